Context: an optimization exercise on an open-source flow, tuned for small area, a short achievable clock period and few clock cycles per item. The choices shown serve that exercise and are no tape-out recipe. At most, simulation tests tie the RTL to the original design; equivalence was not proved. The runs stand in the order in which they began. Some may have run side by side, so a run need not build on the results above it, and the first need not be the original design. Not every run is shown, and edits may drop behaviour that the tests do not exercise. The RTL of runs 3 and 5 was laid out without a check of its function. Power is estimated from default activity; no workload was simulated.

<file path="flow/config.mk">
export PLATFORM = sky130hd
export DESIGN_NAME = lz77_stream_encoder
export DESIGN_NICKNAME = lz77_stream_encoder
export VERILOG_FILES = /design/flow/design.v
export SDC_FILE = /design/flow/constraint.sdc
export NUM_CORES = 4
export LEC_CHECK = 0
export CAP_MARGIN = 20
export CORE_MARGIN = 2
export CORE_UTILIZATION = 40
export SLEW_MARGIN = 20
</file>
<file path="flow/constraint.sdc">
create_clock -name core_clock -period 6.5 [get_ports {clk}]
set_input_delay 1.3000 -clock core_clock [delete_from_list [all_inputs] [get_ports {clk}]]
set_output_delay 1.3000 -clock core_clock [all_outputs]
set_load 0.01 [all_outputs]
</file>
<file path="flow/design.v">
module lz77_stream_encoder #(
  parameter int DATA_WIDTH = 8,
  parameter int DICT_DEPTH = 512,
  parameter int DICT_LOG   = 9,
  parameter int MAX_LEN    = 65,
  parameter int LEN_WIDTH  = 7
) (
  input  logic                  clk,
  input  logic                  rst_n,
  input  logic                  in_valid,
  output logic                  in_ready,
  input  logic [DATA_WIDTH-1:0] in_data,
  input  logic                  in_last,
  output logic                  out_valid,
  input  logic                  out_ready,
  output logic [LEN_WIDTH-1:0]  out_len,
  output logic [DICT_LOG-1:0]   out_dist,
  output logic [DATA_WIDTH-1:0] out_literal,
  output logic                  out_last
);
  localparam int TW    = LEN_WIDTH + DICT_LOG + DATA_WIDTH + 1;   
  localparam int FDEPTH = 5;                                        
  logic [DATA_WIDTH-1:0] H [DICT_DEPTH];
  logic [DATA_WIDTH-1:0] xr;
  logic                  lr;
  logic                  vr;
  logic                  pv;        
  logic [DICT_LOG-1:0]   cnt;
  logic                  full;
  logic                  accept;
  assign accept = in_valid & in_ready & rst_n;
  always_ff @(posedge clk) begin
    if (accept) begin
      H[0] <= xr;
      for (int i = 1; i < DICT_DEPTH; i++) H[i] <= H[i-1];
      xr <= in_data;
      lr <= in_last;
    end
  end
  always_ff @(posedge clk) begin
    if (!rst_n) begin
      vr   <= 1'b0;
      pv   <= 1'b0;
      cnt  <= '0;
      full <= 1'b0;
    end else begin
      vr <= accept;
      if (accept) begin
        pv <= ~in_last;
        if (!pv) begin
          cnt  <= '0;
          full <= 1'b0;
        end else if (!full) begin
          {full, cnt} <= {full, cnt} + 1'b1;
        end
      end
    end
  end
  localparam int LO_W = 4;
  localparam int HI_N = DICT_DEPTH >> LO_W;
  logic [HI_N-1:0]      hi_gt, hi_eq;
  logic [(1<<LO_W)-1:0] lo_gt;
  logic [DICT_DEPTH-1:0] vld;
  always_comb begin
    for (int j = 0; j < HI_N; j++) begin
      hi_gt[j] = full | (cnt[DICT_LOG-1:LO_W] > (DICT_LOG-LO_W)'(j));
      hi_eq[j] = ~full & (cnt[DICT_LOG-1:LO_W] == (DICT_LOG-LO_W)'(j));
    end
    for (int k = 0; k < (1<<LO_W); k++) lo_gt[k] = cnt[LO_W-1:0] > LO_W'(k);
    for (int i = 0; i < DICT_DEPTH; i++)
      vld[i] = hi_gt[i >> LO_W] | (hi_eq[i >> LO_W] & lo_gt[i & ((1<<LO_W)-1)]);
  end
  logic [DICT_DEPTH-1:0] E;
  logic                  v1, l1;
  logic [DATA_WIDTH-1:0] x1;
  always_ff @(posedge clk) begin
    for (int i = 0; i < DICT_DEPTH; i++) E[i] <= ~vr | (vld[i] & (H[i] == xr));
    l1 <= lr;
    x1 <= xr;
  end
  always_ff @(posedge clk) begin
    if (!rst_n) v1 <= 1'b0;
    else        v1 <= vr;
  end
  logic [DICT_DEPTH-1:0] A;
  logic                  r;
  logic [LEN_WIDTH-1:0]  L;
  logic                  lt_max;    
  logic                  any_hit, ext, emit;
  assign any_hit = r ? (|E) : (|(E & A));
  assign ext     = v1 & ~l1 & lt_max & any_hit;
  assign emit    = v1 & ~ext;
  always_ff @(posedge clk) begin
    A <= E & (A | {DICT_DEPTH{r}});
  end
  always_ff @(posedge clk) begin
    if (!rst_n) begin
      r      <= 1'b1;
      L      <= '0;
      lt_max <= 1'b1;
    end else if (v1) begin
      r      <= ~ext;
      L      <= ext ? L + 1'b1 : '0;
      lt_max <= ext ? (L != LEN_WIDTH'(MAX_LEN - 1)) : 1'b1;
    end
  end
  logic [2*DICT_DEPTH-1:0]          pe_any;
  logic [2*DICT_DEPTH*DICT_LOG-1:0] pe_idx;
  always_comb begin
    pe_any = '0;
    pe_idx = '0;
    for (int i = 0; i < DICT_DEPTH; i++) begin
      pe_any[DICT_DEPTH + i] = A[i];
      pe_idx[(DICT_DEPTH + i)*DICT_LOG +: DICT_LOG] = DICT_LOG'(i);
    end
    for (int k = DICT_DEPTH - 1; k >= 1; k--) begin
      pe_any[k] = pe_any[2*k] | pe_any[2*k+1];
      pe_idx[k*DICT_LOG +: DICT_LOG] = pe_any[2*k] ? pe_idx[2*k*DICT_LOG +: DICT_LOG]
                                                   : pe_idx[(2*k+1)*DICT_LOG +: DICT_LOG];
    end
  end
  logic                  tv, tz, tlast;
  logic [LEN_WIDTH-1:0]  tlen;
  logic [DATA_WIDTH-1:0] tlit;
  logic [DICT_LOG-1:0]   dsel;
  always_ff @(posedge clk) begin
    tlen  <= L;
    tz    <= r;
    tlit  <= x1;
    tlast <= l1;
    dsel  <= pe_idx[DICT_LOG +: DICT_LOG];
  end
  always_ff @(posedge clk) begin
    if (!rst_n) tv <= 1'b0;
    else        tv <= emit;
  end
  logic [TW-1:0] tok;
  assign tok = {tlen, tz ? DICT_LOG'(0) : dsel, tlit, tlast};
  logic [TW-1:0] fq [FDEPTH];
  logic [2:0]    ocount;       
  logic [2:0]    nocc;
  logic          pop;
  logic [3:0]    owed;         
  assign pop = out_valid & out_ready;
  always_ff @(posedge clk) begin
    for (int k = 0; k < FDEPTH; k++) begin
      if (tv && (3'(k) == ocount - 3'(pop))) fq[k] <= tok;
      else if (pop && k + 1 < FDEPTH) fq[k] <= fq[k + 1];
    end
  end
  assign nocc = ocount + 3'(tv) - 3'(pop);
  assign owed = 4'(accept) + 4'(vr) + 4'(v1) + 4'(nocc);
  always_ff @(posedge clk) begin
    if (!rst_n) begin
      ocount    <= '0;
      out_valid <= 1'b0;
      in_ready  <= 1'b0;
    end else begin
      ocount    <= nocc;
      out_valid <= nocc != '0;
      in_ready  <= owed < 4'(FDEPTH);
    end
  end
  assign {out_len, out_dist, out_literal, out_last} = fq[0];
endmodule
</file>
<file path="flow/run.sh">
#!/bin/bash
# synth_recipe.tcl (not shown) runs the flow's synth.tcl, then flattens the netlist and writes it again
# the make line also repeats each setting of config.mk as NAME=value (left out here)
make -C /OpenROAD-flow-scripts/flow DESIGN_CONFIG=/design/flow/config.mk WORK_HOME=/design/flow/orfs CLKGATE_MAP_FILE= SYNTH_SCRIPT=/design/flow/synth_recipe.tcl finish
</file>
==> impl_results.md, run 1 <==
- Row cnt: 269
- Worst-Skew Late Latency: 1090 ps
- Crit end category: flip-flop
- Crit path from: E[223]
- Post-CTS sizing: 0
- Switch share: 25.7%
- Drt drc: 0
- Critical Path AT: 5140 ps
- Multi-input logic area: 0.0640 mm²
- Gpl congestion: 0.969
- Post-synth EDFFs: 4230
- Reg clk slew, reported paths: 60 ps
- Worst slew margin: 22.4%
- Core area: 0.537 mm²
- Hold slack: 314 ps
- Ys async rst share: 0%
- Max cap viols: 0
- Worst setup path class: flip-flop to flip-flop
- Final Max Tran Viols: 0
- Share of cells above drive strength 1: 8.55%
- Final Critical Period: 4170 ps
- Post-synth top area cell: edfxtp_1
- Top post-synthesis cells by area: edfxtp_1 59%, xnor2_1 12%, dfxtp_1 10%
- Wire length per cell: 27.7 µm
- Fillers: 47000
- Area Overhead vs Synth: 13.3%
- Buf+Inv Stages, Crit Path: 0
- Status: complete, no violations
- CP Cell Sequence: nor4_1 > nand4_1 > nor4_1 > nand4_1 > o32a_1 > nand3_1 > nor2_1
- Post-synth top cells: 4230 x edfxtp_1, 3069 x xnor2_1, 1087 x dfxtp_1, 1042 x xor2_1, 816 x nand4_1
- Critical Path Start Type: flip-flop
- Hold Path Stages: 0
- Slew @ Worst Pin: 1150 ps
- Pwr Density: 327 mW/mm²
- Root buf cell: clkbuf_16
- Clock skew: 61.2 ps
- Grt ovf: 0
- CTS Buf Count: 572
- Launch point of the worst hold path: x1[6]
- RSZ-0062 raised after global routing: no
- Post-Syn Instances: 14500
- Ys Warns: 3
- Post-DR vias/cell: 5.58
- First-pass GRT wire length: 889000 µm
- PortBufs: 39
- Setup TNS: 0 ps
- Initial Util: 40.2%
- Final Hold Fails: 0
- Largest net degree at the start of global routing: 193
- Lkg Pwr: 63.6 nW
- Launch point of the worst reg-to-reg path: E[223]
- Worst Hold Endpoint: tlit[6]
- Top delay family on crit path: simple AND/OR/NAND/NOR gates
- Seq/Total Area, Yosys: 69.0%
- Io pins: 40
- Area occupied by registers: 0.149 mm²
- Initial antenna violation count: 56
- Slowest stage delay, CP: 790 ps
- R2R setup slack: 2330 ps
- Net Sw Power: 0.0205 W
- Top-area cell type share of the netlist area: 58.9%
- Crit Path Max Fanout: 8
- Final net count: 14800
- Dpl ws: 1510 ps
- Flop pwr share: 50.8%
- First-iteration detailed-routing DRC count: 15700
- CTS Hold Buffers Added: 0
- Synth Flop Type: edfxtp_1
- Post-Syn Nets: 14600
- DP Wirelength: 410000 µm
- Clk network pwr share: 40.2%
- Critical-path top delay cell: nor4_1
- CTS sink cnt: 5317
- Final setup margin: 2330 ps
- 1st-pass router iterations: 6
- Peak Freq: 0.240 GHz
- Mapped Area: 0.216 mm²
- Chip height: 738 µm
- Die W: 738 µm
- Vias in the first global route: 122000
- R2R cell count: 7
- Die footprint: 0.545 mm²
- Total track usage: 22.0%
- ANT nets after route: 0
- Yosys reg bits: 5317
- H-tree lvl count: 6
- Post-Syn Area per Cell: 14.8 µm²
- Setup-failing EPs final: 0
- Count leader, synth: edfxtp_1
- CTS tree: done
- Hold Crit Class: flip-flop to flip-flop
- Cell Int Power: 0.0593 W
- Synth cell types: 90
- Worst VDD drop: 0.272 mV
- Data required time of the worst path: 7470 ps
- R2R Path End: L[3]
- Period utilization: 64.2%
- Post-CTS Setup Repair Bufs: 0
- Clock Path Buffers: 4
- Total Wirelength: 621000 µm
- Via count: 125000
- Combinational share of power: 9.0%
[cell usage in the layout, fill, tap and decap left out, types with 81 or more instances in the layout]
| master | n |
|---|---|
| nand4_1 | 816 |
| o31ai_1 | 365 |
| xnor2_1 | 3069 |
| inv_1 | 126 |
| nor4_1 | 433 |
| nor2_1 | 226 |
| buf_12 | 81 |
| clkbuf_16 | 584 |
| a21oi_1 | 462 |
| clkbuf_1 | 173 |
| o21ai_0 | 157 |
| o21a_1 | 515 |
| edfxtp_1 | 4230 |
| buf_4 | 243 |
| nand2_1 | 180 |
| o2111ai_1 | 113 |
| xor2_1 | 1042 |
| nand3_1 | 89 |
| a22oi_1 | 130 |
| dfxtp_1 | 1082 |
[power groups by stage]
stage                     Sequential, W  Combinational, W  Clock (W)
after global placement           0.0412           0.00706          0
after floorplan                  0.0430           0.00276          0
after CTS                        0.0405           0.00716     0.0325
final                            0.0406           0.00715     0.0321
after detailed placement         0.0412           0.00712          0
after global routing             0.0407           0.00766     0.0339
[flip-flops by register name (all words and copies together) (netlist names), 7 cells and up]
name,count
tlit,8
xr,8
cnt,9
L,7
E,512
A,512
fq,125
H,4096
x1,8
tlen,7
dsel,9
[worst register-to-register path, stage by stage (launching register included)]
cell and delay, ps:
dfxtp_1 380, nor4_1 800, nand4_1 380, nor4_1 780, nand4_1 610, o32a_1 690, nand3_1 370, nor2_1 100
[metal layers]
| layer | vias to the layer above | global-route usage (%) | routed length, µm |
|---|---|---|---|
| met5 | - | 0 | 68 |
| met4 | 10 | 7.13 | 21500 |
| met3 | 887 | 3.16 | 44900 |
| met2 | 4890 | 33.7 | 279000 |
| met1 | 64700 | 32.2 | 276000 |
| li1 | 54700 | - | - |
[kinds of logic (layout without fill, tap and decap cells)]
| group | Yosys count | after routing | synth area share (%) |
|---|---|---|---|
| compound gates | 2149 | 2149 | 6.98 |
| xor+xnor | 4111 | 4111 | 16.7 |
| fa+ha+maj | 14 | 14 | 0.0916 |
| buf+inv | 860 | 1551 | 1.51 |
| flops | 5317 | 5317 | 69.0 |
| mux | 68 | 68 | 0.353 |
| other cells | 0 | 11 | 0 |
| simple gates | 2025 | 2025 | 5.41 |
[final cells by class]
type / count / share of cell area (%)
flip-flops and latches: 5317 / 60.9
clock buffers: 828 / 6.63
diodes: 11 / 0.0113
multi-input cells: 8367 / 26.2
well taps: 7181 / 3.68
inverters: 127 / 0.197
repair buffers: 369 / 1.61
clock inverters: 227 / 0.853
[worst max-delay path by stage]
stage / slack, ps / to / depth (start not counted)
2_1_floorplan: -62810 / in_ready / 6
3_3_place_gp: 1560 / H[411][2] / 6
3_5_place_dp: 1510 / H[412][5] / 6
4_1_cts: 2350 / L[3] / 7
5_1_grt: 2420 / L[0] / 7
6_report: 2330 / L[3] / 7
[through the flow]
step           total power [W]  utilization [%]  cells  cell area, µm²
2_1_floorplan           0.0458                -  14500          216000
3_3_place_gp            0.0483             42.1  21400          226000
3_5_place_dp            0.0483             42.1  21400          226000
4_1_cts                 0.0802             45.5  22400          244000
5_1_grt                 0.0822             45.5  22400          244000
6_report                0.0798             45.5  22400          244000
Testbench counts, summed over its fixed seeds: cycles 24,040, items 24,000.
==> inputs of run 2 (changes only) <==
==> flow/design.v (replaced) <==
module lz77_stream_encoder #(
  parameter int DATA_WIDTH = 8,
  parameter int DICT_DEPTH = 512,
  parameter int DICT_LOG   = 9,
  parameter int MAX_LEN    = 65,
  parameter int LEN_WIDTH  = 7
) (
  input  logic                  clk,
  input  logic                  rst_n,
  input  logic                  in_valid,
  output logic                  in_ready,
  input  logic [DATA_WIDTH-1:0] in_data,
  input  logic                  in_last,
  output logic                  out_valid,
  input  logic                  out_ready,
  output logic [LEN_WIDTH-1:0]  out_len,
  output logic [DICT_LOG-1:0]   out_dist,
  output logic [DATA_WIDTH-1:0] out_literal,
  output logic                  out_last
);
  localparam int TW     = LEN_WIDTH + DICT_LOG + DATA_WIDTH + 1;   
  localparam int FDEPTH = 4;                                        
  logic [DATA_WIDTH-1:0] H [DICT_DEPTH];
  logic [DICT_LOG-1:0]   cnt;
  logic                  full;
  logic                  accept;
  assign accept = in_valid & in_ready & rst_n;
  always_ff @(posedge clk) begin
    if (accept) begin
      H[0] <= in_data;
      for (int i = 1; i < DICT_DEPTH; i++) H[i] <= H[i-1];
    end
  end
  localparam int LO_W = 4;
  localparam int HI_N = DICT_DEPTH >> LO_W;
  logic [DICT_LOG:0]     fc_nx;     
  logic [HI_N-1:0]       hi_gt, hi_eq;
  logic [(1<<LO_W)-1:0]  lo_gt;
  logic [DICT_DEPTH-1:0] vld;
  always_comb begin
    fc_nx = {full, cnt};
    if (!rst_n)                 fc_nx = '0;
    else if (accept && in_last) fc_nx = '0;    
    else if (accept && !full)   fc_nx = {full, cnt} + 1'b1;
  end
  always_ff @(posedge clk) begin
    {full, cnt} <= fc_nx;
    for (int j = 0; j < HI_N; j++) begin
      hi_gt[j] <= fc_nx[DICT_LOG] | (fc_nx[DICT_LOG-1:LO_W] > (DICT_LOG-LO_W)'(j));
      hi_eq[j] <= ~fc_nx[DICT_LOG] & (fc_nx[DICT_LOG-1:LO_W] == (DICT_LOG-LO_W)'(j));
    end
    for (int k = 0; k < (1<<LO_W); k++) lo_gt[k] <= fc_nx[LO_W-1:0] > LO_W'(k);
  end
  always_comb begin
    for (int i = 0; i < DICT_DEPTH; i++)
      vld[i] = hi_gt[i >> LO_W] | (hi_eq[i >> LO_W] & lo_gt[i & ((1<<LO_W)-1)]);
  end
  logic [DICT_DEPTH-1:0] Ec;        
  logic [DICT_DEPTH-1:0] E;         
  logic                  v1, l1;
  logic [DATA_WIDTH-1:0] x1;
  always_comb begin
    for (int i = 0; i < DICT_DEPTH; i++) Ec[i] = ~accept | (vld[i] & (H[i] == in_data));
  end
  always_ff @(posedge clk) begin
    E  <= Ec;
    l1 <= in_last;
    x1 <= in_data;
  end
  always_ff @(posedge clk) begin
    if (!rst_n) v1 <= 1'b0;
    else        v1 <= accept;
  end
  localparam int GS = 32;
  localparam int NG = DICT_DEPTH / GS;
  logic [DICT_DEPTH-1:0] A, A_nx, pq;
  logic [NG-1:0]         gp, gq;
  logic                  r;
  logic [LEN_WIDTH-1:0]  L;
  logic                  lt_max;    
  logic                  any_hit, ext, emit;
  assign A_nx    = E & (A | {DICT_DEPTH{r}});
  assign pq      = Ec & A_nx;
  assign any_hit = r ? (|gq) : (|gp);
  assign ext     = v1 & ~l1 & lt_max & any_hit;
  assign emit    = v1 & ~ext;
  always_ff @(posedge clk) begin
    A <= A_nx;
    for (int g = 0; g < NG; g++) begin
      gp[g] <= |pq[g*GS +: GS];
      gq[g] <= |Ec[g*GS +: GS];
    end
  end
  always_ff @(posedge clk) begin
    if (!rst_n) begin
      r      <= 1'b1;
      L      <= '0;
      lt_max <= 1'b1;
    end else if (v1) begin
      r      <= ~ext;
      L      <= ext ? L + 1'b1 : '0;
      lt_max <= ext ? (L != LEN_WIDTH'(MAX_LEN - 1)) : 1'b1;
    end
  end
  localparam int PS   = 32;
  localparam int PLOG = 5;
  localparam int NP   = DICT_DEPTH / PS;
  localparam int NLOG = DICT_LOG - PLOG;
  logic [NP-1:0]   pz;                
  logic [PLOG-1:0] plo [NP];          
  always_ff @(posedge clk) begin
    for (int g = 0; g < NP; g++) begin
      pz[g]  <= |A[g*PS +: PS];
      plo[g] <= '0;
      for (int j = PS - 1; j >= 0; j--) if (A[g*PS + j]) plo[g] <= PLOG'(j);
    end
  end
  logic [DICT_LOG-1:0] dsel;
  logic [NP-1:0]       pfirst;          
  always_comb begin
    dsel = '0;
    for (int g = 0; g < NP; g++) begin
      pfirst[g] = pz[g] & ~(|(pz & ((NP'(1) << g) - 1'b1)));
      dsel = dsel | ({NLOG'(g), plo[g]} & {DICT_LOG{pfirst[g]}});
    end
  end
  logic                  tv, tz, tlast;
  logic [LEN_WIDTH-1:0]  tlen;
  logic [DATA_WIDTH-1:0] tlit;
  always_ff @(posedge clk) begin
    tlen  <= L;
    tz    <= r;
    tlit  <= x1;
    tlast <= l1;
  end
  always_ff @(posedge clk) begin
    if (!rst_n) tv <= 1'b0;
    else        tv <= emit;
  end
  logic [TW-1:0] tok;
  assign tok = {tlen, tz ? DICT_LOG'(0) : dsel, tlit, tlast};
  logic [TW-1:0]     fq [1:FDEPTH-1];
  logic [TW-1:0]     out_q;
  logic [FDEPTH:0]   occ;          
  logic [FDEPTH:0]   occ_nx;
  logic [FDEPTH-1:0] wr;           
  logic              pop;
  logic              h_tok, h_nxt, h_hold;
  logic [2:0]        ocount;
  logic [2:0]        base;         
  assign pop = out_valid & out_ready;
  always_comb begin
    for (int k = 0; k < FDEPTH; k++) wr[k] = tv & (pop ? occ[k+1] : occ[k]);
    case ({tv, pop})
      2'b10:   occ_nx = occ << 1;
      2'b01:   occ_nx = occ >> 1;
      default: occ_nx = occ;
    endcase
    ocount = '0;
    for (int k = 0; k <= FDEPTH; k++) if (occ[k]) ocount = 3'(k);
  end
  assign h_tok  = wr[0];
  assign h_nxt  = pop & ~wr[0];
  assign h_hold = ~pop & ~wr[0];
  always_ff @(posedge clk) begin
    for (int k = 1; k < FDEPTH; k++) begin
      if (wr[k]) fq[k] <= tok;
      else if (pop && k + 1 < FDEPTH) fq[k] <= fq[k + 1];
    end
    out_q <= ({TW{h_tok}} & tok) | ({TW{h_nxt}} & fq[1]) | ({TW{h_hold}} & out_q);
  end
  assign base = 3'(v1) + 3'(tv) + ocount;
  always_ff @(posedge clk) begin
    if (!rst_n) begin
      occ       <= (FDEPTH+1)'(1);
      out_valid <= 1'b0;
      in_ready  <= 1'b0;
    end else begin
      occ       <= occ_nx;
      out_valid <= ~occ_nx[0];
      case ({accept, pop})
        2'b10:   in_ready <= base < 3'(FDEPTH - 1);
        2'b01:   in_ready <= base < 3'(FDEPTH + 1);
        default: in_ready <= base < 3'(FDEPTH);
      endcase
    end
  end
  assign {out_len, out_dist, out_literal, out_last} = out_q;
endmodule
--- a/flow/config.mk
+++ b/flow/config.mk
@@ -5,7 +5,11 @@
 export SDC_FILE = /design/flow/constraint.sdc
 export NUM_CORES = 4
 export LEC_CHECK = 0
+export ABC_CLOCK_PERIOD_IN_PS = 2500
 export CAP_MARGIN = 20
 export CORE_MARGIN = 2
-export CORE_UTILIZATION = 40
+export CORE_UTILIZATION = 65
+export CTS_CLUSTER_DIAMETER = 100
+export CTS_CLUSTER_SIZE = 25
+export SETUP_SLACK_MARGIN = 3.8
 export SLEW_MARGIN = 20
==> impl_results.md, run 2 <==
- Max cap viols: 0 (unchanged)
- Slowest stage delay, CP: 430 ps (was 790 ps)
- Die W: 591 µm (was 738 µm)
- Post-Syn Nets: 16500 (was 14600)
- 1st-pass router iterations: 7 (was 6)
- Final setup margin: 3650 ps (was 2330 ps)
- Worst setup path class: flip-flop to output pin (was flip-flop to flip-flop)
- Final net count: 16600 (was 14800)
- Top-area cell type share of the netlist area: 55.9% (was 58.9%)
- H-tree lvl count: 4 (was 6)
- Top delay family on crit path: flip-flops (was simple AND/OR/NAND/NOR gates)
- Mapped Area: 0.224 mm² (was 0.216 mm²)
- CTS sink cnt: 5480 (was 5317)
- Row cnt: 215 (was 269)
- Share of cells above drive strength 1: 6.45% (was 8.55%)
- Total Wirelength: 637000 µm (was 621000 µm)
- Slew @ Worst Pin: 1290 ps (was 1150 ps)
- Io pins: 40 (unchanged)
- Largest regs: H x4096, A x512, E x512 (unchanged)
- Total track usage: 34.9% (was 22.0%)
- Worst slew margin: 11.5% (was 22.4%)
- First-pass GRT wire length: 899000 µm (was 889000 µm)
- Crit path from: in_ready (was E[223])
- Final Critical Period: 2850 ps (was 4170 ps)
- Top post-synthesis cells by area: edfxtp_1 56%, dfxtp_1 12%, xor2_1 11% (was edfxtp_1 59%, xnor2_1 12%, dfxtp_1 10%)
- Gpl congestion: 0.952 (was 0.969)
- Root buf cell: clkbuf_16 (unchanged)
- Status: complete, no violations (unchanged)
- CTS Hold Buffers Added: 0 (unchanged)
- PortBufs: 39 (unchanged)
- Wire length per cell: 29.8 µm (was 27.7 µm)
- Post-DR vias/cell: 6.44 (was 5.58)
- Crit end category: output pin (was flip-flop)
- Largest net degree at the start of global routing: 191 (was 193)
- R2R Path End: gp[2] (was L[3])
- Buf+Inv Stages, Crit Path: 1 (was 0)
- Worst VDD drop: 0.316 mV (was 0.272 mV)
- Synth cell types: 75 (was 90)
- Ys async rst share: 0% (unchanged)
- Critical Path AT: 1550 ps (was 5140 ps)
- Fraction of the mapped netlist area in compound gates: 4.86% (was 6.98%)
- Post-Syn Area per Cell: 13.6 µm² (was 14.8 µm²)
- CTS Buf Count: 241 (was 572)
- Dpl ws: 1710 ps (was 1510 ps)
- R2R cell count: 8 (was 7)
- Largest family of logic cells by synthesized area: XOR/XNOR gates (unchanged)
- Chip height: 591 µm (was 738 µm)
- Fillers: 23100 (was 47000)
- Initial Util: 65.3% (was 40.2%)
- CP Capture Point: in_ready (was L[3])
- Data required time of the worst path: 5200 ps (was 7470 ps)
- Count leader, synth: edfxtp_1 (unchanged)
- Ys Warns: 4 (was 3)
- Xor-xnor portion of the synthesized cell area: 16.1% (was 16.7%)
- Post-Syn Instances: 16500 (was 14500)
- Vias in the first global route: 133000 (was 122000)
- Post-synth top cells: 4171 x edfxtp_1, 2893 x xor2_1, 1309 x dfxtp_1, 1218 x xnor2_1, 734 x nand4_1 (was 4230 x edfxtp_1, 3069 x xnor2_1, 1087 x dfxtp_1, 1042 x xor2_1, 816 x nand4_1)
- Grt ovf: 0 (unchanged)
- Drt drc: 0 (unchanged)
- Period utilization: 43.9% (was 64.2%)
- Peak Freq: 0.350 GHz (was 0.240 GHz)
- ANT nets after route: 0 (unchanged)
- Simple-gate portion of the synthesized area: 8.40% (was 5.41%)
- Post-synth EDFFs: 4171 (was 4230)
- First-iteration detailed-routing DRC count: 17400 (was 15700)
- Crit Path Max Fanout: 2 (was 8)
- Launch point of the worst reg-to-reg path: lo_gt[7] (was E[223])
- Final Hold Fails: 0 (unchanged)
- Synth Flop Type: edfxtp_1 (unchanged)
- Lkg Pwr: 65.3 nW (was 63.6 nW)
- Mux share of post-synthesis cell area: 0.189% (was 0.353%)
- Final Max Tran Viols: 0 (unchanged)
- DP Wirelength: 386000 µm (was 410000 µm)
- Clock skew: 42.2 ps (was 61.2 ps)
- Setup TNS: 0 ps (unchanged)
- Hold Crit Class: flip-flop to flip-flop (unchanged)
- Pwr Density: 249 mW/mm² (was 327 mW/mm²)
- Clock Path Buffers: 4 (unchanged)
- Worst-Skew Late Latency: 1010 ps (was 1090 ps)
- Critical Path Start Type: flip-flop (unchanged)
- Initial antenna violation count: 34 (was 56)
- WP depth: 1 (was 7)
- Yosys reg bits: 5480 (was 5317)
- Post-synth top area cell: edfxtp_1 (unchanged)
- Core area: 0.343 mm² (was 0.537 mm²)
- Die footprint: 0.350 mm² (was 0.545 mm²)
- Biggest register: H (unchanged)
- Most frequent standard cell in the layout excluding fill and tap cells: edfxtp_1 (unchanged)
- Seq/Total Area, Yosys: 67.6% (was 69.0%)
- Area Overhead vs Synth: 8.25% (was 13.3%)
- Reg clk slew, reported paths: 100 ps (was 60 ps)
- Max reg flops: 4096 (unchanged)
- Critical-path top delay cell: dfxtp_4 (was nor4_1)
- RSZ-0062 raised after global routing: yes (was no)
- CTS tree: done (unchanged)
- CP Cell Sequence: buf_6 (was nor4_1 > nand4_1 > nor4_1 > nand4_1 > o32a_1 > nand3_1 > nor2_1)
- Adder-Cell Fraction of Synth Area: 0.0536% (was 0.0916%)
- Via count: 138000 (was 125000)
- Most frequent cells in the layout: 4171 x edfxtp_1, 2892 x xor2_1, 1259 x dfxtp_1 (was 4230 x edfxtp_1, 3069 x xnor2_1, 1082 x dfxtp_1)
- R2R setup slack: 3710 ps (was 2330 ps)
- Setup-failing EPs final: 0 (unchanged)
==> run 2: cell types whose count changed in the layout (fill, tap and decap cells not counted), moves of 191 or more <==
| cell | change |
|---|---|
| o21ai_0 | +261 |
| clkbuf_16 | -306 |
| xor2_1 | +1850 |
| nor2_1 | +277 |
| o22ai_1 | +191 |
| o21a_1 | -481 |
| inv_1 | +470 |
| nor4_1 | +261 |
| xnor2_1 | -1851 |
| o31ai_1 | -314 |
| nor3_1 | +506 |
| nand2_1 | +519 |
==> run 2: how the worst min path moves through the flow <==
stage	start	to	slack (ps)	cells after the start
after floorplan	x1[0]	tlit[0]	310	0
after global placement	x1[4]	tlit[4]	310	0
after detailed placement	x1[4]	tlit[4]	310	0
after CTS	x1[2]	tlit[2]	340	0
after global routing	x1[4]	tlit[4]	350	0
final	x1[4]	tlit[4]	340	0
==> run 2: final cells by class <==
cell class                      count  area [µm²]  area share, %
Multi-Input combinational cell   9633       67200           27.7
Clock buffer                      443        6850           2.82
Inverter                          609        2320          0.957
Tap cell                         4557        5700           2.35
Timing Repair Buffer              600        8730           3.60
Sequential cell                  5480      152000           62.5
Timing Repair inverter              4        73.8         0.0304
Clock inverter                     10         124         0.0511
Antenna cell                       22        55.1         0.0227
==> run 2: what timing repair did <==
| action | 4_1_cts | 5_1_grt |
|---|---|---|
| endpoints found under the setup margin | 4798 | 1519 |
| pin swaps | 21 | 18 |
| cloned | 46 | 36 |
| setup buffers | 76 | 77 |
| gates resized for setup | 386 | 169 |
==> run 2: report_power, final <==
part / leakage (nW) / switching (W) / internal (W)
registers: 36.6 / 0.000462 / 0.0379
logic: 25.5 / 0.00253 / 0.00142
clock network: 3.30 / 0.0109 / 0.00724
==> run 2: per-stage QoR <==
step	hold slack, ps	total power (W)	utilization, %	cell area [µm²]	cells
final	338	0.0604	70.7	243000	21400
after global routing	345	0.0619	70.7	243000	21300
after CTS	336	0.0603	70.1	240000	21200
after detailed placement	313	0.0425	67.1	230000	20600
after global placement	312	0.0424	67.1	230000	20600
after floorplan	310	0.0418	-	224000	16500
==> run 2: layer usage <==
metal | vias to the layer above | GRT usage, % | part of all wire [%]
met5 | - | 0 | 0.016
met2 | 7013 | 55.4 | 46
met1 | 69800 | 48.4 | 39
met3 | 1228 | 5.42 | 9.6
met4 | 14 | 15.2 | 5.0
li1 | 59600 | - | -
==> run 2: kinds of logic (layout without fill, tap and decap cells) <==
kind of cell	after synthesis	count (layout)
DFF	5480	5480
muxes	38	38
AOI/OAI and AO/OA	1848	1848
other	0	22
adders and majority gates	9	9
xor gates and xnor gates	4111	4111
and+or+nand+nor	3626	3627
buffers and inverters	1362	1666
Testbench counts for the RTL of run 2, summed over its fixed seeds: cycles 24,032, items 24,000.
==> inputs of run 3 (changes only) <==
--- a/flow/design.v
+++ b/flow/design.v
@@ -24,7 +24,9 @@
   logic [DICT_LOG-1:0]   cnt;
   logic                  full;
   logic                  accept;
-  assign accept = in_valid & in_ready & rst_n;
+  logic rdy, rdy_o, rdy_nx;
+  assign in_ready = rdy_o;
+  assign accept   = in_valid & rdy & rst_n;
   always_ff @(posedge clk) begin
     if (accept) begin
       H[0] <= in_data;
@@ -76,12 +78,13 @@
   logic [DICT_DEPTH-1:0] A, A_nx, pq;
   logic [NG-1:0]         gp, gq;
   logic                  r;
+  logic                  r_hit;     
   logic [LEN_WIDTH-1:0]  L;
   logic                  lt_max;    
   logic                  any_hit, ext, emit;
   assign A_nx    = E & (A | {DICT_DEPTH{r}});
   assign pq      = Ec & A_nx;
-  assign any_hit = r ? (|gq) : (|gp);
+  assign any_hit = r_hit ? (|gq) : (|gp);
   assign ext     = v1 & ~l1 & lt_max & any_hit;
   assign emit    = v1 & ~ext;
   always_ff @(posedge clk) begin
@@ -101,6 +104,7 @@
       L      <= ext ? L + 1'b1 : '0;
       lt_max <= ext ? (L != LEN_WIDTH'(MAX_LEN - 1)) : 1'b1;
     end
+    r_hit <= ~rst_n | (v1 & ~ext) | (~v1 & r_hit);
   end
   localparam int PS   = 32;
   localparam int PLOG = 5;
@@ -170,20 +174,24 @@
     out_q <= ({TW{h_tok}} & tok) | ({TW{h_nxt}} & fq[1]) | ({TW{h_hold}} & out_q);
   end
   assign base = 3'(v1) + 3'(tv) + ocount;
+  always_comb begin
+    case ({accept, pop})
+      2'b10:   rdy_nx = base < 3'(FDEPTH - 1);
+      2'b01:   rdy_nx = base < 3'(FDEPTH + 1);
+      default: rdy_nx = base < 3'(FDEPTH);
+    endcase
+  end
   always_ff @(posedge clk) begin
     if (!rst_n) begin
       occ       <= (FDEPTH+1)'(1);
       out_valid <= 1'b0;
-      in_ready  <= 1'b0;
+      rdy       <= 1'b1;           
     end else begin
       occ       <= occ_nx;
       out_valid <= ~occ_nx[0];
-      case ({accept, pop})
-        2'b10:   in_ready <= base < 3'(FDEPTH - 1);
-        2'b01:   in_ready <= base < 3'(FDEPTH + 1);
-        default: in_ready <= base < 3'(FDEPTH);
-      endcase
+      rdy       <= rdy_nx;
     end
+    rdy_o <= ~rst_n | rdy_nx;   
   end
   assign {out_len, out_dist, out_literal, out_last} = out_q;
 endmodule
==> flow/flow/run.sh (new file) <==
#!/bin/bash
# Layout flow: the standard ORFS flow (standard.sh), unchanged except for the clock tree
# synthesis arguments: sinks clustered 25 at a time within 100 um, and tree buffers spaced
# at most 200 um apart, which gives a shorter clock insertion delay for this design.
# The whole make output is kept in standard.log in this folder.
set -euo pipefail
CTS="-sink_clustering_enable -repair_clock_nets -sink_clustering_size 25 -sink_clustering_max_diameter 100 -distance_between_buffers 200"
bash standard.sh "CTS_ARGS=$CTS" finish > standard.log 2>&1
==> flow/standard.sh (new file) <==
#!/bin/bash
# synth_recipe.tcl (not shown) runs the flow's synth.tcl, then flattens the netlist and writes it again
# the make line also repeats each setting of config.mk as NAME=value (left out here)
make -C /OpenROAD-flow-scripts/flow DESIGN_CONFIG=/design/flow/config.mk WORK_HOME=/design/flow/orfs CLKGATE_MAP_FILE= SYNTH_SCRIPT=/design/flow/synth_recipe.tcl "${@:-finish}"
--- a/flow/config.mk
+++ b/flow/config.mk
@@ -5,11 +5,11 @@
 export SDC_FILE = /design/flow/constraint.sdc
 export NUM_CORES = 4
 export LEC_CHECK = 0
-export ABC_CLOCK_PERIOD_IN_PS = 2500
+export ABC_CLOCK_PERIOD_IN_PS = 1500
 export CAP_MARGIN = 20
 export CORE_MARGIN = 2
 export CORE_UTILIZATION = 65
 export CTS_CLUSTER_DIAMETER = 100
 export CTS_CLUSTER_SIZE = 25
-export SETUP_SLACK_MARGIN = 3.8
+export SETUP_SLACK_MARGIN = 3.75
 export SLEW_MARGIN = 20
removed: flow/run.sh
==> impl_results.md, run 3 <==
- Status: complete, but fails checks (was complete, no violations)
- Layout Check Fails: antenna violations
- Post-Syn Area per Cell: 13.7 µm² (was 13.6 µm²)
- Largest net degree at the start of global routing: 190 (was 191)
- Hold Path Stages: 0 (unchanged)
- Clock Path Buffers: 4 (unchanged)
- Post-synth top cells: 4171 x edfxtp_1, 2957 x xor2_1, 1311 x dfxtp_1, 1152 x xnor2_1, 717 x nor4_1 (was 4171 x edfxtp_1, 2893 x xor2_1, 1309 x dfxtp_1, 1218 x xnor2_1, 734 x nand4_1)
- Top-area cell type share of the netlist area: 55.7% (was 55.9%)
- Row cnt: 215 (unchanged)
- Cell Int Power: 0.0472 W (was 0.0466 W)
- Worst VDD drop: 0.324 mV (was 0.316 mV)
- Setup-failing EPs final: 0 (unchanged)
- Crit end category: flip-flop (was output pin)
- Max cap viols: 0 (unchanged)
- Period utilization: 48.1% (was 43.9%)
- DP Wirelength: 389000 µm (was 386000 µm)
- Crit Path Max Fanout: 4 (was 2)
- Total Wirelength: 656000 µm (was 637000 µm)
- Total track usage: 35.8% (was 34.9%)
- Initial antenna violation count: 51 (was 34)
- Slew @ Worst Pin: 1290 ps (about the same)
- Cell area after layout: 0.244 mm² (was 0.243 mm²)
- Clk network pwr share: 29.3% (was 30.0%)
- Ys Warns: 4 (unchanged)
- Top post-synthesis cells by area: edfxtp_1 56%, dfxtp_1 12%, xor2_1 12% (was edfxtp_1 56%, dfxtp_1 12%, xor2_1 11%)
- Post-synth EDFFs: 4171 (unchanged)
- Xor-xnor portion of the synthesized cell area: 16.0% (was 16.1%)
- Fraction of the mapped netlist area in compound gates: 4.96% (was 4.86%)
- 1st-pass router iterations: 8 (was 7)
- Post-DR vias/cell: 6.49 (was 6.44)
- Post-Syn Nets: 16400 (was 16500)
- Vias in the first global route: 135000 (was 133000)
- Simple-gate portion of the synthesized area: 8.30% (was 8.40%)
- Drt drc: 0 (unchanged)
- First-iteration detailed-routing DRC count: 19000 (was 17400)
- Yosys reg bits: 5482 (was 5480)
- Io pins: 40 (unchanged)
- Ys async rst share: 0% (unchanged)
- Hold Crit Class: flip-flop to flip-flop (unchanged)
- Pwr Density: 253 mW/mm² (was 249 mW/mm²)
- Post-Syn Instances: 16400 (was 16500)
- CTS sink cnt: 5482 (was 5480)
- Flop pwr share: 63.0% (was 63.5%)
- Worst-Skew Late Latency: 950 ps (was 1010 ps)
- H-tree lvl count: 4 (unchanged)
- R2R setup slack: 3380 ps (was 3710 ps)
- Core area: 0.344 mm² (was 0.343 mm²)
- CTS Hold Buffers Added: 0 (unchanged)
- Share of cells above drive strength 1: 7.27% (was 6.45%)
- Final Max Tran Viols: 0 (unchanged)
- Reg clk slew, reported paths: 100 ps (about the same)
- CTS tree: done (unchanged)
- Mux share of post-synthesis cell area: 0.184% (was 0.189%)
- Switch share: 23.6% (was 22.9%)
- Final net count: 16600 (about the same)
- Clock skew: 46.4 ps (was 42.2 ps)
- Grt ovf: 0 (unchanged)
- Adder-Cell Fraction of Synth Area: 0.0535% (was 0.0536%)
- Peak Freq: 0.320 GHz (was 0.350 GHz)
- Die W: 592 µm (was 591 µm)
- First-pass GRT wire length: 917000 µm (was 899000 µm)
- Largest family of logic cells by synthesized area: XOR/XNOR gates (unchanged)
- R2R cell count: 6 (was 8)
- Via count: 139000 (was 138000)
- Final Critical Period: 3120 ps (was 2850 ps)
- Root buf cell: clkbuf_16 (unchanged)
- Gpl congestion: 0.991 (was 0.952)
- ANT nets after route: 1 (was 0)
- Lkg Pwr: 68.5 nW (was 65.3 nW)
- Post-synth top area cell: edfxtp_1 (unchanged)
- Most frequent standard cell in the layout excluding fill and tap cells: edfxtp_1 (unchanged)
- Data required time of the worst path: 7330 ps (was 5200 ps)
- Count leader, synth: edfxtp_1 (unchanged)
- Synth Flop Type: edfxtp_1 (unchanged)
- Area Overhead vs Synth: 8.74% (was 8.25%)
- Placed cell areas: 0.230 mm² (about the same)
- Setup TNS: 0 ps (unchanged)
- Chip height: 592 µm (was 591 µm)
- RSZ-0062 raised after global routing: yes (unchanged)
- Wire length per cell: 30.6 µm (was 29.8 µm)
- Critical Path Start Type: flip-flop (unchanged)
- Initial Util: 65.4% (was 65.3%)
- Max reg flops: 4096 (unchanged)
- PortBufs: 39 (unchanged)
- Final Hold Fails: 0 (unchanged)
- Fillers: 22700 (was 23100)
- Worst slew margin: 14.3% (was 11.5%)
- Worst setup path class: flip-flop to flip-flop (was flip-flop to output pin)
- Synth cell types: 74 (was 75)
- Mapped Area: 0.225 mm² (was 0.224 mm²)
- Combinational share of power: 7.6% (was 6.5%)
- Most frequent cells in the layout: 4171 x edfxtp_1, 2953 x xor2_1, 1248 x dfxtp_1 (was 4171 x edfxtp_1, 2892 x xor2_1, 1259 x dfxtp_1)
- Net Sw Power: 0.0146 W (was 0.0139 W)
- Biggest register: H (unchanged)
- Largest regs: H x4096, A x512, E x512 (unchanged)
- Critical Path AT: 3950 ps (was 1550 ps)
- Die footprint: 0.350 mm² (about the same)
- CTS Buf Count: 241 (unchanged)
- Seq/Total Area, Yosys: 67.4% (was 67.6%)
run 3: power by group through the flow:
stage | registers, W | clock network, W | logic [W]
6_report | 0.0390 | 0.0181 | 0.00471
5_1_grt | 0.0391 | 0.0193 | 0.00499
4_1_cts | 0.0389 | 0.0182 | 0.00440
3_5_place_dp | 0.0398 | 0 | 0.00393
3_3_place_gp | 0.0397 | 0 | 0.00383
2_1_floorplan | 0.0401 | 0 | 0.00285
run 3: cell families after synthesis:
logic type	after synthesis
adder cells (fa/ha/maj)	9
XOR/XNOR	4109
AND/OR/NAND/NOR	3549
flip-flops	5482
multiplexers	37
AO/OA/AOI/OAI	1888
buffers and inverters	1351
run 3: critical path, cell delays in order, from the launching register on:
cell and delay [ps]:
dfxtp_4 400, nor4_4 820, nand4_1 780, nor4_4 590, o41ai_4 140, nand2_2 200
nor2_1 60
run 3: cell type report:
class	instances	area, µm²	area share, %
Tap cell	4557	5700	2.33
Sequential cell	5482	152000	62.1
Inverter	597	2260	0.926
Antenna cell	43	108	0.0440
Clock buffer	451	6980	2.86
Timing Repair Buffer	697	10100	4.14
Timing Repair inverter	2	17.5	0.00717
Clock inverter	5	58.8	0.0241
Multi-Input combinational cell	9593	67400	27.6
run 3: stage by stage:
step	std cells	hold WS, ps	util [%]	power (W)	setup WS [ps]
4_1_cts	21200	335	70.3	0.0615	3440
6_report	21400	336	71.1	0.0618	3380
3_5_place_dp	20600	312	66.9	0.0437	1470
2_1_floorplan	16400	310	-	0.0430	-6430
5_1_grt	21400	342	71.1	0.0633	3490
3_3_place_gp	20600	310	66.8	0.0436	1460
run 3: routing by layer:
| layer | routed length [µm] | GRT usage [%] | up-vias |
|---|---|---|---|
| li1 | - | - | 59700 |
| met1 | 245000 | 47.7 | 70100 |
| met2 | 307000 | 56.7 | 7844 |
| met3 | 65700 | 6.32 | 1481 |
| met4 | 39300 | 18.5 | 38 |
| met5 | 241 | 0 | - |
run 3: what timing repair did:
action,CTS,global route
setup buffers,138,116
setup endpoints to repair,3694,2075
resized for setup,451,286
pin swaps,30,65
gates cloned,59,38
run 3: final timing paths:
path              startpoint       to
hold reg to reg        x1[4]  tlit[4]
setup / recovery       gq[0]     L[0]
hold / removal         x1[4]  tlit[4]
setup reg to reg       gq[0]     L[0]
==> inputs of run 4 (changes only) <==
--- a/flow/design.v
+++ b/flow/design.v
@@ -36,7 +36,8 @@
   localparam int LO_W = 4;
   localparam int HI_N = DICT_DEPTH >> LO_W;
   logic [DICT_LOG:0]     fc_nx;     
-  logic [HI_N-1:0]       hi_gt, hi_eq;
+  logic [HI_N-1:0]       hi_gt;
+  logic [HI_N-1:0]       hi_prev;   
   logic [(1<<LO_W)-1:0]  lo_gt;
   logic [DICT_DEPTH-1:0] vld;
   always_comb begin
@@ -49,20 +50,24 @@
     {full, cnt} <= fc_nx;
     for (int j = 0; j < HI_N; j++) begin
       hi_gt[j] <= fc_nx[DICT_LOG] | (fc_nx[DICT_LOG-1:LO_W] > (DICT_LOG-LO_W)'(j));
-      hi_eq[j] <= ~fc_nx[DICT_LOG] & (fc_nx[DICT_LOG-1:LO_W] == (DICT_LOG-LO_W)'(j));
     end
     for (int k = 0; k < (1<<LO_W); k++) lo_gt[k] <= fc_nx[LO_W-1:0] > LO_W'(k);
   end
+  assign hi_prev = {hi_gt[HI_N-2:0], 1'b1};
   always_comb begin
     for (int i = 0; i < DICT_DEPTH; i++)
-      vld[i] = hi_gt[i >> LO_W] | (hi_eq[i >> LO_W] & lo_gt[i & ((1<<LO_W)-1)]);
+      vld[i] = hi_gt[i >> LO_W] | (hi_prev[i >> LO_W] & lo_gt[i & ((1<<LO_W)-1)]);
   end
   logic [DICT_DEPTH-1:0] Ec;        
   logic [DICT_DEPTH-1:0] E;         
   logic                  v1, l1;
   logic [DATA_WIDTH-1:0] x1;
-  always_comb begin
-    for (int i = 0; i < DICT_DEPTH; i++) Ec[i] = ~accept | (vld[i] & (H[i] == in_data));
+  logic [DICT_DEPTH-1:0] eq;        
+  always_comb begin
+    for (int i = 0; i < DICT_DEPTH; i++) begin
+      eq[i] = H[i] == in_data;
+      Ec[i] = ~accept | (vld[i] & eq[i]);
+    end
   end
   always_ff @(posedge clk) begin
     E  <= Ec;
@@ -73,25 +78,24 @@
     if (!rst_n) v1 <= 1'b0;
     else        v1 <= accept;
   end
-  localparam int GS = 32;
+  localparam int GS = 64;
   localparam int NG = DICT_DEPTH / GS;
   logic [DICT_DEPTH-1:0] A, A_nx, pq;
   logic [NG-1:0]         gp, gq;
   logic                  r;
-  logic                  r_hit;     
   logic [LEN_WIDTH-1:0]  L;
   logic                  lt_max;    
   logic                  any_hit, ext, emit;
   assign A_nx    = E & (A | {DICT_DEPTH{r}});
-  assign pq      = Ec & A_nx;
-  assign any_hit = r_hit ? (|gq) : (|gp);
+  assign pq      = eq & A_nx;
+  assign any_hit = r ? (|gq) : (|gp);
   assign ext     = v1 & ~l1 & lt_max & any_hit;
   assign emit    = v1 & ~ext;
   always_ff @(posedge clk) begin
     A <= A_nx;
     for (int g = 0; g < NG; g++) begin
       gp[g] <= |pq[g*GS +: GS];
-      gq[g] <= |Ec[g*GS +: GS];
+      gq[g] <= |(vld[g*GS +: GS] & eq[g*GS +: GS]);
     end
   end
   always_ff @(posedge clk) begin
@@ -104,7 +108,6 @@
       L      <= ext ? L + 1'b1 : '0;
       lt_max <= ext ? (L != LEN_WIDTH'(MAX_LEN - 1)) : 1'b1;
     end
-    r_hit <= ~rst_n | (v1 & ~ext) | (~v1 & r_hit);
   end
   localparam int PS   = 32;
   localparam int PLOG = 5;
==> flow/run.sh (new file) <==
#!/bin/bash
# synth_recipe.tcl (not shown) runs the flow's synth.tcl, then flattens the netlist and writes it again
# the make line also repeats each setting of config.mk as NAME=value (left out here)
make -C /OpenROAD-flow-scripts/flow DESIGN_CONFIG=/design/flow/config.mk WORK_HOME=/design/flow/orfs CLKGATE_MAP_FILE= SYNTH_SCRIPT=/design/flow/synth_recipe.tcl finish
--- a/flow/config.mk
+++ b/flow/config.mk
@@ -5,11 +5,11 @@
 export SDC_FILE = /design/flow/constraint.sdc
 export NUM_CORES = 4
 export LEC_CHECK = 0
-export ABC_CLOCK_PERIOD_IN_PS = 1500
+export ABC_CLOCK_PERIOD_IN_PS = 2500
 export CAP_MARGIN = 20
 export CORE_MARGIN = 2
 export CORE_UTILIZATION = 65
 export CTS_CLUSTER_DIAMETER = 100
 export CTS_CLUSTER_SIZE = 25
-export SETUP_SLACK_MARGIN = 3.75
+export SETUP_SLACK_MARGIN = 3.8
 export SLEW_MARGIN = 20
removed: flow/flow/run.sh
removed: flow/standard.sh
==> impl_results.md, run 4 <==
- Status: complete, no violations (was complete, but fails checks)
- Final Max Tran Viols: 0 (unchanged)
- Row cnt: 214 (was 215)
- Drt drc: 0 (unchanged)
- Final net count: 16000 (was 16600)
- Setup-failing EPs final: 0 (unchanged)
- Total Wirelength: 608000 µm (was 656000 µm)
- Clock Path Buffers: 4 (unchanged)
- Die W: 589 µm (was 592 µm)
- Setup TNS: 0 ps (unchanged)
- Chip height: 589 µm (was 592 µm)
- Yosys reg bits: 5434 (was 5482)
- Data required time of the worst path: 7320 ps (was 7330 ps)
- RSZ-0062 raised after global routing: yes (unchanged)
- Placed Cells: 20100 (was 20600)
- GRT met2 Usage: 53.4% (was 56.7%)
- Launch point of the worst reg-to-reg path: pz[2] (was gq[0])
- Ys Warns: 4 (unchanged)
- ANT nets after route: 0 (was 1)
- Crit end category: flip-flop (unchanged)
- Ys async rst share: 0% (unchanged)
- Reg clk slew, reported paths: 100 ps (about the same)
- Largest regs: H x4096, A x512, E x512 (unchanged)
- Switch share: 23.1% (was 23.6%)
- Post-DR vias/cell: 6.36 (was 6.49)
- Total track usage: 34.3% (was 35.8%)
- Busiest layer in global routing: met2 (unchanged)
- 1st-pass router iterations: 9 (was 8)
- Largest net degree at the start of global routing: 194 (was 190)
- Max cap viols: 0 (unchanged)
- Pwr Density: 255 mW/mm² (was 253 mW/mm²)
- R2R cell count: 6 (unchanged)
- Most frequent cells in the layout: 4171 x edfxtp_1, 3708 x xnor2_1, 1211 x dfxtp_1 (was 4171 x edfxtp_1, 2953 x xor2_1, 1248 x dfxtp_1)
- M1 GR Usage: 48.1% (was 47.7%)
- Lkg Pwr: 65.9 nW (was 68.5 nW)
- H-tree lvl count: 4 (unchanged)
- Cell Int Power: 0.0470 W (was 0.0472 W)
- Crit path from: pz[2] (was gq[0])
- First-iteration detailed-routing DRC count: 16800 (was 19000)
- DP Wirelength: 380000 µm (was 389000 µm)
- Root buf cell: clkbuf_16 (unchanged)
- Critical Path AT: 3800 ps (was 3950 ps)
- Core area: 0.340 mm² (was 0.344 mm²)
- CTS sink cnt: 5434 (was 5482)
- Synth Flop Type: edfxtp_1 (unchanged)
- Period utilization: 45.8% (was 48.1%)
- Flop pwr share: 63.1% (was 63.0%)
- Post-Syn Nets: 16000 (was 16400)
- Seq/Total Area, Yosys: 67.6% (was 67.4%)
- R2R Path End: fq[2][16] (was L[0])
- Final Hold Fails: 0 (unchanged)
- Post-Syn Area per Cell: 13.9 µm² (was 13.7 µm²)
- Clk network pwr share: 29.4% (was 29.3%)
- Fillers: 22700 (about the same)
- Io pins: 40 (unchanged)
- Peak Freq: 0.336 GHz (was 0.320 GHz)
- R2R setup slack: 3520 ps (was 3380 ps)
- Post-Syn Instances: 16000 (was 16400)
- Max reg flops: 4096 (unchanged)
- Non-filler instance count after layout: 20700 (was 21400)
- Clock skew: 30.6 ps (was 46.4 ps)
- Cell area after layout: 0.240 mm² (was 0.244 mm²)
- Worst setup path class: flip-flop to flip-flop (unchanged)
- Power, Total: 0.0611 W (was 0.0618 W)
- Hold Path Stages: 0 (unchanged)
- First-pass GRT wire length: 875000 µm (was 917000 µm)
- Share of cells above drive strength 1: 5.69% (was 7.27%)
- Wire length per cell: 29.3 µm (was 30.6 µm)
- CTS tree: done (unchanged)
- Launch point of the worst hold path: x1[2] (was x1[4])
- Post-synth top cells: 4171 x edfxtp_1, 3711 x xnor2_1, 1263 x dfxtp_1, 1047 x nand4_1, 950 x nand2_1 (was 4171 x edfxtp_1, 2957 x xor2_1, 1311 x dfxtp_1, 1152 x xnor2_1, 717 x nor4_1)
- Vias in the first global route: 128000 (was 135000)
- Biggest register: H (unchanged)
- Worst VDD drop: 0.303 mV (was 0.324 mV)
- Most frequent standard cell in the layout excluding fill and tap cells: edfxtp_1 (unchanged)
- Met3 usage: 5.69% (was 6.32%)
- Initial antenna violation count: 29 (was 51)
- PortBufs: 39 (unchanged)
- Worst-Skew Late Latency: 1000 ps (was 950 ps)
- Top post-synthesis cells by area: edfxtp_1 56%, xnor2_1 15%, dfxtp_1 11% (was edfxtp_1 56%, dfxtp_1 12%, xor2_1 12%)
- Grt ovf: 0 (unchanged)
- Worst Hold Endpoint: tlit[2] (was tlit[4])
- Final Util: 70.4% (was 71.1%)
- Top-area cell type share of the netlist area: 56.3% (was 55.7%)
- Initial Util: 65.4% (about the same)
- Synth cell types: 79 (was 74)
- Crit Path Max Fanout: 7 (was 4)
- Mapped Area: 0.223 mm² (was 0.225 mm²)
- Die footprint: 0.347 mm² (was 0.350 mm²)
- CTS Buf Count: 239 (was 241)
- Hold Crit Class: flip-flop to flip-flop (unchanged)
- Worst slew margin: 10.9% (was 14.3%)
- Combinational share of power: 7.5% (was 7.6%)
- Slew @ Worst Pin: 1340 ps (was 1290 ps)
- Placed cell areas: 0.228 mm² (was 0.230 mm²)
- Final Critical Period: 2980 ps (was 3120 ps)
- Post-synth top area cell: edfxtp_1 (unchanged)
- Via count: 132000 (was 139000)
- Area Overhead vs Synth: 7.63% (was 8.74%)
- Gpl congestion: 0.984 (was 0.991)
- Critical Path Start Type: flip-flop (unchanged)
- Post-synth EDFFs: 4171 (unchanged)
- Net Sw Power: 0.0141 W (was 0.0146 W)
- Count leader, synth: edfxtp_1 (unchanged)
[run 4: changes by cell type in the layout (fill, tap and decap cells not counted), sizes merged, moves of 357 or more]
cell and change:
xnor2 +2559, xor2 -2556, nor3 -475, inv -445, o21ai -439, o21a +435
nor4 -428, nand4 +357
[run 4: cell families (layout without fill, tap and decap cells)]
family                     Yosys count  count (layout)  share of synthesized area [%]
DFF                               5434            5434                           67.6
xor gates and xnor gates          4112            4112                           16.2
and+or+nand+nor                   3749            3749                           8.58
AOI/OAI and AO/OA                 1778            1778                           5.39
buffers and inverters              893            1075                           2.00
muxes                               35              35                          0.175
adders and majority gates            9               9                         0.0540
other                                0              21                              0
[run 4: layer usage]
layer  vias up  routed length [µm]
li1      57700                   -
met2      6235              280000
met1     66700              245000
met4        14               29700
met3      1168               54100
met5         -                  94
[run 4: what timing repair did]
action / 4_1_cts / 5_1_grt
endpoints found under the setup margin: 4553 / 1643
hold buffers: 0 / 0
setup buffers: 23 / 50
pin swaps: 3 / 12
resized for setup: 365 / 100
cloned: 60 / 10
[run 4: how the worst max path moves through the flow]
stage | cells past startpoint | slack, ps | end
global route | 10 | 3680 | gp[0]
detailed placement | 9 | 1800 | gq[6]
floorplan | 8 | -6240 | rdy
finish | 6 | 3520 | fq[2][16]
global placement | 9 | 1780 | gq[6]
CTS | 1 | 3670 | out_dist[3]
[run 4: critical path: stages (launching register included)]
cell     delay [ps]
dfxtp_2         440
nor4_1          770
nand2_1         290
nor2_2          410
o21ai_0         230
a31o_2          430
o21ai_0         220
[run 4: power groups by stage]
stage	Clock, W	Combinational (W)	Sequential, W
after global placement	0	0.00396	0.0393
after floorplan	0	0.00294	0.0398
after global routing	0.0192	0.00486	0.0386
final	0.0180	0.00458	0.0386
after detailed placement	0	0.00406	0.0393
after CTS	0.0181	0.00446	0.0386
[run 4: area by class of cell]
type,count,area [µm²],share of cell area (%)
timing repair inverter,3,28.8,0.0120
sequential,5434,151000,62.9
clock inverter,4,42.5,0.0178
multi-input combinational,9683,68300,28.5
inverter,153,591,0.247
clock buffer,443,6930,2.89
antenna,21,52.6,0.0219
tap,4536,5680,2.37
timing repair buffer,472,7350,3.07
[run 4: stage by stage]
stage / hold WS (ps) / setup slack (ps)
floorplan: 310 / -6240
global placement: 314 / 1780
detailed placement: 318 / 1800
CTS: 342 / 3670
global route: 350 / 3680
finish: 341 / 3520
Testbench counts for the RTL of run 4, summed over its fixed seeds: cycles 24,024, items 24,000.
==> inputs of run 5 (changes only) <==
--- a/flow/design.v
+++ b/flow/design.v
@@ -109,8 +109,8 @@
       lt_max <= ext ? (L != LEN_WIDTH'(MAX_LEN - 1)) : 1'b1;
     end
   end
-  localparam int PS   = 32;
-  localparam int PLOG = 5;
+  localparam int PS   = 64;
+  localparam int PLOG = 6;
   localparam int NP   = DICT_DEPTH / PS;
   localparam int NLOG = DICT_LOG - PLOG;
   logic [NP-1:0]   pz;                
==> impl_results.md, run 5 <==
- Status: complete, no violations (unchanged)
- Share of cells above drive strength 1: 6.05% (was 5.69%)
- Post-synth top area cell: edfxtp_1 (unchanged)
- Total track usage: 34.6% (was 34.3%)
- Post-synth top cells: 4171 x edfxtp_1, 3799 x xnor2_1, 1222 x dfxtp_1, 1067 x nand4_1, 1001 x nand2_1 (was 4171 x edfxtp_1, 3711 x xnor2_1, 1263 x dfxtp_1, 1047 x nand4_1, 950 x nand2_1)
- CTS Buf Count: 239 (unchanged)
- CTS Hold Buffers Added: 0 (unchanged)
- Count leader, synth: edfxtp_1 (unchanged)
- Mapped Area: 0.223 mm² (about the same)
- GRT met2 Usage: 53.6% (was 53.4%)
- Total Wirelength: 613000 µm (was 608000 µm)
- Synth cell types: 86 (was 79)
- M1 GR Usage: 49.9% (was 48.1%)
- Top delay family on crit path: simple AND/OR/NAND/NOR gates (unchanged)
- Hold Crit Class: flip-flop to flip-flop (unchanged)
- Clock Path Buffers: 4 (unchanged)
- Setup TNS: 0 ps (unchanged)
- Post-DR vias/cell: 6.35 (was 6.36)
- Ys async rst share: 0% (unchanged)
- Setup-failing EPs final: 0 (unchanged)
- Post-synth EDFFs: 4171 (unchanged)
- Worst VDD drop: 0.315 mV (was 0.303 mV)
- Top post-synthesis cells by area: edfxtp_1 56%, xnor2_1 15%, dfxtp_1 11% (unchanged)
- H-tree lvl count: 4 (unchanged)
- Met3 usage: 5.01% (was 5.69%)
- Reg clk slew, reported paths: 100 ps (about the same)
- Crit Path Max Fanout: 119 (was 7)
- Most frequent cells in the layout: 4171 x edfxtp_1, 3799 x xnor2_1, 1177 x dfxtp_1 (was 4171 x edfxtp_1, 3708 x xnor2_1, 1211 x dfxtp_1)
- Final Hold Fails: 0 (unchanged)
- Final Max Tran Viols: 0 (unchanged)
- CP Cell Sequence: buf_12 > o21ai_0 > nor3_1 > a2111oi_2 > nand4_1 > nor3_1 > nand4_1 (was nor4_1 > nand2_1 > nor2_2 > o21ai_0 > a31o_2 > o21ai_0)
- DP Wirelength: 398000 µm (was 380000 µm)
- Area Overhead vs Synth: 7.28% (was 7.63%)
- Critical Path AT: 3710 ps (was 3800 ps)
- Vias in the first global route: 128000 (about the same)
- Gpl congestion: 0.977 (was 0.984)
- Grt ovf: 0 (unchanged)
- PortBufs: 39 (unchanged)
- Most frequent standard cell in the layout excluding fill and tap cells: edfxtp_1 (unchanged)
- Peak Freq: 0.338 GHz (was 0.336 GHz)
- Top-area cell type share of the netlist area: 56.3% (about the same)
- Worst slew margin: 14.5% (was 10.9%)
- Post-Syn Area per Cell: 13.9 µm² (about the same)
- Slowest stage delay, CP: 510 ps (was 770 ps)
- CTS tree: done (unchanged)
- Max cap viols: 0 (unchanged)
- CTS sink cnt: 5393 (was 5434)
- Chip height: 589 µm (about the same)
- Io pins: 40 (unchanged)
- RSZ-0062 raised after global routing: yes (unchanged)
- Final Critical Period: 2960 ps (was 2980 ps)
- Busiest layer in global routing: met2 (unchanged)
- Dpl ws: 1700 ps (was 1800 ps)
- Period utilization: 45.5% (was 45.8%)
- Lkg Pwr: 65.8 nW (was 65.9 nW)
- Synth Flop Type: edfxtp_1 (unchanged)
- Post-Syn Nets: 16100 (was 16000)
- Pwr Density: 255 mW/mm² (about the same)
- Hold Path Stages: 0 (unchanged)
- R2R cell count: 7 (was 6)
- First-iteration detailed-routing DRC count: 17300 (was 16800)
- Biggest register: H (unchanged)
- Clock skew: 45.7 ps (was 30.6 ps)
- Power, Total: 0.0608 W (was 0.0611 W)
- First-pass GRT wire length: 884000 µm (was 875000 µm)
- Via count: 132000 (about the same)
- Slew @ Worst Pin: 1270 ps (was 1340 ps)
- Final net count: 16100 (was 16000)
- Core area: 0.340 mm² (unchanged)
- Drt drc: 0 (unchanged)
- WP depth: 7 (was 6)
- Data required time of the worst path: 7250 ps (was 7320 ps)
- Seq/Total Area, Yosys: 67.3% (was 67.6%)
- Yosys reg bits: 5393 (was 5434)
- Row cnt: 214 (unchanged)
- Final setup margin: 3540 ps (was 3520 ps)
- Critical Path Start Type: flip-flop (unchanged)
- Die footprint: 0.347 mm² (about the same)
- ANT nets after route: 0 (unchanged)
- Max reg flops: 4096 (unchanged)
- Root buf cell: clkbuf_16 (unchanged)
- Wire length per cell: 29.4 µm (was 29.3 µm)
- Largest net degree at the start of global routing: 146 (was 194)
- Crit end category: flip-flop (unchanged)
- Fillers: 22800 (was 22700)
- Die W: 589 µm (about the same)
- Initial Util: 65.4% (about the same)
- Largest regs: H x4096, A x512, E x512 (unchanged)
- Ys Warns: 4 (unchanged)
- Worst-Skew Late Latency: 1010 ps (was 1000 ps)
- Critical-path top delay cell: dfxtp_4 (was nor4_1)
- Worst setup path class: flip-flop to flip-flop (unchanged)
- 1st-pass router iterations: 7 (was 9)
- Buf+Inv Stages, Crit Path: 1 (was 0)
- Initial antenna violation count: 35 (was 29)
- Post-Syn Instances: 16000 (about the same)
[run 5: worst paths after layout]
| check | start | to | slack (ps) |
|---|---|---|---|
| hold / removal | x1[4] | tlit[4] | 330 |
| hold reg to reg | x1[4] | tlit[4] | 330 |
| setup reg to reg | r | gp[5] | 3540 |
| setup / recovery | r | gp[5] | 3540 |
[run 5: logic make-up after synthesis]
| group | after synthesis | share of synthesized area [%] |
|---|---|---|
| adders and majority gates | 9 | 0.0540 |
| xor gates and xnor gates | 4114 | 16.2 |
| DFF | 5393 | 67.3 |
| AOI/OAI and AO/OA | 1818 | 5.54 |
| and+or+nand+nor | 3788 | 8.58 |
| buffers and inverters | 892 | 2.19 |
| muxes | 34 | 0.171 |
[run 5: metal layers]
| layer | vias up | routed length, µm |
|---|---|---|
| li1 | 58000 | - |
| met1 | 66800 | 249000 |
| met2 | 6433 | 280000 |
| met3 | 1093 | 54100 |
| met4 | 12 | 29800 |
| met5 | - | 75 |
[run 5: what timing repair did]
| action | CTS | global route |
|---|---|---|
| pin swaps | 6 | 10 |
| gates resized for setup | 313 | 89 |
| setup endpoints to repair | 4808 | 123 |
| gates cloned | 30 | 12 |
| setup buffers | 24 | 32 |
[run 5: layout make-up]
class	count	area, µm²	area share (%)
antenna	19	47.5	0.0199
clock buffer	441	6850	2.87
clock inverter	12	148	0.0618
inverter	150	579	0.243
multi-input combinational	9763	68600	28.7
sequential	5393	150000	62.8
tap	4536	5680	2.38
timing repair buffer	521	6980	2.92
timing repair inverter	3	31.3	0.0131
[run 5: through the flow]
stage | hold slack (ps) | utilization (%) | instances | instance area [µm²]
final | 331 | 70.2 | 20800 | 239000
after CTS | 334 | 69.8 | 20800 | 238000
after floorplan | 310 | - | 16000 | 223000
after global routing | 345 | 70.2 | 20800 | 239000
after global placement | 312 | 67.2 | 20300 | 229000
after detailed placement | 315 | 67.2 | 20300 | 229000
[run 5: report_power, final]
group	switching, W	internal [W]
Clock	0.0107	0.00721
Combinational	0.00281	0.00173
Sequential	0.000670	0.0377
Total	0.0142	0.0467
==> inputs of run 6 (changes only) <==
--- a/flow/design.v
+++ b/flow/design.v
@@ -78,7 +78,7 @@
     if (!rst_n) v1 <= 1'b0;
     else        v1 <= accept;
   end
-  localparam int GS = 64;
+  localparam int GS = 32;
   localparam int NG = DICT_DEPTH / GS;
   logic [DICT_DEPTH-1:0] A, A_nx, pq;
   logic [NG-1:0]         gp, gq;
==> impl_results.md, run 6 <==
- Final setup margin: 3620 ps (was 3540 ps)
- Clock skew: 32.8 ps (was 45.7 ps)
- Dpl ws: 1850 ps (was 1700 ps)
- DP Wirelength: 361000 µm (was 398000 µm)
- PortBufs: 39 (unchanged)
- Final net count: 16200 (was 16100)
- Critical Path AT: 3750 ps (was 3710 ps)
- Crit end category: flip-flop (unchanged)
- Cell area after layout: 0.240 mm² (was 0.239 mm²)
- Top delay family on crit path: simple AND/OR/NAND/NOR gates (unchanged)
- Share of cells above drive strength 1: 6.51% (was 6.05%)
- Max cap viols: 0 (unchanged)
- CTS sink cnt: 5409 (was 5393)
- First-pass GRT wire length: 847000 µm (was 884000 µm)
- Reg clk slew, reported paths: 100 ps (about the same)
- Most frequent CP cell: or4_1
- Final Critical Period: 2880 ps (was 2960 ps)
- Setup TNS: 0 ps (unchanged)
- Non-filler instance count after layout: 20900 (was 20800)
- Buf+Inv Stages, Crit Path: 3 (was 1)
- CTS tree: done (unchanged)
- Biggest register: H (unchanged)
- Setup-failing EPs final: 0 (unchanged)
- Worst slew margin: 26.5% (was 14.5%)
- Power, Total: 0.0608 W (about the same)
- Io pins: 40 (unchanged)
- First-iteration detailed-routing DRC count: 17300 (about the same)
- Top post-synthesis cells by area: edfxtp_1 56%, dfxtp_1 11%, xor2_1 11% (was edfxtp_1 56%, xnor2_1 15%, dfxtp_1 11%)
- CTS Hold Buffers Added: 0 (unchanged)
- Post-Syn Area per Cell: 14.0 µm² (was 13.9 µm²)
- Post-DR vias/cell: 6.33 (was 6.35)
- Max reg flops: 4096 (unchanged)
- Largest net degree at the start of global routing: 214 (was 146)
- Pwr Density: 253 mW/mm² (was 255 mW/mm²)
- Largest regs: H x4096, A x512, E x512 (unchanged)
- Data required time of the worst path: 7380 ps (was 7250 ps)
- Top-area cell type share of the netlist area: 55.8% (was 56.3%)
- Post-Syn Nets: 16100 (about the same)
- Row cnt: 215 (was 214)
- CP Cell Sequence: buf_16 > buf_4 > buf_8 > xnor2_1 > nand4_1 > or3_1 > o21ai_0 > or4_1 > or4_1 (was buf_12 > o21ai_0 > nor3_1 > a2111oi_2 > nand4_1 > nor3_1 > nand4_1)
- Mapped Area: 0.224 mm² (was 0.223 mm²)
- Status: complete, no violations (unchanged)
- Slowest stage delay, CP: 540 ps (was 510 ps)
- Die footprint: 0.350 mm² (was 0.347 mm²)
- Drt drc: 0 (unchanged)
- Worst setup path class: input pin to flip-flop (was flip-flop to flip-flop)
- Crit path from: in_data[4] (was r)
- Worst VDD drop: 0.288 mV (was 0.315 mV)
- Vias in the first global route: 127000 (was 128000)
- Area Overhead vs Synth: 6.98% (was 7.28%)
- Critical Path Start Type: input pin (was flip-flop)
- Seq/Total Area, Yosys: 66.9% (was 67.3%)
- CTS Buf Count: 238 (was 239)
- Lkg Pwr: 65.3 nW (was 65.8 nW)
- Post-synth top area cell: edfxtp_1 (unchanged)
- Total track usage: 32.7% (was 34.6%)
- Initial antenna violation count: 26 (was 35)
- Peak Freq: 0.348 GHz (was 0.338 GHz)
- Initial Util: 65.4% (about the same)
- Core area: 0.343 mm² (was 0.340 mm²)
- Final Max Tran Viols: 0 (unchanged)
- Launch point of the worst reg-to-reg path: r (unchanged)
- Ys async rst share: 0% (unchanged)
- 1st-pass router iterations: 9 (was 7)
- Final Hold Fails: 0 (unchanged)
- Synth Flop Type: edfxtp_1 (unchanged)
- Count leader, synth: edfxtp_1 (unchanged)
- Post-Syn Instances: 16000 (about the same)
- ANT nets after route: 0 (unchanged)
- Placed cell areas: 0.228 mm² (was 0.229 mm²)
- Hold Crit Class: flip-flop to flip-flop (unchanged)
- Fillers: 23400 (was 22800)
- Root buf cell: clkbuf_16 (unchanged)
- Ys Warns: 4 (unchanged)
- Clock Path Buffers: 4 (unchanged)
- Die W: 592 µm (was 589 µm)
- Placed Cells: 20200 (was 20300)
- Post-synth top cells: 4171 x edfxtp_1, 2808 x xor2_1, 1302 x xnor2_1, 1238 x dfxtp_1, 877 x nor4_1 (was 4171 x edfxtp_1, 3799 x xnor2_1, 1222 x dfxtp_1, 1067 x nand4_1, 1001 x nand2_1)
- Yosys reg bits: 5409 (was 5393)
- Total Wirelength: 602000 µm (was 613000 µm)
- Grt ovf: 0 (unchanged)
- Synth cell types: 93 (was 86)
- Crit Path Max Fanout: 16 (was 119)
- Launch point of the worst hold path: x1[3] (was x1[4])
- Critical-path top delay cell: or4_1 (was dfxtp_4)
- RSZ-0062 raised after global routing: yes (unchanged)
- Slew @ Worst Pin: 1090 ps (was 1270 ps)
- Most frequent cells in the layout: 4171 x edfxtp_1, 2808 x xor2_1, 1302 x xnor2_1 (was 4171 x edfxtp_1, 3799 x xnor2_1, 1177 x dfxtp_1)
- Chip height: 592 µm (was 589 µm)
- Period utilization: 44.2% (was 45.5%)
- Worst-Skew Late Latency: 1000 ps (was 1010 ps)
- Gpl congestion: 0.928 (was 0.977)
- Most frequent standard cell in the layout excluding fill and tap cells: edfxtp_1 (unchanged)
- Via count: 133000 (was 132000)
- Post-synth EDFFs: 4171 (unchanged)
- H-tree lvl count: 4 (unchanged)
- Wire length per cell: 28.8 µm (was 29.4 µm)
run 6: cell types whose count changed after synthesis, moves of 169 or more:
| cell | delta |
|---|---|
| nor2_1 | -312 |
| o22ai_1 | +184 |
| a21oi_1 | +169 |
| nand2_1 | -267 |
| inv_1 | +209 |
| xnor2_1 | -2497 |
| o21ai_0 | +653 |
| o21a_1 | -210 |
| nor4_1 | +637 |
| a22oi_1 | -251 |
| nand4_1 | -711 |
| xor2_1 | +2497 |
run 6: cells by family after synthesis:
family                   count (synthesis)  synth area share [%]
multiplexers                            35                 0.174
adder cells (fa/ha/maj)                  9                0.0535
AND/OR/NAND/NOR                       3097                  7.29
flip-flops                            5409                  66.9
AO/OA/AOI/OAI                         2280                  6.04
buffers and inverters                 1095                  3.53
XOR/XNOR                              4113                  16.1
run 6: per-stage QoR:
| stage | utilization, % | hold slack (ps) |
|---|---|---|
| after detailed placement | 66.4 | 313 |
| after floorplan | - | 310 |
| after CTS | 69.2 | 335 |
| final | 69.9 | 334 |
| after global routing | 69.9 | 338 |
| after global placement | 66.4 | 311 |
run 6: worst reg2reg max path, stage by stage, from the launching register on:
cell	delay, ps
dfxtp_4	430
buf_12	200
buf_4	180
nor4_2	270
buf_4	220
nand4_1	480
nor4_2	350
buf_4	250
o41ai_4	120
nand2_2	200
nor2_1	70
run 6: final timing paths:
kind              endpoint  slack (ps)  cells after the start
hold / removal     tlit[3]         330                      0
hold reg to reg    tlit[3]         330                      0
setup / recovery     gq[6]        3620                      9
setup reg to reg      L[5]        3650                     10
run 6: layout make-up:
class | count | area, µm² | area share, %
Clock inverter | 5 | 48.8 | 0.0203
Inverter | 359 | 1360 | 0.568
Sequential cell | 5409 | 150000 | 62.5
Clock buffer | 437 | 6810 | 2.84
Multi-Input combinational cell | 9534 | 67000 | 27.9
Timing Repair inverter | 3 | 28.8 | 0.0120
Tap cell | 4557 | 5700 | 2.37
Antenna cell | 17 | 42.5 | 0.0177
Timing Repair Buffer | 605 | 8970 | 3.74
run 6: metal layers:
metal	vias to the layer above	track usage, %	part of all wire [%]
li1	58300	-	-
met1	67300	46.7	41
met2	5934	51.9	46
met3	1007	4.60	8.5
met4	18	11.4	4.1
met5	-	0	0.021
run 6: power breakdown:
| part | switching (W) | internal, W |
|---|---|---|
| sequential | 0.000618 | 0.0378 |
| clock | 0.0107 | 0.00715 |
| combinational | 0.00289 | 0.00166 |
| total | 0.0142 | 0.0466 |
run 6: repair_timing:
action	CTS	global route
pin swaps	13	12
resized for setup	340	151
setup buffers	41	95
setup endpoints to repair	4678	1449
gates cloned	46	43
Testbench counts for the RTL of run 6, summed over its fixed seeds: cycles 24,024, items 24,000.
==> inputs of run 7 (changes only) <==
--- a/flow/config.mk
+++ b/flow/config.mk
@@ -8,7 +8,7 @@
 export ABC_CLOCK_PERIOD_IN_PS = 2500
 export CAP_MARGIN = 20
 export CORE_MARGIN = 2
-export CORE_UTILIZATION = 65
+export CORE_UTILIZATION = 60
 export CTS_CLUSTER_DIAMETER = 100
 export CTS_CLUSTER_SIZE = 25
 export SETUP_SLACK_MARGIN = 3.8
==> impl_results.md, run 7 <==
- Post-Syn Area per Cell: 14.0 µm² (unchanged)
- Post-synth top area cell: edfxtp_1 (unchanged)
- Total Wirelength: 589000 µm (was 602000 µm)
- Lkg Pwr: 64.4 nW (was 65.3 nW)
- Root buf cell: clkbuf_16 (unchanged)
- CTS sink cnt: 5409 (unchanged)
- Data required time of the worst path: 7350 ps (was 7380 ps)
- Switch share: 23.3% (about the same)
- Grt ovf: 0 (unchanged)
- Synth Flop Type: edfxtp_1 (unchanged)
- Pwr Density: 254 mW/mm² (was 253 mW/mm²)
- Synth cell types: 93 (unchanged)
- Vias in the first global route: 126000 (was 127000)
- First-pass GRT wire length: 849000 µm (was 847000 µm)
- Final Hold Fails: 0 (unchanged)
- Power, Total: 0.0607 W (was 0.0608 W)
- Status: complete, no violations (unchanged)
- Setup-failing EPs final: 0 (unchanged)
- Period utilization: 44.2% (about the same)
- Clock Path Buffers: 4 (unchanged)
- Largest net degree at the start of global routing: 195 (was 214)
- Max reg flops: 4096 (unchanged)
- Final net count: 16100 (was 16200)
- Cell Int Power: 0.0466 W (about the same)
- Seq/Total Area, Yosys: 66.9% (unchanged)
- Crit Path Max Fanout: 30 (was 16)
- Largest regs: H x4096, A x512, E x512 (unchanged)
- Critical Path Start Type: input pin (unchanged)
- Share of cells above drive strength 1: 6.07% (was 6.51%)
- Multi-input logic area: 0.0671 mm² (was 0.0670 mm²)
- Final Max Tran Viols: 0 (unchanged)
- Post-synth EDFFs: 4171 (unchanged)
- Chip height: 616 µm (was 592 µm)
- Flop pwr share: 63.4% (was 63.2%)
- Drt drc: 0 (unchanged)
- Core area: 0.372 mm² (was 0.343 mm²)
- Gpl congestion: 0.902 (was 0.928)
- PortBufs: 39 (unchanged)
- Post-Syn Instances: 16000 (unchanged)
- Top-area cell type share of the netlist area: 55.8% (unchanged)
- Critical Path AT: 3720 ps (was 3750 ps)
- Initial Util: 60.3% (was 65.4%)
- Count leader, synth: edfxtp_1 (unchanged)
- Area occupied by registers: 0.150 mm² (about the same)
- Crit path from: in_data[0] (was in_data[4])
- Clk network pwr share: 29.5% (was 29.3%)
- Placed cell areas: 0.228 mm² (about the same)
- Wire length per cell: 27.7 µm (was 28.8 µm)
- Post-DR vias/cell: 6.13 (was 6.33)
- H-tree lvl count: 4 (unchanged)
- Top post-synthesis cells by area: edfxtp_1 56%, dfxtp_1 11%, xor2_1 11% (unchanged)
- Area Overhead vs Synth: 6.57% (was 6.98%)
- Most frequent standard cell in the layout excluding fill and tap cells: edfxtp_1 (unchanged)
- Worst-Skew Late Latency: 1010 ps (was 1000 ps)
- Ys async rst share: 0% (unchanged)
- Mapped Area: 0.224 mm² (unchanged)
- Die W: 616 µm (was 592 µm)
- Launch point of the worst reg-to-reg path: r (unchanged)
- Max cap viols: 0 (unchanged)
- Die footprint: 0.379 mm² (was 0.350 mm²)
- Final Critical Period: 2870 ps (was 2880 ps)
- Peak Freq: 0.348 GHz (about the same)
- Worst slew margin: 10.6% (was 26.5%)
- Hold Crit Class: flip-flop to flip-flop (unchanged)
- Fillers: 27700 (was 23400)
- Post-Syn Nets: 16100 (unchanged)
- Yosys reg bits: 5409 (unchanged)
- Initial antenna violation count: 23 (was 26)
- Setup TNS: 0 ps (unchanged)
- Row cnt: 224 (was 215)
- Placed Cells: 20600 (was 20200)
- Launch point of the worst hold path: x1[2] (was x1[3])
- CTS tree: done (unchanged)
- Io pins: 40 (unchanged)
- Via count: 130000 (was 133000)
- Ys Warns: 4 (unchanged)
- Most frequent cells in the layout: 4171 x edfxtp_1, 2804 x xor2_1, 1302 x xnor2_1 (was 4171 x edfxtp_1, 2808 x xor2_1, 1302 x xnor2_1)
- Cell area after layout: 0.239 mm² (was 0.240 mm²)
- Clock skew: 36.3 ps (was 32.8 ps)
- Non-filler instance count after layout: 21200 (was 20900)
- Crit end category: flip-flop (unchanged)
- CTS Buf Count: 238 (unchanged)
- ANT nets after route: 0 (unchanged)
- 1st-pass router iterations: 8 (was 9)
- Post-synth top cells: 4171 x edfxtp_1, 2808 x xor2_1, 1302 x xnor2_1, 1238 x dfxtp_1, 877 x nor4_1 (unchanged)
- Worst VDD drop: 0.232 mV (was 0.288 mV)
- Reg clk slew, reported paths: 100 ps (about the same)
- RSZ-0062 raised after global routing: yes (unchanged)
- Net Sw Power: 0.0141 W (was 0.0142 W)
- First-iteration detailed-routing DRC count: 16000 (was 17300)
- Combinational share of power: 7.1% (was 7.5%)
- Slew @ Worst Pin: 1340 ps (was 1090 ps)
- DP Wirelength: 363000 µm (was 361000 µm)
- Total track usage: 30.0% (was 32.7%)
- Biggest register: H (unchanged)
- Worst setup path class: input pin to flip-flop (unchanged)
## run 7: cell counts after synthesis
No cell type changed its count.
## run 7: cells by family after synthesis
logic type	share of synthesized area (%)
compound gates	6.04
xor+xnor	16.1
fa+ha+maj	0.0535
buf+inv	3.53
flops	66.9
mux	0.174
simple gates	7.29
## run 7: timing repair
item,4_1_cts,5_1_grt
pin swaps,22,22
setup endpoints to repair,3874,1534
hold buffers,0,0
gates resized for setup,344,122
cloned,37,26
setup buffers,39,37
## run 7: power groups by stage
stage / Sequential, W / Combinational [W] / Clock (W)
finish: 0.0385 / 0.00434 / 0.0179
global route: 0.0386 / 0.00466 / 0.0193
CTS: 0.0385 / 0.00419 / 0.0182
detailed placement: 0.0392 / 0.00391 / 0
global placement: 0.0392 / 0.00382 / 0
floorplan: 0.0396 / 0.00297 / 0
## run 7: metrics by stage
step | worst slack (ps) | util, % | hold WS (ps)
floorplan | -6300 | - | 310
global placement | 1970 | 61.3 | 310
detailed placement | 2020 | 61.3 | 312
CTS | 3600 | 63.8 | 336
global route | 3570 | 64.3 | 340
finish | 3630 | 64.3 | 336
## run 7: critical path: stages
cell and delay (ps):
buf_16 240, buf_6 310, buf_12 310, xor2_1 180, nor4_1 80, nand2_1 130, o21ai_1 100, or4_1 530
nor4_1 270, nand3_1 170
## run 7: metal layers
metal,wire [µm],track usage [%],up-vias,share of wire (%)
met5,20,0,-,0.0034
met4,20800,9.86,4,3.5
met3,44100,3.90,825,7.5
met2,268000,46.3,5031,46
met1,256000,44.5,66500,43
li1,-,-,58000,-
## run 7: layout make-up
| class | instances | share of cell area, % |
|---|---|---|
| tap | 4972 | 2.60 |
| clock buffer | 442 | 2.87 |
| sequential | 5409 | 62.8 |
| inverter | 359 | 0.570 |
| clock inverter | 6 | 0.0225 |
| timing repair buffer | 505 | 3.07 |
| multi-input combinational | 9534 | 28.0 |
| antenna | 15 | 0.0157 |
| timing repair inverter | 3 | 0.0110 |
## run 7: worst paths after layout
| check | endpoint | slack, ps | cells after the start |
|---|---|---|---|
| hold reg to reg | tlit[2] | 340 | 0 |
| setup / recovery | gp[15] | 3630 | 10 |
| hold / removal | tlit[2] | 340 | 0 |
| setup reg to reg | gp[15] | 3680 | 8 |
==> inputs of run 8 (changes only) <==
--- a/flow/config.mk
+++ b/flow/config.mk
@@ -8,8 +8,8 @@
 export ABC_CLOCK_PERIOD_IN_PS = 2500
 export CAP_MARGIN = 20
 export CORE_MARGIN = 2
-export CORE_UTILIZATION = 60
+export CORE_UTILIZATION = 65
 export CTS_CLUSTER_DIAMETER = 100
 export CTS_CLUSTER_SIZE = 25
-export SETUP_SLACK_MARGIN = 3.8
+export SETUP_SLACK_MARGIN = 3.9
 export SLEW_MARGIN = 20
==> impl_results.md, run 8 <==
- Setup TNS: 0 ps (unchanged)
- 1st-pass router iterations: 7 (was 8)
- Row cnt: 215 (was 224)
- Initial antenna violation count: 32 (was 23)
- Total track usage: 33.4% (was 30.0%)
- Ys Warns: 4 (unchanged)
- Drt drc: 0 (unchanged)
- Die footprint: 0.350 mm² (was 0.379 mm²)
- Critical Path AT: 3750 ps (was 3720 ps)
- Final Util: 71.2% (was 64.3%)
- DP Wirelength: 361000 µm (was 363000 µm)
- Period utilization: 44.1% (was 44.2%)
- Synth Flop Type: edfxtp_1 (unchanged)
- Non-filler instance count after layout: 21100 (was 21200)
- Synth cell types: 93 (unchanged)
- Total Wirelength: 621000 µm (was 589000 µm)
- Max cap viols: 0 (unchanged)
- Biggest register: H (unchanged)
- Ys async rst share: 0% (unchanged)
- Crit end category: flip-flop (unchanged)
- Setup-failing EPs final: 0 (unchanged)
- Max reg flops: 4096 (unchanged)
- Top post-synthesis cells by area: edfxtp_1 56%, dfxtp_1 11%, xor2_1 11% (unchanged)
- Initial Util: 65.4% (was 60.3%)
- Crit Path Max Fanout: 7 (was 30)
- Core area: 0.343 mm² (was 0.372 mm²)
- Count leader, synth: edfxtp_1 (unchanged)
- Post-Syn Nets: 16100 (unchanged)
- Reg clk slew, reported paths: 100 ps (about the same)
- Grt ovf: 0 (unchanged)
- Placed Cells: 20200 (was 20600)
- Chip height: 592 µm (was 616 µm)
- Area occupied by registers: 0.150 mm² (about the same)
- Seq/Total Area, Yosys: 66.9% (unchanged)
- Hold slack: 336 ps (about the same)
- Most frequent standard cell in the layout excluding fill and tap cells: edfxtp_1 (unchanged)
- Final Max Tran Viols: 0 (unchanged)
- Worst setup path class: flip-flop to flip-flop (was input pin to flip-flop)
- Clock skew: 30.0 ps (was 36.3 ps)
- Data required time of the worst path: 7380 ps (was 7350 ps)
- Final Critical Period: 2870 ps (about the same)
- First-pass GRT wire length: 862000 µm (was 849000 µm)
- CTS Hold Buffers Added: 0 (unchanged)
- Placed cell areas: 0.228 mm² (about the same)
- Via count: 135000 (was 130000)
- Hold Crit Class: flip-flop to flip-flop (unchanged)
- Die W: 592 µm (was 616 µm)
- Wire length per cell: 29.4 µm (was 27.7 µm)
- Fillers: 22900 (was 27700)
- First-iteration detailed-routing DRC count: 17300 (was 16000)
- Lkg Pwr: 67.2 nW (was 64.4 nW)
- CTS Buf Count: 238 (unchanged)
- ANT nets after route: 0 (unchanged)
- Area Overhead vs Synth: 8.86% (was 6.57%)
- Yosys reg bits: 5409 (unchanged)
- Largest net degree at the start of global routing: 214 (was 195)
- Post-synth top area cell: edfxtp_1 (unchanged)
- Worst-Skew Late Latency: 1000 ps (was 1010 ps)
- Io pins: 40 (unchanged)
- Worst VDD drop: 0.289 mV (was 0.232 mV)
- Top-area cell type share of the netlist area: 55.8% (unchanged)
- Peak Freq: 0.349 GHz (was 0.348 GHz)
- Final Hold Fails: 0 (unchanged)
- Status: complete, no violations (unchanged)
- Post-synth top cells: 4171 x edfxtp_1, 2808 x xor2_1, 1302 x xnor2_1, 1238 x dfxtp_1, 877 x nor4_1 (unchanged)
- Clock Path Buffers: 4 (unchanged)
- Post-DR vias/cell: 6.39 (was 6.13)
- Root buf cell: clkbuf_16 (unchanged)
- Vias in the first global route: 128000 (was 126000)
- RSZ-0062 raised after global routing: yes (unchanged)
- Final net count: 16400 (was 16100)
- Post-Syn Area per Cell: 14.0 µm² (unchanged)
- Post-synth EDFFs: 4171 (unchanged)
- H-tree lvl count: 4 (unchanged)
- Pwr Density: 251 mW/mm² (was 254 mW/mm²)
- Post-Syn Instances: 16000 (unchanged)
- Critical Path Start Type: flip-flop (was input pin)
- Share of cells above drive strength 1: 8.54% (was 6.07%)
- Multi-input logic area: 0.0681 mm² (was 0.0671 mm²)
- CTS tree: done (unchanged)
- Gpl congestion: 0.928 (was 0.902)
- Worst slew margin: 21.9% (was 10.6%)
- PortBufs: 39 (unchanged)
- CTS sink cnt: 5409 (unchanged)
- Most frequent cells in the layout: 4171 x edfxtp_1, 2770 x xor2_1, 1295 x xnor2_1 (was 4171 x edfxtp_1, 2804 x xor2_1, 1302 x xnor2_1)
- Mapped Area: 0.224 mm² (unchanged)
- Slew @ Worst Pin: 1160 ps (was 1340 ps)
- Cell area after layout: 0.244 mm² (was 0.239 mm²)
- Largest regs: H x4096, A x512, E x512 (unchanged)
run 8: cell count changes in the layout (fill, tap and decap cells not counted), sizes merged:
cell,previous run,this run
bufbuf,30,47
clkbuf,469,492
diode,15,26
clkdlybuf4s18,0,1
dlygate4sd2,1,0
inv,363,361
buf,445,693
clkinvlp,0,1
run 8: critical path: stages (launching register included):
cell and delay [ps]:
dfxtp_4 500, buf_12 160, nor4b_4 290, buf_4 220, nand4_1 490, nor4_4 680
o41ai_4 120, nand2_2 180, nor2_1 60
run 8: layout make-up:
class | instances | area share (%)
repair buffers | 798 | 4.93
clock buffers | 437 | 2.79
multi-input cells | 9534 | 27.9
repair inverters | 3 | 0.0118
clock inverters | 5 | 0.0200
diodes | 26 | 0.0266
flip-flops and latches | 5409 | 61.5
inverters | 359 | 0.560
well taps | 4557 | 2.33
run 8: per-layer routing:
metal	vias to the layer above	GRT usage [%]	routed length [µm]
li1	58700	-	-
met1	68400	47.8	250000
met2	6820	52.9	287000
met3	1085	4.91	56600
met4	18	11.9	26900
met5	-	0	108
run 8: cells by family (layout without fill, tap and decap cells):
group	count (synthesis)	in the layout	synth area share, %
xor gates and xnor gates	4113	4113	16.1
muxes	35	35	0.174
DFF	5409	5409	66.9
other	0	26	0
and+or+nand+nor	3097	3097	7.29
AOI/OAI and AO/OA	2280	2280	6.04
buffers and inverters	1095	1602	3.53
adders and majority gates	9	9	0.0535
run 8: final timing paths:
| check | cells past startpoint | end | start | slack, ps |
|---|---|---|---|---|
| max reg2reg | 8 | L[3] | r | 3630 |
| max | 8 | L[3] | r | 3630 |
| min | 0 | tlit[3] | x1[3] | 340 |
| min reg2reg | 0 | tlit[3] | x1[3] | 340 |
run 8: where the power goes:
| group | leakage (nW) | internal, W | switching [W] |
|---|---|---|---|
| Sequential | 37.2 | 0.0378 | 0.000622 |
| Clock | 3.25 | 0.00715 | 0.0107 |
| Combinational | 26.8 | 0.00185 | 0.00304 |
| Total | 67.2 | 0.0468 | 0.0144 |
run 8: repair_timing:
item                        CTS  global route
cloned                       72            52
setup endpoints to repair  4855           936
pin swaps                    19           119
setup buffers                62           232
gates resized for setup     425           396
run 8: metrics by stage:
| step | worst slack [ps] | total power (W) |
|---|---|---|
| after floorplan | -6300 | 0.0426 |
| after global placement | 1830 | 0.0430 |
| after detailed placement | 1850 | 0.0431 |
| after CTS | 3590 | 0.0608 |
| after global routing | 3630 | 0.0627 |
| final | 3630 | 0.0612 |

port drivers added, routing unchanged:
In the flow no input, the clock included, has a driving cell. The finished layouts below were timed again as built, in two steps.
Step 1, drivers: a clkbuf_16 drives clk and a buf_2 each remaining input, both assumed.
Step 2 moves the port delays by t, midway between the first and last clock arrival at a register: inputs arrive t later, outputs are due t later. That takes back most of the time a late clock gives input paths.
Slacks: ideal ports / drivers / drivers and shift; pairs: ideal ports / drivers.
run | t (ns) | slack for setup (ns) | latest minus earliest clock arrival (ns) | slew at the worst register clock pin (ns) | cell pins on the clock port's net
run 1 | 1.199 | 2.325 / 2.325 / 1.487 | 0.069 / 0.069 | 0.07 / 0.07 | 1
run 2 | 1.103 | 3.646 / 3.426 / 2.323 | 0.049 / 0.049 | 0.11 / 0.11 | 1
run 3 | 1.050 | 3.375 / 3.332 / 2.283 | 0.052 / 0.053 | 0.11 / 0.11 | 1
run 4 | 1.091 | 3.524 / 3.373 / 2.283 | 0.041 / 0.041 | 0.11 / 0.11 | 1
run 5 | 1.097 | 3.542 / 3.322 / 2.225 | 0.053 / 0.053 | 0.11 / 0.11 | 1
run 6 | 1.090 | 3.625 / 3.275 / 2.185 | 0.037 / 0.037 | 0.11 / 0.11 | 1
run 7 | 1.099 | 3.629 / 3.345 / 2.246 | 0.045 / 0.045 | 0.12 / 0.12 | 1
run 8 | 1.097 | 3.632 / 3.236 / 2.140 | 0.044 / 0.043 | 0.11 / 0.11 | 1
The setup slack of run 8, which loses most, moves by -0.396 ns with the drivers and by -1.492 ns with both steps.
